This is an optimization exercise on Yosys and OpenROAD, whose aim is small area, not a production implementation. At most, simulation tests tie the RTL to the original design; equivalence was not proved. Order is by start time. A run may have started before the one above it ended, and the first run may already hold edits. The series may have gaps, and a smaller design here may also do less where the tests do not look. Function not checked in run 2: the RTL went through the layout flow alone. Power and IR drop assume default switching activity.

## design/flow/config.mk

```make
export PLATFORM = sky130hd
export DESIGN_NAME = datapath
export DESIGN_NICKNAME = datapath
export VERILOG_FILES = /design/flow/design.v
export SDC_FILE = /design/flow/constraint.sdc
export NUM_CORES = 4
export LEC_CHECK = 0
export CAP_MARGIN = 20
export CORE_MARGIN = 2
export CORE_UTILIZATION = 30
export SETUP_SLACK_MARGIN = 0.2
export SLEW_MARGIN = 20
```

## design/flow/constraint.sdc

```tcl
create_clock -name core_clock -period 7.5 [get_ports {Clk}]
set_input_delay 1.5000 -clock core_clock [delete_from_list [all_inputs] [get_ports {Clk}]]
set_output_delay 1.5000 -clock core_clock [all_outputs]
set_load 0.01 [all_outputs]
```

## design/flow/design.v

```verilog
module datapath (
  input  logic        Clk,
  input  logic        Reset,
  input  logic [7:0]  D_Addr,
  input  logic        D_Wr,
  input  logic        RF_s,
  input  logic        RF_W_en,
  input  logic [3:0]  RF_W_Addr,
  input  logic [3:0]  RF_Ra_Addr,
  input  logic [3:0]  RF_Rb_Addr,
  input  logic [2:0]  ALU_s0,
  output logic [15:0] Ra_Data,
  output logic [15:0] Rb_Data,
  output logic [15:0] ALU_Out,
  output logic [15:0] W_Data,
  output logic [2:0]  Flags
);
  typedef enum logic [2:0] {
    OP_ADD  = 3'b000,
    OP_SUB  = 3'b001,
    OP_PASS = 3'b010,
    OP_OR   = 3'b011,
    OP_AND  = 3'b100,
    OP_XOR  = 3'b101,
    OP_INC  = 3'b110,
    OP_ZERO = 3'b111
  } alu_op_e;
  logic [15:0] rf  [16];
  logic [15:0] mem [256];
  logic [15:0] rd_data;
  logic [16:0] alu_sum;
  logic        alu_c;
  assign Ra_Data = rf[RF_Ra_Addr];
  assign Rb_Data = rf[RF_Rb_Addr];
  always_comb begin
    alu_sum = '0;
    alu_c   = 1'b0;
    case (ALU_s0)
      OP_ADD: begin
        alu_sum = {1'b0, Ra_Data} + {1'b0, Rb_Data};
        alu_c   = alu_sum[16];
      end
      OP_SUB: begin
        alu_sum = {1'b0, Ra_Data} - {1'b0, Rb_Data};
        alu_c   = alu_sum[16];
      end
      OP_PASS: alu_sum = {1'b0, Ra_Data};
      OP_OR:   alu_sum = {1'b0, Ra_Data | Rb_Data};
      OP_AND:  alu_sum = {1'b0, Ra_Data & Rb_Data};
      OP_XOR:  alu_sum = {1'b0, Ra_Data ^ Rb_Data};
      OP_INC: begin
        alu_sum = {1'b0, Ra_Data} + 17'd1;
        alu_c   = alu_sum[16];
      end
      OP_ZERO: alu_sum = '0;
      default: alu_sum = '0;
    endcase
  end
  assign ALU_Out = alu_sum[15:0];
  assign W_Data  = RF_s ? rd_data : ALU_Out;
  always_ff @(posedge Clk) begin
    if (Reset) begin
      for (int unsigned i = 0; i < 16; i++) rf[i] <= '0;
    end else if (RF_W_en) begin
      rf[RF_W_Addr] <= W_Data;
    end
  end
  always_ff @(posedge Clk) begin
    if (!Reset && D_Wr) mem[D_Addr] <= Ra_Data;
  end
  always_ff @(posedge Clk) begin
    if (Reset) rd_data <= '0;
    else       rd_data <= mem[D_Addr];
  end
  always_ff @(posedge Clk) begin
    if (Reset)                    Flags <= '0;
    else if (RF_W_en && !RF_s)    Flags <= {alu_c, ALU_Out[15], ALU_Out == 16'h0000};
  end
endmodule
```

## design/flow/run.sh

```bash
#!/bin/bash
# synth_recipe.tcl (not shown) runs the flow's synth.tcl, then flattens the netlist and writes it again
# the make line also repeats each setting of config.mk as NAME=value (left out here)
make -C /OpenROAD-flow-scripts/flow DESIGN_CONFIG=/design/flow/config.mk WORK_HOME=/design/flow/orfs CLKGATE_MAP_FILE= SYNTH_SCRIPT=/design/flow/synth_recipe.tcl finish
```

==> summary.txt, run 1 <==
STA
  • Period utilisation layout: between 90 and 100%
  • Fmax: ~140 MHz
  • RSZ-0062 raised after global routing: true
  • Setup violators final: 0
  • Fin crit period: between 7000 and 8000 ps
  • Clock Skews: around 160 ps
  • Slew Viols, Final: 0
  • Final hold vios: 0
  • Final worst setup slack: about 230 ps
  • Slew headroom: between 20% and 30%
  • Worst-Margin Slew: around 1200 ps

GRT
  • Total grt overflow: 0
  • Initial antenna violation count: 28
  • First-pass GRT wire length: roughly 680000 µm
  • Largest net degree at the start of global routing: 240
  • Vias in the first global route: 86249
  • GRT Total Usage: around 16%

Place
  • Placed instance count: 15444
  • Post-DP HPWL: between 200000 and 300000 µm
  • Buffers on Ports: between 90 and 100
  • Gpl congestion: ~0.87
  • Pre-CTS setup slack: -420.0 ps

Yosys
  • Mapped Cells: about 7600
  • Count leader, synth: edfxtp_1
  • Post-synth top area share: approximately 76%
  • Mapped Area: between 0.15 and 0.2 mm²
  • #FFs+latches synth: roughly 4400
  • Async set-reset flop share out of synthesis: 0%
  • Sequential-to-total area share from yosys stat: 75.77%
  • Post-synth top flop: edfxtp_1
  • Number of synthesized flops with an enable pin: 4352
  • Top post-synthesis cells by count: 4352 x edfxtp_1, 1455 x mux4_2, 573 x nor2_1
  • Syn Area/Cell: around 23 µm²
  • YS warnings: 1
  • Syn_nets: ~7700
  • Largest area contributor in the netlist: edfxtp_1
  • Top cells by area, synth: edfxtp_1 76%, mux4_2 19%, nor2_1 1.2%, clkbuf_1 0.54%, buf_2 0.39%
  • Cell variety after synth: 75

Finish
  • Final Util: 35.22%
  • Final net count: around 8400
  • Layout cell share with drive strength beyond 1: 35.37%
  • Fin cells: between 15000 and 20000
  • Area growth syn-to-layout: 16.86%

Floorplan
  • Rows: approximately 280
  • Top Ports: 95
  • Die height: 763.3 µm
  • Die width: about 760 µm
  • Starting density of the core: 30.14%
  • Core ar.: about 0.57 mm²
  • Die Footprint: between 0.5 and 0.6 mm²

Detailed routing
  • DRT iter0 DRCs: between 10000 and 15000
  • DRC viols: 0
  • WL final: slightly below 500000 µm
  • DR pass1 iterations: 9
  • Wire per inst: between 20 and 30 µm
  • Via/cell ratio: about 5.2
  • Vias: around 85000
  • DRT antenna net count: 0

Setup path
  • Req. time, crit path: ~6000 ps
  • WP data arrival: about 5800 ps
  • CP Capture Type: output pin
  • Crit path max fanout: 8
  • CP Launch Type: primary input
  • Setup CP Type: in2out

Power
  • Gate power share: slightly above 8%
  • Pwr per Cell Area: around 260 mW/mm²
  • Sw Share: between 20% and 30%
  • Clk pwr share: around two fifths
  • Internal: 0.04084 W
  • Share of power burned in registers: 52.0%
  • LEAKAGE: 62.67 nW
  • Switching pwr: 0.01219 W
  • Total Power: between 0.05 and 0.06 W
  • Worst VDD drop: between 0.2 and 0.25 mV

CTS
  • Clock buffer depth: 4
  • Clock root cell: clkbuf_16
  • Clock sink total: 4371
  • Depth of the CTS H-tree: 5
  • CTS tree: done
  • Clock network latency to the later pin of the worst-skew pair: between 1000 and 1500 ps
  • Hold_buf cts: 0
  • CTS clk-pin slew, worst paths: about 70 ps
  • Inserted Clock Buffers: approximately 430

Job
  • Max Cap Violations: 0

Min path
  • Min-delay worst type: reg2reg

Run status
  • Status: no timing/DRC/antenna violations
==> metrics by stage <==
stage	TNS, ps	hold slack (ps)	cell area (µm²)
final	0	480.9	202100
after global routing	0	509.4	202100
after CTS	0	485.7	201800
after detailed placement	-2225	476.7	188000
after global placement	-2379	466.9	187900
after floorplan	-84690	494.3	173400
==> power by group through the flow <==
stage	sequential, W	clock (W)	combinational [W]
floorplan	0.0282	0	0.00230
CTS	0.0276	0.0214	0.00434
global route	0.0276	0.0223	0.00458
detailed placement	0.0281	0	0.00429
global placement	0.0281	0	0.00418
finish	0.0276	0.0211	0.00436
==> final timing paths <==
check,start,to,slack (ps),cells after the start
setup / recovery,RF_Ra_Addr[2],W_Data[13],230,20
hold / removal,Flags[2],Flags[2],480,2
setup reg to reg,rf[10][2],Flags[0],2630,16
hold reg to reg,Flags[2],Flags[2],480,2
==> sequential cells by signal, summed over array words and instances (netlist names) <==
register	flops
rf	256
rd_data	16
mem	4096
Flags	3
==> critical path: stages <==
cell and delay, ps:
dlygate4sd2_1 260, buf_12 150, buf_12 140, mux4_2 290, mux4_4 730, buf_6 170
buf_4 120, ha_2 200, nand2_1 70, o211ai_1 210, o2111ai_2 310, nand2_2 130
a311o_1 350, a21oi_2 140, xnor2_1 90, o32a_1 220, buf_4 150, mux2i_4 150
inv_1 60, dlygate4sd2_1 280
==> layout make-up <==
class	instances	area, µm²
diodes	8	20.02
well taps	7560	9459
fillers	52368	371800
flip-flops and latches	4371	131100
inverters	62	255.2
clock buffers	550	11280
clock inverters	231	2311
repair buffers	757	6679
multi-input cells	2717	41060
==> logic make-up (layout without fill, tap and decap cells) <==
family	count (synthesis)	after routing	share of synthesized area (%)
buffers and inverters	523	1600	1.284
adders and majority gates	51	51	0.3776
other	0	8	0
xor gates and xnor gates	24	24	0.1215
AOI/OAI and AO/OA	226	226	0.8847
muxes	1517	1517	19.33
and+or+nand+nor	899	899	2.229
DFF	4371	4371	75.77
==> cells in the final DEF (no fill, tap or decap), drive strengths merged, types with 19 or more instances in the layout <==
master	instances
edfxtp	4352
mux4	1455
buf	676
nor2	573
clkbuf	553
clkinv	173
nand2	108
inv	74
nand3	65
clkdlybuf4s50	62
nor2b	54
mux2i	52
a21oi	50
ha	49
o21ai	41
bufinv	34
nand2b	26
a22oi	23
xnor2	21
nor3	20
dfxtp	19
==> layer usage <==
layer / GRT usage (%) / wire length, µm
met5: 0 / 51
met4: 5.154 / 17270
met3: 3.598 / 47170
met2: 26.26 / 231400
met1: 21.97 / 191400
==> repair_timing <==
action / 4_1_cts / 5_1_grt
gates cloned: 2 / 1
endpoints found under the hold margin: 0 / 0
gates resized for setup: 40 / 34
pin swaps: 15 / 18
setup buffers: 10 / 8
endpoints found under the setup margin: 24 / 22
==> run 2, diff against run 1 <==
==> design/flow/design.v (replaced) <==
module datapath (
  input  logic        Clk,
  input  logic        Reset,
  input  logic [7:0]  D_Addr,
  input  logic        D_Wr,
  input  logic        RF_s,
  input  logic        RF_W_en,
  input  logic [3:0]  RF_W_Addr,
  input  logic [3:0]  RF_Ra_Addr,
  input  logic [3:0]  RF_Rb_Addr,
  input  logic [2:0]  ALU_s0,
  output logic [15:0] Ra_Data,
  output logic [15:0] Rb_Data,
  output logic [15:0] ALU_Out,
  output logic [15:0] W_Data,
  output logic [2:0]  Flags
);
  logic [15:0]        rf  [16];
  logic [15:0]        mem [256];
  logic [15:0]        rd_data;
  assign Ra_Data = rf[RF_Ra_Addr];
  assign Rb_Data = rf[RF_Rb_Addr];
  logic [15:0] rf_load;
  logic [15:0] rf_wn;      
  assign rf_wn = ~W_Data | {16{Reset}};
  for (genvar r = 0; r < 16; r++) begin : g_rf
    assign rf_load[r] = Reset | (RF_W_en & (RF_W_Addr == 4'(r)));
    for (genvar b = 0; b < 16; b++) begin : g_b
      logic nxt;
      dp_hold u (.load(rf_load[r]), .dn(rf_wn[b]), .q(rf[r][b]), .d(nxt));
      always_ff @(posedge Clk) rf[r][b] <= nxt;
    end
  end
  logic        op_sub, op_inc, op_arith;
  logic [15:0] b_in;
  logic [16:0] sum;
  logic        alu_c;
  assign op_sub   = (ALU_s0 == 3'b001);
  assign op_inc   = (ALU_s0 == 3'b110);
  assign op_arith = (ALU_s0 == 3'b000) | op_sub | op_inc;
  assign b_in     = op_inc ? 16'h0000 : (op_sub ? ~Rb_Data : Rb_Data);
  assign sum      = {1'b0, Ra_Data} + {1'b0, b_in} + {16'h0000, op_sub | op_inc};
  assign alu_c    = op_arith & (sum[16] ^ op_sub);
  always_comb begin
    case (ALU_s0)
      3'b000, 3'b001, 3'b110: ALU_Out = sum[15:0];
      3'b010:                 ALU_Out = Ra_Data;
      3'b011:                 ALU_Out = Ra_Data | Rb_Data;
      3'b100:                 ALU_Out = Ra_Data & Rb_Data;
      3'b101:                 ALU_Out = Ra_Data ^ Rb_Data;
      default:                ALU_Out = 16'h0000;
    endcase
  end
  assign W_Data = RF_s ? rd_data : ALU_Out;
  always_ff @(posedge Clk) begin
    if (Reset)                 Flags <= '0;
    else if (RF_W_en && !RF_s) Flags <= {alu_c, ALU_Out[15], ALU_Out == 16'h0000};
  end
  logic [15:0]  dec_hi, dec_lo, wdec_lo;
  logic [255:0] sel_n;     
  logic         mem_we;
  assign mem_we = D_Wr & ~Reset;
  always_comb begin
    dec_hi = '0;
    dec_lo = '0;
    dec_hi[D_Addr[7:4]] = 1'b1;
    dec_lo[D_Addr[3:0]] = 1'b1;
  end
  assign wdec_lo = dec_lo & {16{mem_we}};
  logic [255:0] mem_load;
  logic [15:0]  mem_wn;
  assign mem_wn = ~Ra_Data;
  for (genvar w = 0; w < 256; w++) begin : g_word
    assign sel_n[w]    = ~(dec_hi[w / 16] & dec_lo[w % 16]);
    assign mem_load[w] = dec_hi[w / 16] & wdec_lo[w % 16];
    for (genvar b = 0; b < 16; b++) begin : g_b
      logic nxt;
      dp_hold u (.load(mem_load[w]), .dn(mem_wn[b]), .q(mem[w][b]), .d(nxt));
      always_ff @(posedge Clk) mem[w][b] <= nxt;
    end
  end
  logic [15:0] rd_next;
  for (genvar b = 0; b < 16; b++) begin : g_bit
    logic [127:0] l1;
    logic [31:0]  l2;
    logic [7:0]   l3;
    logic [1:0]   l4;
    for (genvar k = 0; k < 128; k++) begin : g_l1
      dp_oai22 u (.a1(mem[2*k][b]), .a2(sel_n[2*k]), .b1(mem[2*k+1][b]), .b2(sel_n[2*k+1]), .y(l1[k]));
    end
    for (genvar k = 0; k < 32; k++) begin : g_l2
      dp_nor4 u (.a(l1[4*k]), .b(l1[4*k+1]), .c(l1[4*k+2]), .d(l1[4*k+3]), .y(l2[k]));
    end
    for (genvar k = 0; k < 8; k++) begin : g_l3
      dp_nand4 u (.a(l2[4*k]), .b(l2[4*k+1]), .c(l2[4*k+2]), .d(l2[4*k+3]), .y(l3[k]));
    end
    for (genvar k = 0; k < 2; k++) begin : g_l4
      dp_nor4 u (.a(l3[4*k]), .b(l3[4*k+1]), .c(l3[4*k+2]), .d(l3[4*k+3]), .y(l4[k]));
    end
    assign rd_next[b] = l4[0] & l4[1];
  end
  always_ff @(posedge Clk) begin
    if (Reset) rd_data <= '0;
    else       rd_data <= rd_next;
  end
endmodule
module dp_hold (
  input  logic load, dn, q,
  output logic d
);
  logic keep_n;
  dp_nor2  u_k (.a(load), .b(q), .y(keep_n));
  dp_a21oi u_d (.a1(load), .a2(dn), .b1(keep_n), .y(d));
endmodule
module dp_nor2 (
  input  logic a, b,
  output logic y
);
  assign y = ~(a | b);
endmodule
module dp_a21oi (
  input  logic a1, a2, b1,
  output logic y
);
  assign y = ~((a1 & a2) | b1);
endmodule
module dp_oai22 (
  input  logic a1, a2, b1, b2,
  output logic y
);
  assign y = ~((a1 | a2) & (b1 | b2));
endmodule
module dp_nor4 (
  input  logic a, b, c, d,
  output logic y
);
  assign y = ~(a | b | c | d);
endmodule
module dp_nand4 (
  input  logic a, b, c, d,
  output logic y
);
  assign y = ~(a & b & c & d);
endmodule
--- a/design/flow/config.mk
+++ b/design/flow/config.mk
@@ -7,6 +7,8 @@
 export LEC_CHECK = 0
 export CAP_MARGIN = 20
 export CORE_MARGIN = 2
-export CORE_UTILIZATION = 30
+export CORE_UTILIZATION = 50
+export CTS_BUF_LIST = sky130_fd_sc_hd__clkbuf_8
 export SETUP_SLACK_MARGIN = 0.2
 export SLEW_MARGIN = 20
+export SYNTH_HIERARCHICAL = 1
==> summary.txt, run 2 <==
STA
  • Fin crit period: 7260 ps (was 7268 ps)
  • Clock Skews: 93.30 ps (was 158.5 ps)
  • Setup violators final: 0 (unchanged)
  • Period utilisation layout: 96.80% (was 96.91%)
  • Setup tns final: 0 ps (unchanged)
  • Final hold vios: 0 (unchanged)
  • Slew headroom: 18.27% (was 21.90%)
  • Worst-Margin Slew: 1223 ps (was 1169 ps)
  • Minimum hold slack: 489.5 ps (was 480.9 ps)
  • RSZ-0062 raised after global routing: true (unchanged)
  • Fmax: 137.7 MHz (was 137.6 MHz)
  • Slew Viols, Final: 0 (unchanged)

Setup path
  • Top delay family on crit path: compound AO/OA/AOI/OAI gates (was buffers and inverters)
  • CP Capture Type: output pin (unchanged)
  • Req. time, crit path: 6000 ps (about the same)
  • Critical-path top delay cell: a31oi_1 (was mux4_4)
  • WP data arrival: 5760 ps (was 5770 ps)
  • Cell mode on critical path: buf_4
  • Worst-path cell chain: buf_4 -> buf_4 -> nor2_1 -> a222oi_1 -> a2bb2oi_1 -> a31oi_1 -> buf_4 -> ha_1 -> buf_6 -> nand3_1 -> o2111ai_2 -> a2111oi_4 -> nor3_4 -> buf_4 -> a21o_1 -> nand4b_1 -> o211ai_1 -> mux2_4 -> dlygate4sd2_1 (was dlygate4sd2_1 -> buf_12 -> buf_12 -> mux4_2 -> mux4_4 -> buf_6 -> buf_4 -> ha_2 -> nand2_1 -> o211ai_1 -> o2111ai_2 -> nand2_2 -> a311o_1 -> a21oi_2 -> xnor2_1 -> o32a_1 -> buf_4 -> mux2i_4 -> inv_1 -> dlygate4sd2_1)
  • Buffers & Inverters on Critical Path: 6 (was 8)
  • Crit path max fanout: 17 (was 8)
  • Setup CP Type: in2out (unchanged)
  • CP Launch Type: primary input (unchanged)
  • Worst stage delay on the critical path: 470 ps (was 730 ps)

Detailed routing
  • DRC viols: 0 (unchanged)
  • Vias: 138443 (was 85203)
  • Wire per inst: 24.82 µm (was 29.97 µm)
  • DRT antenna net count: 0 (unchanged)
  • DRT iter0 DRCs: 11649 (was 10707)
  • WL final: 595800 µm (was 487300 µm)
  • Via/cell ratio: 5.767 (was 5.241)
  • DR pass1 iterations: 6 (was 9)

CTS
  • Clock sink total: 4371 (unchanged)
  • Inserted Clock Buffers: 717 (was 427)
  • CTS clk-pin slew, worst paths: 50 ps (was 70 ps)
  • Clock root cell: clkbuf_8 (was clkbuf_16)
  • CTS tree: done (unchanged)
  • Depth of the CTS H-tree: 6 (was 5)
  • Clock buffer depth: 4 (unchanged)
  • Clock network latency to the later pin of the worst-skew pair: 1290 ps (was 1100 ps)

Finish
  • Area growth syn-to-layout: 16.77% (was 16.86%)
  • Final Util: 58.60% (was 35.22%)
  • Most flops, register: mem (unchanged)
  • Multi-input logic area: 0.08605 mm² (was 0.04106 mm²)
  • Commonest non-fill, non-tap cell in the layout: nor2_1 (was edfxtp_1)
  • Final net count: 18980 (was 8415)
  • Largest registers: mem x4096, rf x256, rd_data x16 (unchanged)
  • Layout cell share with drive strength beyond 1: 36.35% (was 35.37%)
  • FF/Latch Area: 0.08750 mm² (was 0.1311 mm²)
  • Fill cell count: 31435 (was 52368)
  • Most frequent cells in the layout: 4407 x nor2_1, 4371 x dfxtp_1, 4355 x a21oi_2, 2072 x o22ai_1, 886 x clkbuf_8 (was 4352 x edfxtp_1, 1452 x mux4_2, 598 x buf_4, 431 x clkbuf_16, 343 x nor2_1)
  • Max reg flops: 4096 (unchanged)
  • Fin cells: 24006 (was 16256)

Place
  • Post-DP HPWL: 383100 µm (was 298700 µm)
  • Buffers on Ports: 94 (unchanged)
  • Gpl congestion: 0.9543 (was 0.8707)
  • Placed instance count: 22704 (was 15444)

Power
  • Worst VDD drop: 0.1903 mV (was 0.2371 mV)
  • Pwr per Cell Area: 266.8 mW/mm² (was 262.3 mW/mm²)
  • LEAKAGE: 72.87 nW (was 62.67 nW)
  • Total Power: 0.05358 W (was 0.05303 W)

Yosys
  • Cell variety after synth: 77 (was 75)
  • YS warnings: 11 (was 1)
  • Top post-synthesis cells by count: 4665 x nor2_1, 4371 x dfxtp_1, 4352 x a21oi_2 (was 4352 x edfxtp_1, 1455 x mux4_2, 573 x nor2_1)
  • Number of synthesized flops with an enable pin: 0 (was 4352)
  • Post-synth top flop: dfxtp_1 (was edfxtp_1)
  • Largest area contributor in the netlist: dfxtp_1 (was edfxtp_1)
  • Sequential-to-total area share from yosys stat: 50.87% (was 75.77%)
  • Post-synth top area share: 50.87% (was 75.55%)
  • Count leader, synth: nor2_1 (was edfxtp_1)
  • Mapped Area: 0.1720 mm² (was 0.1730 mm²)
  • Async set-reset flop share out of synthesis: 0% (unchanged)
  • #FFs+latches synth: 4371 (unchanged)
  • Syn_nets: 17598 (was 7690)
  • Syn Area/Cell: 9.821 µm² (was 22.73 µm²)
  • Top cells by area, synth: dfxtp_1 51%, a21oi_2 22%, nor2_1 10%, o22ai_1 7.5%, nor4_2 4.0% (was edfxtp_1 76%, mux4_2 19%, nor2_1 1.2%, clkbuf_1 0.54%, buf_2 0.39%)
  • Mapped Cells: 17513 (was 7611)

GRT
  • GRT Total Usage: 33.03% (was 16.27%)
  • Initial antenna violation count: 32 (was 28)
  • Largest net degree at the start of global routing: 111 (was 240)
  • First-pass GRT wire length: 871000 µm (was 678200 µm)
  • Vias in the first global route: 128280 (was 86249)
  • Total grt overflow: 0 (unchanged)

Floorplan
  • Top Ports: 95 (unchanged)
  • Die width: 590.5 µm (was 763.3 µm)
  • Die Footprint: 0.3487 mm² (was 0.5827 mm²)
  • Core ar.: 0.3427 mm² (was 0.5739 mm²)
  • Rows: 215 (was 278)
  • Die height: 590.5 µm (was 763.3 µm)
  • Starting density of the core: 50.19% (was 30.14%)

Job
  • Max Cap Violations: 0 (unchanged)

Min path
  • Min-delay worst type: reg2reg (unchanged)

Run status
  • Status: no timing/DRC/antenna violations (unchanged)
[run 2: cell types whose count changed in the layout (fill, tap and decap cells not counted), sizes merged, moves of 141 or more]
cell,before,now
mux4,1455,1
nand2,108,359
edfxtp,4352,0
nor2,573,4665
nand4,9,150
inv,74,371
nor4,7,546
clkbuf,553,889
o22ai,11,2074
a21oi,50,4429
dfxtp,19,4371
[run 2: layout make-up]
class	count	share of cell area, %
inverters	55	0.1483
multi-input cells	12901	42.85
clock inverters	378	0.9407
repair buffers	849	3.576
flip-flops and latches	4371	43.57
well taps	4557	2.839
clock buffers	886	6.071
diodes	9	0.01121
[run 2: logic make-up (layout without fill, tap and decap cells)]
kind of cell / after synthesis / in the layout / share of synthesized area [%]
other: 0 / 9 / 0
buffers and inverters: 241 / 2168 / 0.5623
DFF: 4371 / 4371 / 50.87
adders and majority gates: 57 / 57 / 0.4234
muxes: 80 / 80 / 0.4932
AOI/OAI and AO/OA: 6829 / 6829 / 31.39
and+or+nand+nor: 5923 / 5923 / 16.20
xor gates and xnor gates: 12 / 12 / 0.06110
[run 2: path summary, 6_finish.rpt]
check	cells past startpoint	startpoint	slack (ps)	endpoint
max	19	RF_Ra_Addr[0]	240	W_Data[13]
min	2	mem[73][3]	490	mem[73][3]
max reg2reg	21	rf[13][0]	2620	Flags[0]
min reg2reg	2	mem[73][3]	490	mem[73][3]
[run 2: per-stage QoR]
step                      setup WS, ps  instance area (µm²)
after floorplan                  -8279               172300
after global placement          -787.7               186100
after detailed placement        -715.7               186100
after CTS                        117.0               200400
after global routing             132.1               200800
final                            240.1               200800
[run 2: timing repair]
item / 4_1_cts / 5_1_grt
pin swaps: 20 / 32
resized for setup: 68 / 51
hold endpoints to repair: 0 / 0
endpoints found under the setup margin: 23 / 21
setup buffers: 7 / 16
hold buffers: 0 / 0
[run 2: per-module statistics from Yosys (local to each module, per instance), a selection]
module    times used  area (µm²)  flops+latches  cells
datapath           1       97130           4371   6089
dp_a21oi        4352       8.758              0      1
dp_nand4         128       6.256              0      1
dp_nor2         4352       3.754              0      1
dp_nor4          544       12.51              0      1
dp_oai22        2048       6.256              0      1
[run 2: power by group]
part	switching, W	internal (W)	leakage (nW)
Combinational	0.00517	0.00228	29.1
Sequential	0.000982	0.0247	35.5
Clock	0.00972	0.0108	8.30
[run 2: routing by layer]
| layer | vias up | GRT usage, % | wire length [µm] |
|---|---|---|---|
| met5 | - | 0 | 117 |
| met3 | 1058 | 5.805 | 41490 |
| li1 | 67318 | - | - |
| met2 | 4242 | 50.67 | 259200 |
| met1 | 65809 | 46.22 | 271600 |
| met4 | 16 | 12.56 | 23450 |
[run 2: worst min-delay path, delay by kind of cell (launching register included)]
kind,cells,cell delay [ps]
compound gates,1,80
simple gates,1,50
flops,1,320
==> run 3, diff against run 2 <==
==> design/flow/design.v (replaced) <==
module datapath (
  input  logic        Clk,
  input  logic        Reset,
  input  logic [7:0]  D_Addr,
  input  logic        D_Wr,
  input  logic        RF_s,
  input  logic        RF_W_en,
  input  logic [3:0]  RF_W_Addr,
  input  logic [3:0]  RF_Ra_Addr,
  input  logic [3:0]  RF_Rb_Addr,
  input  logic [2:0]  ALU_s0,
  output logic [15:0] Ra_Data,
  output logic [15:0] Rb_Data,
  output logic [15:0] ALU_Out,
  output logic [15:0] W_Data,
  output logic [2:0]  Flags
);
  logic [15:0] rf  [16];
  logic [15:0] mem [256];
  logic [15:0] rd_data;
  assign Ra_Data = rf[RF_Ra_Addr];
  assign Rb_Data = rf[RF_Rb_Addr];
  logic [15:0] rf_load_n;
  logic [15:0] rf_wn;      
  assign rf_wn = ~W_Data | {16{Reset}};
  for (genvar r = 0; r < 16; r++) begin : g_rf
    assign rf_load_n[r] = ~(Reset | (RF_W_en & (RF_W_Addr == 4'(r))));
    for (genvar b = 0; b < 16; b++) begin : g_b
      logic nxt;
      dp_hold u (.load_n(rf_load_n[r]), .dn(rf_wn[b]), .q(rf[r][b]), .d(nxt));
      always_ff @(posedge Clk) rf[r][b] <= nxt;
    end
  end
  logic        op_sub, op_inc, op_arith;
  logic [15:0] b_in;
  logic [16:0] sum;
  logic        alu_c;
  assign op_sub   = (ALU_s0 == 3'b001);
  assign op_inc   = (ALU_s0 == 3'b110);
  assign op_arith = (ALU_s0 == 3'b000) | op_sub | op_inc;
  assign b_in     = op_inc ? 16'h0000 : (op_sub ? ~Rb_Data : Rb_Data);
  assign sum      = {1'b0, Ra_Data} + {1'b0, b_in} + {16'h0000, op_sub | op_inc};
  assign alu_c    = op_arith & (sum[16] ^ op_sub);
  always_comb begin
    case (ALU_s0)
      3'b000, 3'b001, 3'b110: ALU_Out = sum[15:0];
      3'b010:                 ALU_Out = Ra_Data;
      3'b011:                 ALU_Out = Ra_Data | Rb_Data;
      3'b100:                 ALU_Out = Ra_Data & Rb_Data;
      3'b101:                 ALU_Out = Ra_Data ^ Rb_Data;
      default:                ALU_Out = 16'h0000;
    endcase
  end
  assign W_Data = RF_s ? rd_data : ALU_Out;
  always_ff @(posedge Clk) begin
    if (Reset)                 Flags <= '0;
    else if (RF_W_en && !RF_s) Flags <= {alu_c, ALU_Out[15], ALU_Out == 16'h0000};
  end
  logic [15:0]  dec_hi, dec_lo, dec_hi_n, dec_lo_n, wdec_lo;
  logic [255:0] sel;         
  logic [255:0] mem_load_n;  
  logic [15:0]  mem_wn;      
  always_comb begin
    dec_hi = '0;
    dec_lo = '0;
    dec_hi[D_Addr[7:4]] = 1'b1;
    dec_lo[D_Addr[3:0]] = 1'b1;
  end
  assign dec_hi_n = ~dec_hi;
  assign dec_lo_n = ~dec_lo;
  assign wdec_lo  = dec_lo & {16{D_Wr & ~Reset}};
  assign mem_wn   = ~Ra_Data;
  for (genvar w = 0; w < 256; w++) begin : g_word
    dp_nor2  u_sel (.a(dec_hi_n[w / 16]), .b(dec_lo_n[w % 16]), .y(sel[w]));
    dp_nand2 u_ld  (.a(dec_hi[w / 16]), .b(wdec_lo[w % 16]), .y(mem_load_n[w]));
    for (genvar b = 0; b < 16; b++) begin : g_b
      logic nxt;
      dp_hold u (.load_n(mem_load_n[w]), .dn(mem_wn[b]), .q(mem[w][b]), .d(nxt));
      always_ff @(posedge Clk) mem[w][b] <= nxt;
    end
  end
  logic [15:0] rd_next;
  for (genvar b = 0; b < 16; b++) begin : g_bit
    logic [85:0] l1;
    logic [21:0] l2;
    logic [5:0]  l3;
    for (genvar k = 0; k < 85; k++) begin : g_l1
      dp_aoi222 u (.a1(mem[3*k][b]),   .a2(sel[3*k]),
                   .b1(mem[3*k+1][b]), .b2(sel[3*k+1]),
                   .c1(mem[3*k+2][b]), .c2(sel[3*k+2]), .y(l1[k]));
    end
    dp_nand2 u_l1x (.a(mem[255][b]), .b(sel[255]), .y(l1[85]));
    for (genvar k = 0; k < 21; k++) begin : g_l2
      dp_nand4 u (.a(l1[4*k]), .b(l1[4*k+1]), .c(l1[4*k+2]), .d(l1[4*k+3]), .y(l2[k]));
    end
    dp_nand2 u_l2x (.a(l1[84]), .b(l1[85]), .y(l2[21]));
    for (genvar k = 0; k < 5; k++) begin : g_l3
      dp_or4 u (.a(l2[4*k]), .b(l2[4*k+1]), .c(l2[4*k+2]), .d(l2[4*k+3]), .y(l3[k]));
    end
    dp_or2 u_l3x (.a(l2[20]), .b(l2[21]), .y(l3[5]));
    assign rd_next[b] = |l3;
  end
  always_ff @(posedge Clk) begin
    if (Reset) rd_data <= '0;
    else       rd_data <= rd_next;
  end
endmodule
module dp_hold (
  input  logic load_n, dn, q,
  output logic d
);
  logic keep;
  dp_nand2 u_k (.a(load_n), .b(q), .y(keep));
  dp_oai21 u_d (.a1(load_n), .a2(dn), .b1(keep), .y(d));
endmodule
module dp_oai21 (
  input  logic a1, a2, b1,
  output logic y
);
  assign y = ~((a1 | a2) & b1);
endmodule
module dp_aoi222 (
  input  logic a1, a2, b1, b2, c1, c2,
  output logic y
);
  assign y = ~((a1 & a2) | (b1 & b2) | (c1 & c2));
endmodule
module dp_nand2 (
  input  logic a, b,
  output logic y
);
  assign y = ~(a & b);
endmodule
module dp_nor2 (
  input  logic a, b,
  output logic y
);
  assign y = ~(a | b);
endmodule
module dp_nand4 (
  input  logic a, b, c, d,
  output logic y
);
  assign y = ~(a & b & c & d);
endmodule
module dp_or4 (
  input  logic a, b, c, d,
  output logic y
);
  assign y = a | b | c | d;
endmodule
module dp_or2 (
  input  logic a, b,
  output logic y
);
  assign y = a | b;
endmodule
==> design/flow/config.mk (replaced) <==
export PLATFORM = sky130hd
export DESIGN_NAME = datapath
export DESIGN_NICKNAME = datapath
export VERILOG_FILES = /design/flow/design.v
export SDC_FILE = /design/flow/constraint.sdc
export NUM_CORES = 4
export LEC_CHECK = 0
export CAP_MARGIN = 5
export CORE_MARGIN = 2
export CORE_UTILIZATION = 50
export CTS_BUF_LIST = sky130_fd_sc_hd__clkbuf_16
export CTS_CLUSTER_DIAMETER = 80
export CTS_CLUSTER_SIZE = 25
export SETUP_SLACK_MARGIN = 0.1
export SLEW_MARGIN = 5
export SYNTH_HIERARCHICAL = 1
==> summary.txt, run 3 <==
Place
  • Placed instance count: 21239 (was 22704)
  • Post-DP HPWL: 370700 µm (was 383100 µm)
  • Buffers on Ports: 94 (unchanged)
  • Gpl congestion: 0.9869 (was 0.9543)

STA
  • Clock Skews: 37.70 ps (was 93.30 ps)
  • Setup violators final: 0 (unchanged)
  • Worst-Margin Slew: 1458 ps (was 1223 ps)
  • RSZ-0062 raised after global routing: true (unchanged)
  • Slew Viols, Final: 0 (unchanged)
  • Final hold vios: 0 (unchanged)
  • Fin crit period: 7320 ps (was 7260 ps)
  • Fmax: 136.6 MHz (was 137.7 MHz)
  • Period utilisation layout: 97.60% (was 96.80%)
  • Slew headroom: 2.802% (was 18.27%)

GRT
  • Initial antenna violation count: 39 (was 32)
  • Largest net degree at the start of global routing: 158 (was 111)
  • First-pass GRT wire length: 820800 µm (was 871000 µm)
  • Vias in the first global route: 118037 (was 128280)
  • Total grt overflow: 0 (unchanged)
  • GRT Total Usage: 35.40% (was 33.03%)

Detailed routing
  • DRT iter0 DRCs: 18076 (was 11649)
  • DR pass1 iterations: 13 (was 6)
  • DRC viols: 0 (unchanged)
  • Wire per inst: 26.22 µm (was 24.82 µm)
  • DRT antenna net count: 0 (unchanged)
  • Via/cell ratio: 6.170 (was 5.767)
  • Vias: 132874 (was 138443)
  • WL final: 564700 µm (was 595800 µm)

CTS
  • CTS tree: done (unchanged)
  • Hold_buf cts: 0 (unchanged)
  • Clock network latency to the later pin of the worst-skew pair: 950 ps (was 1290 ps)
  • Clock root cell: clkbuf_16 (was clkbuf_8)
  • Inserted Clock Buffers: 207 (was 717)
  • Depth of the CTS H-tree: 4 (was 6)
  • CTS clk-pin slew, worst paths: 90 ps (was 50 ps)
  • Clock buffer depth: 4 (unchanged)
  • Clock sink total: 4371 (unchanged)

Floorplan
  • Die Footprint: 0.3072 mm² (was 0.3487 mm²)
  • Die height: 554.3 µm (was 590.5 µm)
  • Top Ports: 95 (unchanged)
  • Core ar.: 0.3020 mm² (was 0.3427 mm²)
  • Rows: 202 (was 215)
  • Die width: 554.3 µm (was 590.5 µm)
  • Starting density of the core: 50.13% (was 50.19%)

Yosys
  • Cell variety after synth: 75 (was 77)
  • Post-synth top flop: dfxtp_1 (unchanged)
  • Top post-synthesis cells by count: 4708 x nand2_1, 4371 x dfxtp_1, 4356 x o21ai_1 (was 4665 x nor2_1, 4371 x dfxtp_1, 4352 x a21oi_2)
  • Number of synthesized flops with an enable pin: 0 (unchanged)
  • Count leader, synth: nand2_1 (was nor2_1)
  • Syn Area/Cell: 9.169 µm² (was 9.821 µm²)
  • YS warnings: 11 (unchanged)
  • Top cells by area, synth: dfxtp_1 58%, o21ai_1 14%, nand2_1 12%, a222oi_1 9.0%, nand4_1 1.5% (was dfxtp_1 51%, a21oi_2 22%, nor2_1 10%, o22ai_1 7.5%, nor4_2 4.0%)
  • Mapped Area: 0.1514 mm² (was 0.1720 mm²)
  • Mapped Cells: 16513 (was 17513)
  • Sequential-to-total area share from yosys stat: 57.79% (was 50.87%)
  • Post-synth top area share: 57.79% (was 50.87%)
  • #FFs+latches synth: 4371 (unchanged)
  • Syn_nets: 16598 (was 17598)
  • Async set-reset flop share out of synthesis: 0% (unchanged)
  • Largest area contributor in the netlist: dfxtp_1 (unchanged)

Finish
  • Layout cell share with drive strength beyond 1: 6.922% (was 36.35%)
  • Area growth syn-to-layout: 12.20% (was 16.77%)
  • Most flops, register: mem (unchanged)
  • Max reg flops: 4096 (unchanged)
  • Final Util: 56.24% (was 58.60%)
  • Fin cells: 21535 (was 24006)
  • Most frequent cells in the layout: 4692 x nand2_1, 4371 x dfxtp_1, 4355 x o21ai_1, 1364 x a222oi_1, 710 x buf_4 (was 4407 x nor2_1, 4371 x dfxtp_1, 4355 x a21oi_2, 2072 x o22ai_1, 886 x clkbuf_8)
  • Largest registers: mem x4096, rf x256, rd_data x16 (unchanged)
  • Commonest non-fill, non-tap cell in the layout: nand2_1 (was nor2_1)
  • Final net count: 17558 (was 18980)

Setup path
  • CP Capture Type: output pin (unchanged)
  • Setup CP Type: in2out (unchanged)
  • CP Launch Type: primary input (unchanged)
  • Crit path max fanout: 13 (was 17)
  • Req. time, crit path: 6000 ps (about the same)
  • WP data arrival: 5820 ps (was 5760 ps)

Min path
  • Min-delay worst type: reg2reg (unchanged)

Run status
  • Status: no timing/DRC/antenna violations (unchanged)

Job
  • Max Cap Violations: 0 (unchanged)

Power
  • Worst VDD drop: 0.2340 mV (was 0.1903 mV)
  • LEAKAGE: 56.92 nW (was 72.87 nW)
  • Pwr per Cell Area: 234.9 mW/mm² (was 266.8 mW/mm²)
-- run 3: cell count changes after synthesis, moves of 205 or more --
cell	before	now
nor2_1	4665	356
o21ai_1	4	4356
nand2_1	359	4708
nor4_2	544	0
nand4_1	150	355
a222oi_1	4	1364
a21oi_2	4352	0
o22ai_1	2074	26
-- run 3: final timing paths --
| check | start | endpoint | slack (ps) | depth (start not counted) |
|---|---|---|---|---|
| setup reg to reg | rf[1][0] | Flags[0] | 2360 | 17 |
| hold reg to reg | mem[121][5] | mem[121][5] | 450 | 2 |
| hold / removal | mem[121][5] | mem[121][5] | 450 | 2 |
| setup / recovery | RF_Ra_Addr[1] | W_Data[15] | 180 | 20 |
-- run 3: per-module statistics from Yosys, one instance, submodules excluded, a selection --
module / area [µm²] / cells inside / copies in the design / flops+latches
dp_aoi222: 10.01 / 1 / 1360 / 0
dp_or2: 6.256 / 1 / 16 / 0
dp_or4: 7.507 / 1 / 80 / 0
dp_nand4: 6.256 / 1 / 336 / 0
dp_oai21: 5.005 / 1 / 4352 / 0
dp_nor2: 3.754 / 1 / 256 / 0
dp_nand2: 3.754 / 1 / 4640 / 0
datapath: 94830 / 5473 / 1 / 4371
-- run 3: worst max-delay path, stage by stage --
cell and delay (ps):
buf_2 160, buf_12 170, buf_12 140, or3b_2 480, a21oi_2 160, nor4b_2 60
buf_4 140, a31oi_4 320, ha_4 270, a211oi_4 300, o21ai_2 130, a2111oi_4 380
buf_4 180, o21ai_2 90, a2111oi_4 390, nor4_1 80, or3_4 430, nor2_4 110
nor2_2 50, dlygate4sd2_1 280
-- run 3: power breakdown --
group          switching (W)  internal (W)
Clock                0.00768       0.00549
Sequential          0.000347        0.0237
Combinational        0.00202      0.000682
Total                 0.0100        0.0299
-- run 3: timing repair --
| item | 4_1_cts | 5_1_grt |
|---|---|---|
| gates resized for setup | 44 | 28 |
| pin swaps | 13 | 20 |
| setup endpoints to repair | 20 | 16 |
| setup buffers | 2 | 1 |
-- run 3: through the flow --
| stage | instance area (µm²) | power (W) | hold slack, ps | setup TNS, ps | worst slack [ps] |
|---|---|---|---|---|---|
| final | 169900 | 0.03990 | 450.4 | 0 | 180.1 |
| after global routing | 169800 | 0.04112 | 463.1 | 0 | 75.33 |
| after CTS | 169700 | 0.04005 | 453.5 | 0 | 104.3 |
| after detailed placement | 163600 | 0.02720 | 440.3 | -7866 | -749.5 |
| after global placement | 163600 | 0.02718 | 434.5 | -8888 | -779.0 |
| after floorplan | 151800 | 0.02571 | 428.9 | -126250 | -2247 |
-- run 3: area by class of cell --
class / instances / area (µm²)
Clock buffer: 214 / 5355
Multi-Input combinational cell: 11997 / 64230
Timing Repair Buffer: 832 / 6784
Sequential cell: 4371 / 87500
Antenna cell: 19 / 47.55
Tap cell: 3978 / 4977
Clock inverter: 60 / 681.9
Inverter: 64 / 292.8
Fill cell: 28458 / 132200
-- run 3: kinds of logic (layout without fill, tap and decap cells) --
| kind of cell | Yosys count | count (layout) | synth area share, % |
|---|---|---|---|
| buf+inv | 145 | 1170 | 0.3868 |
| other cells | 0 | 19 | 0 |
| compound gates | 6133 | 6133 | 25.38 |
| flops | 4371 | 4371 | 57.79 |
| simple gates | 5703 | 5703 | 15.27 |
| xor+xnor | 28 | 28 | 0.1620 |
| fa+ha+maj | 57 | 57 | 0.4810 |
| mux | 76 | 76 | 0.5297 |
-- run 3: layer usage --
metal | wire length (µm) | GRT usage [%]
met5 | 77 | 0
met4 | 27730 | 15.51
met3 | 44870 | 5.106
met2 | 246300 | 54.28
met1 | 245800 | 49.54
==> run 4, diff against run 3 <==
--- a/design/flow/design.v
+++ b/design/flow/design.v
@@ -18,8 +18,19 @@
   logic [15:0] rf  [16];
   logic [15:0] mem [256];
   logic [15:0] rd_data;
-  assign Ra_Data = rf[RF_Ra_Addr];
-  assign Rb_Data = rf[RF_Rb_Addr];
+  logic [15:0] ra_sel, rb_sel;
+  always_comb begin
+    ra_sel = '0;
+    rb_sel = '0;
+    ra_sel[RF_Ra_Addr] = 1'b1;
+    rb_sel[RF_Rb_Addr] = 1'b1;
+  end
+  logic [15:0][15:0] rf_bits;
+  for (genvar r = 0; r < 16; r++) begin : g_rfb
+    assign rf_bits[r] = rf[r];
+  end
+  dp_rfport u_ra (.sel(ra_sel), .rf(rf_bits), .q(Ra_Data));
+  dp_rfport u_rb (.sel(rb_sel), .rf(rf_bits), .q(Rb_Data));
   logic [15:0] rf_load_n;
   logic [15:0] rf_wn;      
   assign rf_wn = ~W_Data | {16{Reset}};
@@ -56,26 +67,38 @@
     if (Reset)                 Flags <= '0;
     else if (RF_W_en && !RF_s) Flags <= {alu_c, ALU_Out[15], ALU_Out == 16'h0000};
   end
-  logic [15:0]  dec_hi, dec_lo, dec_hi_n, dec_lo_n, wdec_lo;
+  logic mem_phase;
+  always_ff @(posedge Clk) mem_phase <= ~mem_phase;
+  logic [15:0]  dec_hi, dec_lo, dec_hi_n, dec_lo_n, wdec_lo, wdec_lo_n;
   logic [255:0] sel;         
-  logic [255:0] mem_load_n;  
-  logic [15:0]  mem_wn;      
+  logic [255:0] mem_load;    
+  logic [255:0] mem_load_n;
+  logic [15:0]  mem_wt;      
+  logic [15:0]  mem_wy [16];  
   always_comb begin
     dec_hi = '0;
     dec_lo = '0;
     dec_hi[D_Addr[7:4]] = 1'b1;
     dec_lo[D_Addr[3:0]] = 1'b1;
   end
-  assign dec_hi_n = ~dec_hi;
-  assign dec_lo_n = ~dec_lo;
-  assign wdec_lo  = dec_lo & {16{D_Wr & ~Reset}};
-  assign mem_wn   = ~Ra_Data;
+  assign dec_hi_n  = ~dec_hi;
+  assign dec_lo_n  = ~dec_lo;
+  assign wdec_lo   = dec_lo & {16{D_Wr & ~Reset}};
+  assign wdec_lo_n = ~wdec_lo;
+  assign mem_wt    = ~(Ra_Data ^ {16{mem_phase}});
+  for (genvar g = 0; g < 16; g++) begin : g_wy
+    for (genvar b = 0; b < 16; b++) begin : g_b
+      dp_inv u (.a(mem_wt[b]), .y(mem_wy[g][b]));
+    end
+  end
   for (genvar w = 0; w < 256; w++) begin : g_word
     dp_nor2  u_sel (.a(dec_hi_n[w / 16]), .b(dec_lo_n[w % 16]), .y(sel[w]));
-    dp_nand2 u_ld  (.a(dec_hi[w / 16]), .b(wdec_lo[w % 16]), .y(mem_load_n[w]));
+    dp_nand2 u_ldn (.a(dec_hi[w / 16]), .b(wdec_lo[w % 16]), .y(mem_load_n[w]));
+    dp_nor2  u_ld  (.a(dec_hi_n[w / 16]), .b(wdec_lo_n[w % 16]), .y(mem_load[w]));
     for (genvar b = 0; b < 16; b++) begin : g_b
       logic nxt;
-      dp_hold u (.load_n(mem_load_n[w]), .dn(mem_wn[b]), .q(mem[w][b]), .d(nxt));
+      dp_flip u (.load(mem_load[w]), .load_n(mem_load_n[w]), .y(mem_wy[w / 16][b]),
+                 .q(mem[w][b]), .d(nxt));
       always_ff @(posedge Clk) mem[w][b] <= nxt;
     end
   end
@@ -98,13 +121,50 @@
       dp_or4 u (.a(l2[4*k]), .b(l2[4*k+1]), .c(l2[4*k+2]), .d(l2[4*k+3]), .y(l3[k]));
     end
     dp_or2 u_l3x (.a(l2[20]), .b(l2[21]), .y(l3[5]));
-    assign rd_next[b] = |l3;
+    assign rd_next[b] = (|l3) ^ mem_phase;
   end
   always_ff @(posedge Clk) begin
     if (Reset) rd_data <= '0;
     else       rd_data <= rd_next;
   end
 endmodule
+module dp_rfport (
+  input  logic [15:0] sel,
+  input  logic [15:0][15:0] rf,
+  output logic [15:0] q
+);
+  for (genvar b = 0; b < 16; b++) begin : g_bit
+    logic [5:0] l1;
+    logic [1:0] l2;
+    for (genvar k = 0; k < 5; k++) begin : g_l1
+      dp_aoi222 u (.a1(rf[3*k][b]),   .a2(sel[3*k]),
+                   .b1(rf[3*k+1][b]), .b2(sel[3*k+1]),
+                   .c1(rf[3*k+2][b]), .c2(sel[3*k+2]), .y(l1[k]));
+    end
+    dp_nand2 u_l1x (.a(rf[15][b]), .b(sel[15]), .y(l1[5]));
+    dp_nand3 u_l2a (.a(l1[0]), .b(l1[1]), .c(l1[2]), .y(l2[0]));
+    dp_nand3 u_l2b (.a(l1[3]), .b(l1[4]), .c(l1[5]), .y(l2[1]));
+    dp_or2   u_l3  (.a(l2[0]), .b(l2[1]), .y(q[b]));
+  end
+endmodule
+module dp_nand3 (
+  input  logic a, b, c,
+  output logic y
+);
+  assign y = ~(a & b & c);
+endmodule
+module dp_flip (
+  input  logic load, load_n, y, q,
+  output logic d
+);
+  dp_oai22 u (.a1(load), .a2(q), .b1(load_n), .b2(y), .y(d));
+endmodule
+module dp_oai22 (
+  input  logic a1, a2, b1, b2,
+  output logic y
+);
+  assign y = ~((a1 | a2) & (b1 | b2));
+endmodule
 module dp_hold (
   input  logic load_n, dn, q,
   output logic d
@@ -125,6 +185,12 @@
 );
   assign y = ~((a1 & a2) | (b1 & b2) | (c1 & c2));
 endmodule
+module dp_inv (
+  input  logic a,
+  output logic y
+);
+  assign y = ~a;
+endmodule
 module dp_nand2 (
   input  logic a, b,
   output logic y
==> design/flow/config.mk (replaced) <==
export PLATFORM = sky130hd
export DESIGN_NAME = datapath
export DESIGN_NICKNAME = datapath
export VERILOG_FILES = /design/flow/design.v
export SDC_FILE = /design/flow/constraint.sdc
export NUM_CORES = 4
export LEC_CHECK = 0
export CAP_MARGIN = 10
export CELL_PAD_IN_SITES_DETAIL_PLACEMENT = 1
export CELL_PAD_IN_SITES_GLOBAL_PLACEMENT = 1
export CORE_MARGIN = 2
export CORE_UTILIZATION = 45
export CTS_BUF_LIST = sky130_fd_sc_hd__clkbuf_16
export CTS_CLUSTER_DIAMETER = 80
export CTS_CLUSTER_SIZE = 25
export SETUP_SLACK_MARGIN = 0.15
export SLEW_MARGIN = 10
export SYNTH_HIERARCHICAL = 1
==> summary.txt, run 4 <==
Yosys
  • Top cells by area, synth: dfxtp_1 61%, o22ai_1 18%, a222oi_1 11%, nand2_1 1.8%, nand4_1 1.5% (was dfxtp_1 58%, o21ai_1 14%, nand2_1 12%, a222oi_1 9.0%, nand4_1 1.5%)
  • Top post-synthesis cells by count: 4372 x dfxtp_1, 4099 x o22ai_1, 1520 x a222oi_1 (was 4708 x nand2_1, 4371 x dfxtp_1, 4356 x o21ai_1)
  • Mapped Area: 0.1424 mm² (was 0.1514 mm²)
  • Cell variety after synth: 73 (was 75)
  • Post-synth top area share: 61.47% (was 57.79%)
  • Mapped Cells: 12794 (was 16513)
  • #FFs+latches synth: 4372 (was 4371)
  • Async set-reset flop share out of synthesis: 0% (unchanged)
  • Count leader, synth: dfxtp_1 (was nand2_1)
  • Syn_nets: 12887 (was 16598)
  • Sequential-to-total area share from yosys stat: 61.47% (was 57.79%)
  • Largest area contributor in the netlist: dfxtp_1 (unchanged)
  • YS warnings: 12 (was 11)
  • Syn Area/Cell: 11.13 µm² (was 9.169 µm²)
  • Number of synthesized flops with an enable pin: 0 (unchanged)
  • Post-synth top flop: dfxtp_1 (unchanged)

Setup path
  • Reg-to-Reg End: rf[11][13] (was Flags[0])
  • Setup CP Type: in2out (unchanged)
  • Crit path max fanout: 8 (was 13)
  • Buffers & Inverters on Critical Path: 8 (was 6)
  • Critical path depth: 25 (was 20)
  • Top delay family on crit path: compound AO/OA/AOI/OAI gates (unchanged)
  • CP Launch Type: primary input (unchanged)
  • CP Launch Point: RF_Rb_Addr[1] (was RF_Ra_Addr[1])
  • Worst setup path end: W_Data[14] (was W_Data[15])
  • Req. time, crit path: 6000 ps (about the same)
  • Cell mode on critical path: buf_4
  • WP data arrival: 5840 ps (was 5820 ps)
  • CP Capture Type: output pin (unchanged)
  • Reg2reg path depth: 22 (was 17)
  • Worst r2r src: rf[0][0] (was rf[1][0])
  • Critical-path top delay cell: a222oi_1 (was or3b_2)
  • Reg2reg setup slack: 2820 ps (was 2360 ps)
  • Worst stage delay on the critical path: 410 ps (was 480 ps)

Finish
  • Fill cell count: 33309 (was 28458)
  • Max reg flops: 4096 (unchanged)
  • Fin cells: 18166 (was 21535)
  • Most flops, register: mem (unchanged)
  • Final net count: 13979 (was 17558)
  • Area growth syn-to-layout: 13.88% (was 12.20%)
  • Layout cell share with drive strength beyond 1: 9.830% (was 6.922%)
  • Most frequent cells in the layout: 4372 x dfxtp_1, 4098 x o22ai_1, 1520 x a222oi_1, 771 x buf_4, 647 x nand2_1 (was 4692 x nand2_1, 4371 x dfxtp_1, 4355 x o21ai_1, 1364 x a222oi_1, 710 x buf_4)
  • Commonest non-fill, non-tap cell in the layout: dfxtp_1 (was nand2_1)
  • Largest registers: mem x4096, rf x256, rd_data x16 (unchanged)

Place
  • Gpl congestion: 0.9448 (was 0.9869)
  • Pre-CTS setup slack: -972.1 ps (was -749.5 ps)
  • Buffers on Ports: 94 (unchanged)
  • Placed instance count: 17792 (was 21239)
  • Post-DP HPWL: 455100 µm (was 370700 µm)

Power
  • Pwr per Cell Area: 273.0 mW/mm² (was 234.9 mW/mm²)
  • Total Power: 0.04426 W (was 0.03990 W)
  • LEAKAGE: 59.50 nW (was 56.92 nW)
  • Worst VDD drop: 0.2759 mV (was 0.2340 mV)

CTS
  • Clock root cell: clkbuf_16 (unchanged)
  • CTS clk-pin slew, worst paths: 90 ps (about the same)
  • CTS tree: done (unchanged)
  • Clock buffer depth: 4 (unchanged)
  • Clock network latency to the later pin of the worst-skew pair: 980 ps (was 950 ps)
  • Inserted Clock Buffers: 207 (unchanged)
  • Depth of the CTS H-tree: 4 (unchanged)
  • Clock sink total: 4372 (was 4371)

Job
  • Max Cap Violations: 0 (unchanged)

Detailed routing
  • DRT antenna net count: 0 (unchanged)
  • Via/cell ratio: 7.572 (was 6.170)
  • DRT iter0 DRCs: 24011 (was 18076)
  • DRC viols: 0 (unchanged)
  • WL final: 684700 µm (was 564700 µm)
  • DR pass1 iterations: 13 (unchanged)
  • Vias: 137552 (was 132874)
  • Wire per inst: 37.69 µm (was 26.22 µm)

STA
  • Fmax: 136.3 MHz (was 136.6 MHz)
  • Fin crit period: 7338 ps (was 7320 ps)
  • Minimum hold slack: 459.3 ps (was 450.4 ps)
  • Final hold vios: 0 (unchanged)
  • Clock Skews: 89.40 ps (was 37.70 ps)
  • Setup tns final: 0 ps (unchanged)
  • RSZ-0062 raised after global routing: true (unchanged)
  • Worst-Margin Slew: 1431 ps (was 1458 ps)
  • Final worst setup slack: 161.9 ps (was 180.1 ps)
  • Setup violators final: 0 (unchanged)
  • Slew headroom: 4.597% (was 2.802%)
  • Slew Viols, Final: 0 (unchanged)
  • Period utilisation layout: 97.84% (was 97.60%)

Floorplan
  • Die width: 566.5 µm (was 554.3 µm)
  • Die height: 566.5 µm (was 554.3 µm)
  • Starting density of the core: 45.20% (was 50.13%)
  • Rows: 206 (was 202)
  • Core ar.: 0.3150 mm² (was 0.3020 mm²)
  • Die Footprint: 0.3209 mm² (was 0.3072 mm²)
  • Top Ports: 95 (unchanged)

GRT
  • Initial antenna violation count: 95 (was 39)
  • First-pass GRT wire length: 965700 µm (was 820800 µm)
  • Vias in the first global route: 131297 (was 118037)
  • Total grt overflow: 0 (unchanged)
  • Largest net degree at the start of global routing: 38 (was 158)
  • GRT Total Usage: 40.36% (was 35.40%)

Run status
  • Status: no timing/DRC/antenna violations (unchanged)

Min path
  • Min-delay worst type: reg2reg (unchanged)
run 4: per-stage QoR:
| step | util [%] | cell area (µm²) |
|---|---|---|
| final | 51.48 | 162100 |
| after CTS | 51.19 | 161200 |
| after detailed placement | 49.23 | 155100 |
| after floorplan | - | 142400 |
| after global placement | 49.22 | 155000 |
| after global routing | 51.43 | 162000 |
run 4: power breakdown:
group / switching [W] / leakage [nW] / total, W / internal (W)
combinational: 0.00370 / 17.0 / 0.00541 / 0.00172
sequential: 0.000991 / 39.5 / 0.0257 / 0.0247
clock: 0.00777 / 2.93 / 0.0132 / 0.00539
run 4: cells by family after synthesis:
kind of cell,after synthesis,synth area share (%)
multiplexers,25,0.1881
XOR/XNOR,47,0.2944
AO/OA/AOI/OAI,6008,30.25
adder cells (fa/ha/maj),65,0.5818
flip-flops,4372,61.47
buffers and inverters,372,0.9974
AND/OR/NAND/NOR,1905,6.220
run 4: worst min-delay path by stage:
stage,startpoint,to,slack [ps],cells after the start
after detailed placement,mem[255][12],mem[255][12],450,1
after global routing,mem[219][11],mem[219][11],470,1
after floorplan,mem[0][0],mem[0][0],430,1
final,mem[255][12],mem[255][12],460,1
after global placement,mem[255][7],mem[255][7],440,1
after CTS,mem[255][12],mem[255][12],460,1
run 4: metal layers:
layer / track usage (%) / wire length [µm] / vias to the layer above
li1: - / - / 56960
met1: 54.53 / 272200 / 70465
met2: 59.38 / 293700 / 8514
met3: 10.36 / 79260 / 1547
met4: 20.79 / 39010 / 66
met5: 0 / 507 / -
run 4: what timing repair did:
| action | 4_1_cts | 5_1_grt |
|---|---|---|
| hold buffers | 0 | 0 |
| setup buffers | 4 | 13 |
| setup endpoints to repair | 30 | 26 |
| gates resized for setup | 85 | 70 |
| pin swaps | 32 | 48 |
run 4: Yosys stat by module, one instance, submodules excluded, excerpt:
module     cells  area (µm²)  flip-flops and latches  copies in the design
dp_or2         1       6.256                       0                    48
dp_nand2       1       3.754                       0                   576
datapath    5050       91890                    4372                     1
dp_nand3       1       5.005                       0                    64
dp_oai21       1       5.005                       0                   256
dp_nand4       1       6.256                       0                   336
dp_inv         1       3.754                       0                   256
dp_aoi222      1       10.01                       0                  1520
dp_or4         1       7.507                       0                    80
dp_oai22       1       6.256                       0                  4096
dp_nor2        1       3.754                       0                   512
run 4: final cells by class:
class | instances | area [µm²] | share of cell area (%)
flip-flops and latches | 4372 | 87520 | 53.98
multi-input cells | 8050 | 54470 | 33.59
repair buffers | 915 | 7579 | 4.674
clock buffers | 213 | 5330 | 3.287
well taps | 4160 | 5205 | 3.210
inverters | 340 | 1284 | 0.7918
clock inverters | 57 | 599.3 | 0.3696
diodes | 59 | 147.6 | 0.09106
run 4: worst register-to-register path: stages, from the launching register on:
cell and delay (ps):
dfxtp_1 360, a222oi_1 410, nand3_1 170, or2_4 270
buf_6 120, o21ai_2 120, a21oi_2 60, fa_2 370
buf_4 140, buf_4 130, a211oi_4 260, o31ai_4 100
buf_6 140, buf_4 120, o211ai_1 290, and3_1 270
o32ai_4 110, mux2_4 320, buf_4 140, buf_4 120
nand2_1 70, buf_4 310, o21ai_1 130
==> run 5, diff against run 4 <==
==> design/flow/flow/run.sh (new file) <==
#!/bin/bash
set -euo pipefail
bash standard.sh \
  "CTS_ARGS=-sink_clustering_enable -repair_clock_nets -buf_list sky130_fd_sc_hd__clkbuf_16 -sink_clustering_size 25 -sink_clustering_max_diameter 80 -dont_use_dummy_load" \
  "BUFFER_PORTS_ARGS=-buffer_cell sky130_fd_sc_hd__buf_2" \
  "RECOVER_POWER=100" \
  finish > standard.log 2>&1
==> design/flow/standard.sh (new file) <==
#!/bin/bash
# synth_recipe.tcl (not shown) runs the flow's synth.tcl, then flattens the netlist and writes it again
# the make line also repeats each setting of config.mk as NAME=value (left out here)
make -C /OpenROAD-flow-scripts/flow DESIGN_CONFIG=/design/flow/config.mk WORK_HOME=/design/flow/orfs CLKGATE_MAP_FILE= SYNTH_SCRIPT=/design/flow/synth_recipe.tcl "${@:-finish}"
--- a/design/flow/config.mk
+++ b/design/flow/config.mk
@@ -13,6 +13,6 @@
 export CTS_BUF_LIST = sky130_fd_sc_hd__clkbuf_16
 export CTS_CLUSTER_DIAMETER = 80
 export CTS_CLUSTER_SIZE = 25
-export SETUP_SLACK_MARGIN = 0.15
+export SETUP_SLACK_MARGIN = 0.1
 export SLEW_MARGIN = 10
 export SYNTH_HIERARCHICAL = 1
removed: design/flow/run.sh
==> summary.txt, run 5 <==
STA
  • Setup violators final: 503 (was 0)
  • Fin crit period: 7954 ps (was 7338 ps)
  • Fmax: 125.7 MHz (was 136.3 MHz)
  • Slew headroom: -143.5% (was 4.597%)
  • RSZ-0062 raised after global routing: true (unchanged)
  • Final hold vios: 0 (unchanged)
  • Worst-Margin Slew: 3652 ps (was 1431 ps)
  • Slew Viols, Final: 206 (was 0)
  • Period utilisation layout: 106.0% (was 97.84%)
  • Clock Skews: 115.4 ps (was 89.40 ps)
  • Final worst setup slack: -453.5 ps (was 161.9 ps)

Floorplan
  • Starting density of the core: 45.20% (unchanged)
  • Die width: 566.5 µm (unchanged)
  • Die height: 566.5 µm (unchanged)
  • Die Footprint: 0.3209 mm² (unchanged)
  • Rows: 206 (unchanged)
  • Core ar.: 0.3150 mm² (unchanged)
  • Top Ports: 95 (unchanged)

Yosys
  • Cell variety after synth: 73 (unchanged)
  • #FFs+latches synth: 4372 (unchanged)
  • Async set-reset flop share out of synthesis: 0% (unchanged)
  • Post-synth top flop: dfxtp_1 (unchanged)
  • Number of synthesized flops with an enable pin: 0 (unchanged)
  • Largest area contributor in the netlist: dfxtp_1 (unchanged)
  • Post-synth top area share: 61.47% (unchanged)
  • Syn Area/Cell: 11.13 µm² (unchanged)
  • Mapped Area: 0.1424 mm² (unchanged)
  • Mapped Cells: 12794 (unchanged)
  • Syn_nets: 12887 (unchanged)
  • Top post-synthesis cells by count: 4372 x dfxtp_1, 4099 x o22ai_1, 1520 x a222oi_1 (unchanged)
  • Top cells by area, synth: dfxtp_1 61%, o22ai_1 18%, a222oi_1 11%, nand2_1 1.8%, nand4_1 1.5% (unchanged)
  • Count leader, synth: dfxtp_1 (unchanged)
  • Sequential-to-total area share from yosys stat: 61.47% (unchanged)
  • YS warnings: 12 (unchanged)

GRT
  • First-pass GRT wire length: 957100 µm (was 965700 µm)
  • Largest net degree at the start of global routing: 38 (unchanged)
  • Initial antenna violation count: 101 (was 95)
  • Met1 Track Usage GR: 54.29% (was 54.53%)
  • GR Util met2: 58.30% (was 59.38%)
  • Vias in the first global route: 129349 (was 131297)
  • Met3 Usage GRT: 10.66% (was 10.36%)
  • GRT Total Usage: 40.21% (was 40.36%)
  • Total grt overflow: 0 (unchanged)
  • Busiest layer in global routing: met2 (unchanged)

Place
  • Gpl congestion: 0.9513 (was 0.9448)
  • Pre-CTS setup slack: -198.2 ps (was -972.1 ps)
  • Post-DP HPWL: 453100 µm (was 455100 µm)
  • Buffers on Ports: 94 (unchanged)
  • Placed Area: 0.1528 mm² (was 0.1551 mm²)

Min path
  • Hold_sp: mem[46][2] (was mem[255][12])
  • Min-delay worst type: reg2reg (unchanged)
  • Hold Path Depth: 1 (unchanged)
  • Worst Hold End: mem[46][2] (was mem[255][12])

Setup path
  • Crit path max fanout: 16 (was 8)
  • Reg2reg setup slack: 1160 ps (was 2820 ps)
  • WP data arrival: 8810 ps (was 5840 ps)
  • Reg2reg path depth: 8 (was 22)
  • CP Capture Type: register (was output pin)
  • CP Launch Type: primary input (unchanged)
  • Req. time, crit path: 8360 ps (was 6000 ps)
  • Setup CP Type: in2reg (was in2out)
  • Reg-to-Reg End: mem[191][5] (was rf[11][13])
  • Worst r2r src: rf[0][5] (was rf[0][0])

Finish
  • Max reg flops: 4096 (unchanged)
  • Layout cell share with drive strength beyond 1: 8.146% (was 9.830%)
  • Commonest non-fill, non-tap cell in the layout: dfxtp_1 (unchanged)
  • Most frequent cells in the layout: 4372 x dfxtp_1, 4098 x o22ai_1, 1520 x a222oi_1, 648 x nand2_1, 537 x buf_4 (was 4372 x dfxtp_1, 4098 x o22ai_1, 1520 x a222oi_1, 771 x buf_4, 647 x nand2_1)
  • Largest registers: mem x4096, rf x256, rd_data x16 (unchanged)
  • Area growth syn-to-layout: 11.57% (was 13.88%)
  • Most flops, register: mem (unchanged)
  • Final net count: 13758 (was 13979)
  • Fill cell count: 33366 (was 33309)
  • Post-route cell area: 0.1589 mm² (was 0.1621 mm²)

CTS
  • Depth of the CTS H-tree: 4 (unchanged)
  • CTS tree: done (unchanged)
  • Clock network latency to the later pin of the worst-skew pair: 990 ps (was 980 ps)
  • Clock root cell: clkbuf_16 (unchanged)
  • Clock buffer depth: 4 (unchanged)
  • CTS clk-pin slew, worst paths: 90 ps (about the same)
  • Inserted Clock Buffers: 209 (was 207)
  • Clock sink total: 4372 (unchanged)
  • Hold_buf cts: 0 (unchanged)

Job
  • Max Cap Violations: 16 (was 0)

Run status
  • Status: complete, but fails checks (was no timing/DRC/antenna violations)
  • SO Faults: max-capacitance violations, max-slew violations, negative setup slack

Detailed routing
  • DRT iter0 DRCs: 24664 (was 24011)
  • Vias: 135972 (was 137552)
  • Wire per inst: 38.17 µm (was 37.69 µm)
  • DRC viols: 0 (unchanged)
  • DRT antenna net count: 0 (unchanged)
  • DR pass1 iterations: 14 (was 13)
  • WL final: 683400 µm (was 684700 µm)
  • Via/cell ratio: 7.595 (was 7.572)

Power
  • Worst VDD drop: 0.2051 mV (was 0.2759 mV)
  • Pwr per Cell Area: 272.6 mW/mm² (was 273.0 mW/mm²)
  • LEAKAGE: 57.83 nW (was 59.50 nW)
run 5: changes by cell type in the layout (fill, tap and decap cells not counted), sizes merged, moves of 7 or more:
| cell | delta |
|---|---|
| buf | -171 |
| clkbuf | +26 |
| clkdlybuf4s50 | -64 |
| clkinv | -25 |
| diode | +22 |
| dlygate4sd2 | -9 |
| dlymetal6s2s | -7 |
| inv | -21 |
run 5: final cells by class:
| cell class | instances | area, µm² | area share, % |
|---|---|---|---|
| inverters | 340 | 1276 | 0.8034 |
| multi-input cells | 8050 | 54250 | 34.15 |
| well taps | 4160 | 5205 | 3.277 |
| flip-flops and latches | 4372 | 87520 | 55.10 |
| repair buffers | 692 | 5164 | 3.251 |
| clock buffers | 209 | 5230 | 3.292 |
| diodes | 81 | 202.7 | 0.1276 |
run 5: Yosys stat by module, one instance, submodules excluded, excerpt:
| module | copies in the design | flip-flops and latches | cells | cell area [µm²] |
|---|---|---|---|---|
| dp_nand3 | 64 | 0 | 1 | 5.005 |
| dp_oai22 | 4096 | 0 | 1 | 6.256 |
| dp_inv | 256 | 0 | 1 | 3.754 |
| dp_or4 | 80 | 0 | 1 | 7.507 |
| dp_oai21 | 256 | 0 | 1 | 5.005 |
| dp_nor2 | 512 | 0 | 1 | 3.754 |
| dp_nand2 | 576 | 0 | 1 | 3.754 |
| dp_or2 | 48 | 0 | 1 | 6.256 |
| dp_nand4 | 336 | 0 | 1 | 6.256 |
| dp_aoi222 | 1520 | 0 | 1 | 10.01 |
| datapath | 1 | 4372 | 5050 | 91890 |
run 5: logic make-up after synthesis:
logic type / Yosys count / synth area share [%]
buffers and inverters: 372 / 0.9974
muxes: 25 / 0.1881
AOI/OAI and AO/OA: 6008 / 30.25
and+or+nand+nor: 1905 / 6.220
xor gates and xnor gates: 47 / 0.2944
DFF: 4372 / 61.47
adders and majority gates: 65 / 0.5818
run 5: per-layer routing:
| metal | up-vias | wire length [µm] |
|---|---|---|
| li1 | 56451 | - |
| met1 | 69511 | 270700 |
| met5 | - | 465 |
| met2 | 8473 | 291600 |
| met4 | 52 | 39680 |
| met3 | 1485 | 80880 |
run 5: worst max-delay path by stage:
stage / start / end / slack, ps / cells past startpoint
6_report: RF_Ra_Addr[1] / mem[191][5] / -450 / 14
5_1_grt: RF_Rb_Addr[0] / W_Data[14] / -8 / 24
4_1_cts: RF_Rb_Addr[1] / W_Data[12] / 90 / 25
3_5_place_dp: RF_Rb_Addr[1] / W_Data[12] / -200 / 25
3_3_place_gp: RF_Rb_Addr[1] / W_Data[12] / -250 / 25
2_1_floorplan: RF_Rb_Addr[0] / W_Data[12] / 140 / 21
run 5: per-stage QoR:
step / cells / setup TNS, ps / power [W] / hold slack (ps) / util (%)
after floorplan: 12794 / 0 / 0.02848 / 434.0 / -
after global placement: 17574 / -488.3 / 0.03085 / 440.9 / 48.47
after detailed placement: 17580 / -296.6 / 0.03114 / 448.4 / 48.50
after CTS: 17791 / 0 / 0.04317 / 460.8 / 50.19
after global routing: 17840 / -16.32 / 0.04449 / 472.0 / 50.38
final: 17904 / -90190 / 0.04331 / 461.0 / 50.43
run 5: what timing repair did:
item,4_1_cts,5_1_grt
setup buffers,2,7
endpoints found under the setup margin,10,17
gates resized for setup,14,46
pin swaps,8,35
run 5: worst max-delay path, cell delays in order:
cell      delay [ps]
buf_2            140
inv_1             90
ha_1             330
mux2i_1          420
nor4b_4          340
buf_4            290
a222oi_1         120
nand3_1          160
or2_0            240
clkbuf_1         450
xnor2_2          180
clkbuf_1        2510
inv_1           1500
o22ai_1          480
run 5: where the power goes:
part           switching (W)  internal (W)  leakage [nW]
sequential           0.00104        0.0247          39.5
combinational        0.00364       0.00150          15.7
clock                0.00747       0.00497          2.58
==> run 6, diff against run 5 <==
==> design/flow/flow/run.sh (replaced) <==
#!/bin/bash
set -euo pipefail
bash standard.sh \
  "CTS_ARGS=-sink_clustering_enable -repair_clock_nets -buf_list sky130_fd_sc_hd__clkbuf_16 -sink_clustering_size 25 -sink_clustering_max_diameter 80 -dont_use_dummy_load" \
  "BUFFER_PORTS_ARGS=-buffer_cell sky130_fd_sc_hd__buf_2" \
  finish > standard.log 2>&1
==> design/flow/config.mk (replaced) <==
export PLATFORM = sky130hd
export DESIGN_NAME = datapath
export DESIGN_NICKNAME = datapath
export VERILOG_FILES = /design/flow/design.v
export SDC_FILE = /design/flow/constraint.sdc
export NUM_CORES = 4
export LEC_CHECK = 0
export CAP_MARGIN = 20
export CELL_PAD_IN_SITES_DETAIL_PLACEMENT = 1
export CELL_PAD_IN_SITES_GLOBAL_PLACEMENT = 1
export CORE_MARGIN = 2
export CORE_UTILIZATION = 45
export CTS_BUF_LIST = sky130_fd_sc_hd__clkbuf_16
export CTS_CLUSTER_DIAMETER = 80
export CTS_CLUSTER_SIZE = 25
export SETUP_SLACK_MARGIN = 0.15
export SLEW_MARGIN = 20
export SYNTH_HIERARCHICAL = 1
==> summary.txt, run 6 <==
Yosys
  • Post-synth top area share: 61.47% (unchanged)
  • YS warnings: 12 (unchanged)
  • Post-synthesis simple-gate area fraction: 6.220% (unchanged)
  • Mapped Area: 0.1424 mm² (unchanged)
  • Syn_nets: 12887 (unchanged)
  • Mapped Cells: 12794 (unchanged)
  • Mux contribution to synthesized area: 0.1881% (unchanged)
  • Area share of xor/xnor cells in the synthesized design: 0.2944% (unchanged)
  • Post-synth top flop: dfxtp_1 (unchanged)
  • Largest family of logic cells by synthesized area: compound AO/OA/AOI/OAI gates (unchanged)
  • Largest area contributor in the netlist: dfxtp_1 (unchanged)
  • Post-synthesis adder-cell area fraction: 0.5817% (unchanged)
  • Count leader, synth: dfxtp_1 (unchanged)
  • Compound-cell area share of the yosys netlist: 30.25% (unchanged)
  • Top post-synthesis cells by count: 4372 x dfxtp_1, 4099 x o22ai_1, 1520 x a222oi_1 (unchanged)
  • Number of synthesized flops with an enable pin: 0 (unchanged)
  • Syn Area/Cell: 11.13 µm² (unchanged)
  • Sequential-to-total area share from yosys stat: 61.47% (unchanged)
  • Async set-reset flop share out of synthesis: 0% (unchanged)
  • Top cells by area, synth: dfxtp_1 61%, o22ai_1 18%, a222oi_1 11%, nand2_1 1.8%, nand4_1 1.5% (unchanged)
  • Cell variety after synth: 73 (unchanged)
  • #FFs+latches synth: 4372 (unchanged)

Run status
  • Status: no timing/DRC/antenna violations (was complete, but fails checks)

CTS
  • Clock buffer depth: 4 (unchanged)
  • CTS tree: done (unchanged)
  • Inserted Clock Buffers: 208 (was 209)
  • Clock sink total: 4372 (unchanged)
  • Clock network latency to the later pin of the worst-skew pair: 980 ps (was 990 ps)
  • Depth of the CTS H-tree: 4 (unchanged)
  • Clock root cell: clkbuf_16 (unchanged)
  • CTS clk-pin slew, worst paths: 70 ps (was 90 ps)

Finish
  • Area growth syn-to-layout: 11.86% (was 11.57%)
  • Commonest non-fill, non-tap cell in the layout: dfxtp_1 (unchanged)
  • Final net count: 13779 (was 13758)
  • Layout cell share with drive strength beyond 1: 9.317% (was 8.146%)
  • Most flops, register: mem (unchanged)
  • Largest registers: mem x4096, rf x256, rd_data x16 (unchanged)
  • Max reg flops: 4096 (unchanged)
  • Most frequent cells in the layout: 4372 x dfxtp_1, 4099 x o22ai_1, 1520 x a222oi_1, 648 x nand2_1, 601 x buf_4 (was 4372 x dfxtp_1, 4098 x o22ai_1, 1520 x a222oi_1, 648 x nand2_1, 537 x buf_4)
  • Fill cell count: 33457 (was 33366)

Detailed routing
  • Vias: 137050 (was 135972)
  • DRC viols: 0 (unchanged)
  • DR pass1 iterations: 13 (was 14)
  • WL final: 684900 µm (was 683400 µm)
  • Wire per inst: 38.20 µm (was 38.17 µm)
  • DRT iter0 DRCs: 24409 (was 24664)
  • Via/cell ratio: 7.644 (was 7.595)
  • DRT antenna net count: 0 (unchanged)

GRT
  • GRT Total Usage: 40.38% (was 40.21%)
  • Vias in the first global route: 130350 (was 129349)
  • First-pass GRT wire length: 963500 µm (was 957100 µm)
  • Total grt overflow: 0 (unchanged)
  • Initial antenna violation count: 105 (was 101)
  • Largest net degree at the start of global routing: 39 (was 38)

Place
  • Pre-CTS setup slack: 52.33 ps (was -198.2 ps)
  • Post-DP HPWL: 452200 µm (was 453100 µm)
  • Gpl congestion: 0.9385 (was 0.9513)
  • Buffers on Ports: 94 (unchanged)

Setup path
  • WP data arrival: 5740 ps (was 8810 ps)
  • CP Launch Type: primary input (unchanged)
  • CP Capture Type: output pin (was register)
  • Reg2reg setup slack: 3090 ps (was 1160 ps)
  • Setup CP Type: in2out (was in2reg)
  • Crit path max fanout: 15 (was 16)
  • Req. time, crit path: 6000 ps (was 8360 ps)

Power
  • Share of power burned in registers: 59.3% (was 59.4%)
  • Total Power: 0.04328 W (was 0.04331 W)
  • Internal: 0.03114 W (was 0.03116 W)
  • Sw Share: 28.04% (about the same)
  • Worst VDD drop: 0.1897 mV (was 0.2051 mV)
  • LEAKAGE: 58.00 nW (was 57.83 nW)
  • Pwr per Cell Area: 271.7 mW/mm² (was 272.6 mW/mm²)
  • Switching pwr: 0.01213 W (was 0.01215 W)
  • Clk pwr share: 28.8% (was 28.7%)
  • Gate power share: 11.9% (about the same)

Floorplan
  • Top Ports: 95 (unchanged)
  • Rows: 206 (unchanged)
  • Die Footprint: 0.3209 mm² (unchanged)
  • Starting density of the core: 45.20% (unchanged)
  • Core ar.: 0.3150 mm² (unchanged)
  • Die width: 566.5 µm (unchanged)
  • Die height: 566.5 µm (unchanged)

STA
  • Fin crit period: 7238 ps (was 7954 ps)
  • Setup violators final: 0 (was 503)
  • Minimum hold slack: 459.7 ps (was 461.0 ps)
  • Slew headroom: 17.34% (was -143.5%)
  • Final hold vios: 0 (unchanged)
  • Worst-Margin Slew: 1238 ps (was 3652 ps)
  • RSZ-0062 raised after global routing: true (unchanged)
  • Slew Viols, Final: 0 (was 206)
  • Clock Skews: 114.7 ps (was 115.4 ps)
  • Period utilisation layout: 96.50% (was 106.0%)
  • Final worst setup slack: 262.5 ps (was -453.5 ps)
  • Fmax: 138.2 MHz (was 125.7 MHz)

Min path
  • Min-delay worst type: reg2reg (unchanged)

Job
  • Max Cap Violations: 0 (was 16)
run 6: cell counts after synthesis:
No cell type changed its count.
run 6: critical path: stages:
cell	delay (ps)
buf_2	130
inv_1	90
ha_1	350
mux2i_1	220
and2_1	220
buf_4	220
a222oi_1	350
nand3_1	280
or2_1	360
ha_1	320
a211oi_4	310
a211oi_2	110
buf_4	150
o41ai_4	280
xor2_1	240
o22ai_1	120
mux2_4	320
buf_2	140
run 6: layer usage:
| metal | global-route usage (%) | vias to the layer above | share of wire, % |
|---|---|---|---|
| li1 | - | 56508 | - |
| met1 | 53.54 | 70076 | 39 |
| met2 | 60.22 | 8812 | 43 |
| met3 | 9.889 | 1598 | 12 |
| met4 | 22.50 | 56 | 6.0 |
| met5 | 0 | - | 0.052 |
run 6: logic make-up (layout without fill, tap and decap cells):
kind of cell	after synthesis	count (layout)
DFF	4372	4372
xor gates and xnor gates	47	47
adders and majority gates	65	65
muxes	25	25
and+or+nand+nor	1905	1905
buffers and inverters	372	1262
other	0	85
AOI/OAI and AO/OA	6008	6008
run 6: power by group through the flow:
stage	clock network (W)	logic (W)	registers, W
floorplan	0	0.00268	0.0258
finish	0.0124	0.00515	0.0257
global route	0.0133	0.00528	0.0258
global placement	0	0.00473	0.0261
CTS	0.0125	0.00493	0.0256
detailed placement	0	0.00493	0.0262
run 6: area by class of cell:
type,instances,area (µm²),share of cell area [%]
inverters,340,1279,0.8029
multi-input cells,8050,54510,34.23
diodes,85,212.7,0.1336
flip-flops and latches,4372,87520,54.96
well taps,4160,5205,3.268
clock buffers,208,5205,3.268
repair buffers,714,5320,3.341
run 6: worst paths after layout:
check | startpoint | cells past startpoint | endpoint
max | RF_Ra_Addr[1] | 18 | W_Data[12]
min reg2reg | mem[193][9] | 1 | mem[193][9]
min | mem[193][9] | 1 | mem[193][9]
max reg2reg | rf[6][0] | 18 | rf[15][15]
run 6: Yosys stat by module, one instance, submodules excluded, excerpt:
module | cells inside | cell area, µm²
datapath | 5050 | 91890
dp_aoi222 | 1 | 10.01
dp_or4 | 1 | 7.507
dp_oai22 | 1 | 6.256
dp_nand4 | 1 | 6.256
dp_or2 | 1 | 6.256
dp_nand3 | 1 | 5.005
dp_oai21 | 1 | 5.005
dp_inv | 1 | 3.754
dp_nand2 | 1 | 3.754
run 6: what timing repair did:
action / CTS / global route
setup buffers: 0 / 5
resized for setup: 7 / 30
endpoints found under the setup margin: 11 / 19
pin swaps: 3 / 24
hold buffers: 0 / 0
run 6: stage by stage:
| step | TNS, ps | cells | instance area, µm² | util, % |
|---|---|---|---|---|
| after floorplan | 0 | 12794 | 142400 | - |
| after global placement | -230.0 | 17612 | 152900 | 48.54 |
| after detailed placement | 0 | 17628 | 153400 | 48.71 |
| after CTS | 0 | 17836 | 158700 | 50.38 |
| after global routing | 0 | 17860 | 159100 | 50.51 |
| final | 0 | 17929 | 159300 | 50.56 |
==> run 7, diff against run 6 <==
--- a/design/flow/config.mk
+++ b/design/flow/config.mk
@@ -5,7 +5,7 @@
 export SDC_FILE = /design/flow/constraint.sdc
 export NUM_CORES = 4
 export LEC_CHECK = 0
-export CAP_MARGIN = 20
+export CAP_MARGIN = 15
 export CELL_PAD_IN_SITES_DETAIL_PLACEMENT = 1
 export CELL_PAD_IN_SITES_GLOBAL_PLACEMENT = 1
 export CORE_MARGIN = 2
@@ -14,5 +14,5 @@
 export CTS_CLUSTER_DIAMETER = 80
 export CTS_CLUSTER_SIZE = 25
 export SETUP_SLACK_MARGIN = 0.15
-export SLEW_MARGIN = 20
+export SLEW_MARGIN = 15
 export SYNTH_HIERARCHICAL = 1
==> summary.txt, run 7 <==
Run status
  • Status: no timing/DRC/antenna violations (unchanged)

Power
  • Worst VDD drop: 0.2034 mV (was 0.1897 mV)
  • Pwr per Cell Area: 271.6 mW/mm² (was 271.7 mW/mm²)
  • LEAKAGE: 58.11 nW (was 58.00 nW)

Yosys
  • Cell variety after synth: 73 (unchanged)
  • Async set-reset flop share out of synthesis: 0% (unchanged)
  • Post-synthesis simple-gate area fraction: 6.220% (unchanged)
  • Syn_nets: 12887 (unchanged)
  • Number of synthesized flops with an enable pin: 0 (unchanged)
  • Compound-cell area share of the yosys netlist: 30.25% (unchanged)
  • #FFs+latches synth: 4372 (unchanged)
  • Mapped Cells: 12794 (unchanged)
  • Largest family of logic cells by synthesized area: compound AO/OA/AOI/OAI gates (unchanged)
  • Top post-synthesis cells by count: 4372 x dfxtp_1, 4099 x o22ai_1, 1520 x a222oi_1 (unchanged)
  • Syn Area/Cell: 11.13 µm² (unchanged)
  • YS warnings: 12 (unchanged)
  • Count leader, synth: dfxtp_1 (unchanged)
  • Mux contribution to synthesized area: 0.1881% (unchanged)
  • Largest area contributor in the netlist: dfxtp_1 (unchanged)
  • Top cells by area, synth: dfxtp_1 61%, o22ai_1 18%, a222oi_1 11%, nand2_1 1.8%, nand4_1 1.5% (unchanged)
  • Area share of xor/xnor cells in the synthesized design: 0.2944% (unchanged)
  • Mapped Area: 0.1424 mm² (unchanged)
  • Post-synthesis adder-cell area fraction: 0.5817% (unchanged)
  • Post-synth top flop: dfxtp_1 (unchanged)
  • Post-synth top area share: 61.47% (unchanged)
  • Sequential-to-total area share from yosys stat: 61.47% (unchanged)

Finish
  • Fill cell count: 33453 (was 33457)
  • Layout cell share with drive strength beyond 1: 9.284% (was 9.317%)
  • Final net count: 13796 (was 13779)
  • Largest registers: mem x4096, rf x256, rd_data x16 (unchanged)
  • Most flops, register: mem (unchanged)
  • Max reg flops: 4096 (unchanged)
  • Area growth syn-to-layout: 11.90% (was 11.86%)
  • Most frequent cells in the layout: 4372 x dfxtp_1, 4098 x o22ai_1, 1520 x a222oi_1, 648 x nand2_1, 614 x buf_4 (was 4372 x dfxtp_1, 4099 x o22ai_1, 1520 x a222oi_1, 648 x nand2_1, 601 x buf_4)
  • Fin cells: 17924 (was 17929)
  • Final Util: 50.58% (was 50.56%)
  • Commonest non-fill, non-tap cell in the layout: dfxtp_1 (unchanged)

STA
  • Clock Skews: 120.2 ps (was 114.7 ps)
  • Slew Viols, Final: 0 (unchanged)
  • Minimum hold slack: 459.8 ps (was 459.7 ps)
  • Slew headroom: 12.70% (was 17.34%)
  • Final hold vios: 0 (unchanged)
  • Fmax: 136.3 MHz (was 138.2 MHz)
  • Fin crit period: 7339 ps (was 7238 ps)
  • RSZ-0062 raised after global routing: true (unchanged)
  • Setup violators final: 0 (unchanged)
  • Worst-Margin Slew: 1305 ps (was 1238 ps)
  • Period utilisation layout: 97.85% (was 96.50%)

Place
  • Placed instance count: 17637 (was 17628)
  • Gpl congestion: 0.9385 (unchanged)
  • Buffers on Ports: 94 (unchanged)
  • Post-DP HPWL: 452600 µm (was 452200 µm)

Detailed routing
  • DRT iter0 DRCs: 24233 (was 24409)
  • DRC viols: 0 (unchanged)
  • DRT antenna net count: 0 (unchanged)
  • DR pass1 iterations: 17 (was 13)
  • Vias: 137090 (was 137050)
  • Via/cell ratio: 7.648 (was 7.644)
  • WL final: 685000 µm (was 684900 µm)
  • Wire per inst: 38.22 µm (was 38.20 µm)

Setup path
  • Setup CP Type: in2out (unchanged)
  • Req. time, crit path: 6000 ps (about the same)
  • CP Launch Type: primary input (unchanged)
  • Reg2reg setup slack: 2890 ps (was 3090 ps)
  • Reg2reg path depth: 22 (was 18)
  • WP data arrival: 5840 ps (was 5740 ps)
  • Reg-to-Reg End: rf[15][12] (was rf[15][15])
  • Worst stage delay on the critical path: 420 ps (was 360 ps)
  • Cell mode on critical path: buf_6
  • Worst r2r src: rf[6][0] (unchanged)
  • Critical-path top delay cell: a2111oi_4 (was or2_1)
  • Worst-path cell chain: buf_6 -> inv_2 -> ha_4 -> buf_2 -> a31oi_1 -> buf_4 -> nor2b_1 -> a222oi_1 -> nand3_1 -> or2_4 -> nand3b_1 -> o21ai_2 -> a21oi_2 -> fa_2 -> inv_2 -> fa_2 -> nand2b_4 -> a21o_1 -> buf_6 -> a2111oi_4 -> o31a_2 -> o31ai_4 -> mux2_4 -> buf_6 (was buf_2 -> inv_1 -> ha_1 -> mux2i_1 -> and2_1 -> buf_4 -> a222oi_1 -> nand3_1 -> or2_1 -> ha_1 -> a211oi_4 -> a211oi_2 -> buf_4 -> o41ai_4 -> xor2_1 -> o22ai_1 -> mux2_4 -> buf_2)
  • CP Capture Type: output pin (unchanged)
  • Crit path max fanout: 6 (was 15)
  • CP Launch Point: RF_Rb_Addr[1] (was RF_Ra_Addr[1])

CTS
  • Depth of the CTS H-tree: 4 (unchanged)
  • CTS clk-pin slew, worst paths: 70 ps (about the same)
  • Clock network latency to the later pin of the worst-skew pair: 990 ps (was 980 ps)
  • Inserted Clock Buffers: 209 (was 208)
  • Clock root cell: clkbuf_16 (unchanged)
  • Clock sink total: 4372 (unchanged)
  • Hold_buf cts: 0 (unchanged)
  • CTS tree: done (unchanged)
  • Clock buffer depth: 4 (unchanged)

GRT
  • Vias in the first global route: 130675 (was 130350)
  • Initial antenna violation count: 103 (was 105)
  • Total grt overflow: 0 (unchanged)
  • GRT Total Usage: 40.35% (was 40.38%)
  • Largest net degree at the start of global routing: 39 (unchanged)
  • First-pass GRT wire length: 963200 µm (was 963500 µm)

Floorplan
  • Starting density of the core: 45.20% (unchanged)
  • Die height: 566.5 µm (unchanged)
  • Die width: 566.5 µm (unchanged)
  • Rows: 206 (unchanged)
  • Top Ports: 95 (unchanged)
  • Core ar.: 0.3150 mm² (unchanged)
  • Die Footprint: 0.3209 mm² (unchanged)

Min path
  • Min-delay worst type: reg2reg (unchanged)
  • Hold_sp: mem[220][10] (was mem[193][9])
  • Worst Hold End: mem[220][10] (was mem[193][9])
  • Hold Path Depth: 1 (unchanged)

Job
  • Max Cap Violations: 0 (unchanged)
run 7: final cells by class:
cell class	count	area, µm²	area share (%)
flip-flops and latches	4372	87520	54.94
diodes	63	157.7	0.09895
clock buffers	209	5230	3.283
multi-input cells	8050	54470	34.19
repair buffers	730	5458	3.426
well taps	4160	5205	3.267
inverters	340	1277	0.8018
run 7: where the power goes:
| part | internal (W) | switching [W] |
|---|---|---|
| combinational | 0.00150 | 0.00366 |
| clock | 0.00498 | 0.00745 |
| sequential | 0.0247 | 0.000984 |
| total | 0.0312 | 0.0121 |
run 7: worst max-delay path: cells and delay by family:
family	cells	cell delay, ps
AO/OA/AOI/OAI	8	1720
adder cells (fa/ha/maj)	3	760
buffers and inverters	7	790
AND/OR/NAND/NOR	5	750
multiplexers	1	320
run 7: kinds of logic after synthesis:
kind of cell / after synthesis
adder cells (fa/ha/maj): 65
AO/OA/AOI/OAI: 6008
multiplexers: 25
AND/OR/NAND/NOR: 1905
flip-flops: 4372
buffers and inverters: 372
XOR/XNOR: 47
run 7: through the flow:
step	area [µm²]	total power [W]	TNS, ps	worst slack [ps]
after global routing	159200	0.04443	0	55.78
after CTS	158500	0.04309	0	130.3
final	159300	0.04327	0	161.2
after floorplan	142400	0.02848	0	159.0
after detailed placement	153200	0.03109	0	34.33
after global placement	152900	0.03080	-230.0	-110.5
run 7: how the worst max path moves through the flow:
stage               slack [ps]  depth (start not counted)          to
floorplan                  160                         18  W_Data[12]
global placement          -110                         23  W_Data[14]
detailed placement          30                         23  W_Data[14]
CTS                        130                         25  W_Data[12]
global route                60                         24  W_Data[14]
finish                     160                         24  W_Data[14]
run 7: what timing repair did:
action                     4_1_cts  5_1_grt
setup buffers                    1        8
gates cloned                     0        0
setup endpoints to repair       12       19
pin swaps                        3       28
hold endpoints to repair         0        0
resized for setup                9       46
run 7: modules after synthesis, one instance, submodules excluded, excerpt:
module	cells inside	cell area (µm²)	times used
dp_nor2	1	3.754	512
dp_inv	1	3.754	256
dp_or4	1	7.507	80
dp_oai22	1	6.256	4096
dp_nand4	1	6.256	336
dp_or2	1	6.256	48
dp_oai21	1	5.005	256
dp_nand3	1	5.005	64
datapath	5050	91890	1
dp_nand2	1	3.754	576
dp_aoi222	1	10.01	1520
run 7: layer usage:
| layer | part of all wire [%] | vias to the layer above | global-route usage (%) |
|---|---|---|---|
| met3 | 11 | 1621 | 9.148 |
| met1 | 39 | 70008 | 53.84 |
| met2 | 44 | 8856 | 60.07 |
| met4 | 6.0 | 58 | 23.02 |
| li1 | - | 56547 | - |
| met5 | 0.054 | - | 0 |
==> run 8, diff against run 7 <==
==> design/flow/flow/run.sh (replaced) <==
#!/bin/bash
set -euo pipefail
bash standard.sh \
  "CTS_ARGS=-sink_clustering_enable -repair_clock_nets -buf_list sky130_fd_sc_hd__clkbuf_16 -sink_clustering_size 27 -sink_clustering_max_diameter 85 -dont_use_dummy_load" \
  "BUFFER_PORTS_ARGS=-buffer_cell sky130_fd_sc_hd__buf_2" \
  finish > standard.log 2>&1
==> design/flow/config.mk (replaced) <==
export PLATFORM = sky130hd
export DESIGN_NAME = datapath
export DESIGN_NICKNAME = datapath
export VERILOG_FILES = /design/flow/design.v
export SDC_FILE = /design/flow/constraint.sdc
export NUM_CORES = 4
export LEC_CHECK = 0
export CAP_MARGIN = 20
export CELL_PAD_IN_SITES_DETAIL_PLACEMENT = 1
export CELL_PAD_IN_SITES_GLOBAL_PLACEMENT = 1
export CORE_MARGIN = 2
export CORE_UTILIZATION = 45
export CTS_BUF_LIST = sky130_fd_sc_hd__clkbuf_16
export CTS_CLUSTER_DIAMETER = 85
export CTS_CLUSTER_SIZE = 27
export SETUP_SLACK_MARGIN = 0.05
export SLEW_MARGIN = 20
export SYNTH_HIERARCHICAL = 1
==> summary.txt, run 8 <==
Yosys
  • Largest area contributor in the netlist: dfxtp_1 (unchanged)
  • Largest family of logic cells by synthesized area: compound AO/OA/AOI/OAI gates (unchanged)
  • Syn Area/Cell: 11.13 µm² (unchanged)
  • Mapped Area: 0.1424 mm² (unchanged)
  • Area share of xor/xnor cells in the synthesized design: 0.2944% (unchanged)
  • Post-synth top area share: 61.47% (unchanged)
  • #FFs+latches synth: 4372 (unchanged)
  • Top cells by area, synth: dfxtp_1 61%, o22ai_1 18%, a222oi_1 11%, nand2_1 1.8%, nand4_1 1.5% (unchanged)
  • Post-synthesis simple-gate area fraction: 6.220% (unchanged)
  • Sequential-to-total area share from yosys stat: 61.47% (unchanged)
  • Post-synth top flop: dfxtp_1 (unchanged)
  • Mux contribution to synthesized area: 0.1881% (unchanged)
  • Async set-reset flop share out of synthesis: 0% (unchanged)
  • Compound-cell area share of the yosys netlist: 30.25% (unchanged)
  • Number of synthesized flops with an enable pin: 0 (unchanged)
  • Cell variety after synth: 73 (unchanged)
  • Mapped Cells: 12794 (unchanged)
  • Top post-synthesis cells by count: 4372 x dfxtp_1, 4099 x o22ai_1, 1520 x a222oi_1 (unchanged)
  • YS warnings: 12 (unchanged)
  • Post-synthesis adder-cell area fraction: 0.5817% (unchanged)
  • Count leader, synth: dfxtp_1 (unchanged)
  • Syn_nets: 12887 (unchanged)

Setup path
  • Reg2reg path depth: 19 (was 22)
  • CP Launch Type: primary input (unchanged)
  • Worst setup path end: W_Data[12] (was W_Data[14])
  • Req. time, crit path: 6000 ps (about the same)
  • Crit path max fanout: 7 (was 6)
  • WP data arrival: 5860 ps (was 5840 ps)
  • Worst r2r src: rf[8][0] (was rf[6][0])
  • CP Launch Point: RF_Rb_Addr[0] (was RF_Rb_Addr[1])
  • Reg-to-Reg End: rf[3][15] (was rf[15][12])
  • Setup CP Type: in2out (unchanged)
  • CP Capture Type: output pin (unchanged)
  • Reg2reg setup slack: 2950 ps (was 2890 ps)

Place
  • Gpl congestion: 0.9413 (was 0.9385)
  • Post-DP HPWL: 447700 µm (was 452600 µm)
  • Buffers on Ports: 94 (unchanged)

Finish
  • Final net count: 13728 (was 13796)
  • Commonest non-fill, non-tap cell in the layout: dfxtp_1 (unchanged)
  • Most frequent cells in the layout: 4372 x dfxtp_1, 4099 x o22ai_1, 1520 x a222oi_1, 647 x nand2_1, 564 x buf_4 (was 4372 x dfxtp_1, 4098 x o22ai_1, 1520 x a222oi_1, 648 x nand2_1, 614 x buf_4)
  • Area growth syn-to-layout: 11.27% (was 11.90%)
  • Max reg flops: 4096 (unchanged)
  • Fill cell count: 33442 (was 33453)
  • Most flops, register: mem (unchanged)
  • Largest registers: mem x4096, rf x256, rd_data x16 (unchanged)
  • Layout cell share with drive strength beyond 1: 8.765% (was 9.284%)
  • Final Util: 50.30% (was 50.58%)

STA
  • RSZ-0062 raised after global routing: true (unchanged)
  • Fin crit period: 7356 ps (was 7339 ps)
  • Worst-Margin Slew: 1159 ps (was 1305 ps)
  • Slew headroom: 22.43% (was 12.70%)
  • Final hold vios: 0 (unchanged)
  • Setup violators final: 0 (unchanged)
  • Slew Viols, Final: 0 (unchanged)
  • Fmax: 135.9 MHz (was 136.3 MHz)
  • Period utilisation layout: 98.08% (was 97.85%)
  • Clock Skews: 148.1 ps (was 120.2 ps)
  • Setup tns final: 0 ps (unchanged)
  • Minimum hold slack: 460.3 ps (was 459.8 ps)

GRT
  • First-pass GRT wire length: 949900 µm (was 963200 µm)
  • GRT Total Usage: 39.65% (was 40.35%)
  • Largest net degree at the start of global routing: 41 (was 39)
  • Vias in the first global route: 129531 (was 130675)
  • Initial antenna violation count: 86 (was 103)
  • Total grt overflow: 0 (unchanged)

Floorplan
  • Die height: 566.5 µm (unchanged)
  • Starting density of the core: 45.20% (unchanged)
  • Die Footprint: 0.3209 mm² (unchanged)
  • Core ar.: 0.3150 mm² (unchanged)
  • Top Ports: 95 (unchanged)
  • Rows: 206 (unchanged)
  • Die width: 566.5 µm (unchanged)

Min path
  • Hold Path Depth: 1 (unchanged)
  • Min-delay worst type: reg2reg (unchanged)

Power
  • Worst VDD drop: 0.2257 mV (was 0.2034 mV)
  • LEAKAGE: 57.66 nW (was 58.11 nW)
  • Total Power: 0.04279 W (was 0.04327 W)
  • Pwr per Cell Area: 270.1 mW/mm² (was 271.6 mW/mm²)

Job
  • Max Cap Violations: 0 (unchanged)

Detailed routing
  • Wire per inst: 37.71 µm (was 38.22 µm)
  • Vias: 135409 (was 137090)
  • DRT iter0 DRCs: 23416 (was 24233)
  • DRC viols: 0 (unchanged)
  • Via/cell ratio: 7.588 (was 7.648)
  • WL final: 673000 µm (was 685000 µm)
  • DR pass1 iterations: 15 (was 17)
  • DRT antenna net count: 0 (unchanged)

CTS
  • Clock buffer depth: 4 (unchanged)
  • CTS tree: done (unchanged)
  • Clock root cell: clkbuf_16 (unchanged)
  • Depth of the CTS H-tree: 4 (unchanged)
  • Inserted Clock Buffers: 195 (was 209)
  • Clock sink total: 4372 (unchanged)
  • Clock network latency to the later pin of the worst-skew pair: 970 ps (was 990 ps)
  • CTS clk-pin slew, worst paths: 80 ps (was 70 ps)

Run status
  • Status: no timing/DRC/antenna violations (unchanged)
==> run 8: changes by cell type in the layout (fill, tap and decap cells not counted), sizes merged <==
cell    change
diode      -11
inv         -2
clkinv      +2
buf        -55
clkbuf     -13
==> run 8: worst min-delay path by stage <==
stage / startpoint / to / slack [ps]
floorplan: mem[0][0] / mem[0][0] / 430
global placement: mem[182][12] / mem[182][12] / 440
detailed placement: mem[232][2] / mem[232][2] / 450
CTS: mem[58][6] / mem[58][6] / 460
global route: mem[31][3] / mem[31][3] / 470
finish: mem[254][9] / mem[254][9] / 460
==> run 8: cells by family after synthesis <==
| group | after synthesis |
|---|---|
| muxes | 25 |
| buffers and inverters | 372 |
| DFF | 4372 |
| and+or+nand+nor | 1905 |
| xor gates and xnor gates | 47 |
| adders and majority gates | 65 |
| AOI/OAI and AO/OA | 6008 |
==> run 8: layer usage <==
layer / GRT usage, % / wire length (µm)
met5: 0 / 495
met4: 20.72 / 39680
met3: 10.39 / 77550
met2: 58.47 / 287400
met1: 53.20 / 267800
==> run 8: per-module statistics from Yosys, one instance, submodules excluded, a selection <==
module     area [µm²]  flops+latches
dp_aoi222       10.01              0
dp_nand2        3.754              0
dp_nand4        6.256              0
dp_nand3        5.005              0
datapath        91890           4372
dp_nor2         3.754              0
dp_oai22        6.256              0
dp_inv          3.754              0
dp_or2          6.256              0
dp_or4          7.507              0
dp_oai21        5.005              0
==> run 8: worst max-delay path, cell delays in order <==
cell and delay (ps):
buf_2 140, inv_2 60, ha_4 180, buf_4 150, a31oi_4 130, buf_6 140, nor2b_1 60, a222oi_1 380
nand3_1 200, or2_4 290, nand3b_1 80, o21ai_0 80, a21oi_1 210, fa_2 250, inv_1 60, fa_2 340
nand2b_4 160, a21o_4 230, a211oi_4 260, o41ai_2 110, xor2_1 240, o22ai_1 130, mux2_4 320, buf_2 140
==> run 8: what timing repair did <==
item	CTS	global route
cloned	0	0
setup buffers	0	5
gates resized for setup	5	21
hold buffers	0	0
setup endpoints to repair	5	17
pin swaps	1	17
==> run 8: power breakdown <==
group	switching (W)	internal [W]	total, W
combinational	0.00355	0.00148	0.00503
sequential	0.00103	0.0247	0.0257
clock	0.00737	0.00467	0.0120
==> run 8: cell type report <==
type                    instances  area (µm²)  area share (%)
clock buffers                 195        4880           3.080
well taps                    4160        5205           3.285
repair buffers                676        5006           3.160
flip-flops and latches       4372       87520           55.24
multi-input cells            8050       54410           34.34
inverters                     340        1282          0.8095
diodes                         52       130.1         0.08213
==> run 8: stage by stage <==
stage          cell area [µm²]  std cells  worst slack [ps]
3_5_place_dp            153100      17591            -36.85
3_3_place_gp            152600      17579            -203.9
4_1_cts                 158000      17786             64.31
2_1_floorplan           142400      12794             62.80
6_report                158400      17845             144.0
5_1_grt                 158300      17796             10.40

## afterwards: timing with drivers on the ports
Ports are ideal in the flow. The routed layouts listed here were re-timed in OpenROAD. Step 1 assumes that a clkbuf_16 drives the clock port and a buf_2 every other input. Step 2 also shifts input and output timing later by t, the mid clock arrival at the registers, as if the neighbouring blocks saw the same clock. Three values: ideal, step 1, step 2; two values: the first two.
| run | t (ns) | setup WS [ns] | worst setup path after step 2 | worst register clock-pin slew, ns |
|---|---|---|---|---|
| run 1 | 1.129 | 0.232 / 0.209 / 0.209 | input to output | 0.08 / 0.08 |
| run 2 | 1.341 | 0.240 / 0.167 / 0.167 | input to output | 0.07 / 0.07 |
| run 3 | 1.036 | 0.180 / 0.118 / 0.118 | input to output | 0.10 / 0.10 |
| run 4 | 1.042 | 0.162 / 0.116 / -0.530 | input to register | 0.11 / 0.11 |
| run 5 | 1.043 | -0.454 / -0.364 / -1.407 | input to register | 0.11 / 0.11 |
| run 6 | 1.042 | 0.262 / 0.240 / 0.015 | input to register | 0.11 / 0.11 |
| run 7 | 1.021 | 0.161 / 0.121 / -0.005 | input to register | 0.11 / 0.11 |
| run 8 | 0.999 | 0.144 / 0.116 / -0.008 | input to register | 0.11 / 0.11 |
With both steps, setup timing fails in run 4, run 7 and run 8, where it was met with ideal ports. The setup slack of run 5, which loses most, moves by +0.090 ns with the drivers and by -0.953 ns with both steps.
